Context: an optimization exercise on an open-source flow, tuned for small area, a short achievable clock period and few clock cycles per item. The choices shown serve that exercise and are no tape-out recipe.
Only simulation tests tie the RTL to the original design; equivalence was not proved.
Runs are listed by start time; runs that overlapped did not see each other's results, and the first one shown may already differ from the original design.
Not every run is shown, and edits may drop behaviour that the tests do not exercise.
Power is estimated from default activity; no workload was simulated. No driver is modelled on the clock port, so clocking that relies on it looks cheaper here than on a real chip.

`flow/run.sh`:
```
#!/bin/bash
# synth_recipe.tcl (not shown) runs the flow's synth.tcl, then flattens the netlist and writes it again
# the make line also repeats each setting of config.mk as NAME=value (left out here)
make -C /OpenROAD-flow-scripts/flow DESIGN_CONFIG=/design/flow/config.mk WORK_HOME=/design/flow/orfs CLKGATE_MAP_FILE= SYNTH_SCRIPT=/design/flow/synth_recipe.tcl finish
```
`flow/config.mk`:
```
export PLATFORM = sky130hd
export DESIGN_NAME = contact_pair_refcount_table
export DESIGN_NICKNAME = contact_pair_refcount_table
export VERILOG_FILES = /design/flow/design.v
export SDC_FILE = /design/flow/constraint.sdc
export NUM_CORES = 4
export LEC_CHECK = 0
export CAP_MARGIN = 20
export CORE_MARGIN = 2
export CORE_UTILIZATION = 40
export SLEW_MARGIN = 20
```
`flow/constraint.sdc`:
```
create_clock -name core_clock -period 5.0 [get_ports {clk}]
set_input_delay 1.0000 -clock core_clock [delete_from_list [all_inputs] [get_ports {clk}]]
set_output_delay 1.0000 -clock core_clock [all_outputs]
set_load 0.01 [all_outputs]
```
`flow/design.v`:
```
package cprt_pkg;
  localparam int TABLE_DEPTH = 64;
  localparam int IDX_BITS    = $clog2(TABLE_DEPTH);
  localparam int ID_BITS     = 16;
  localparam int COUNT_BITS  = 8;
  localparam logic [IDX_BITS-1:0]   IDX_LAST  = IDX_BITS'(TABLE_DEPTH - 1);
  localparam logic [COUNT_BITS-1:0] COUNT_MAX = {COUNT_BITS{1'b1}};
  localparam logic [COUNT_BITS-1:0] COUNT_ONE = COUNT_BITS'(1);
  localparam logic [1:0] EV_NONE  = 2'd0;
  localparam logic [1:0] EV_BEGAN = 2'd1;
  localparam logic [1:0] EV_ENDED = 2'd2;
  localparam logic [1:0] EV_FULL  = 2'd3;
  typedef struct packed {
    logic [ID_BITS-1:0]    low_id;
    logic [ID_BITS-1:0]    high_id;
    logic [COUNT_BITS-1:0] count;
  } entry_t;
  typedef struct packed {
    logic load;      
    logic scan_en;   
    logic update;    
  } cprt_cmd_t;
  typedef struct packed {
    logic scan_last;  
  } cprt_sts_t;
endpackage
module cprt_ctrl
(
  input  logic      clk,
  input  logic      rst_n,
  input  logic      start,
  input  cprt_pkg::cprt_sts_t sts,
  output cprt_pkg::cprt_cmd_t cmd,
  output logic      busy
);
  localparam logic [1:0] ST_IDLE   = 2'd0;
  localparam logic [1:0] ST_SCAN   = 2'd1;
  localparam logic [1:0] ST_FINISH = 2'd2;
  localparam logic [1:0] ST_UPDATE = 2'd3;
  logic [1:0] state_r;
  logic [1:0] state_nxt;
  always_comb begin
    state_nxt   = state_r;
    cmd.load    = 1'b0;
    cmd.scan_en = 1'b0;
    cmd.update  = 1'b0;
    case (state_r)
      ST_IDLE: begin
        if (start) begin
          cmd.load  = 1'b1;
          state_nxt = ST_SCAN;
        end
      end
      ST_SCAN: begin
        cmd.scan_en = 1'b1;
        if (sts.scan_last) begin
          state_nxt = ST_FINISH;
        end
      end
      ST_FINISH: begin
        state_nxt = ST_UPDATE;
      end
      ST_UPDATE: begin
        cmd.update = 1'b1;
        state_nxt  = ST_IDLE;
      end
      default: begin
        state_nxt = ST_IDLE;
      end
    endcase
  end
  always_ff @(posedge clk) begin
    if (!rst_n) begin
      state_r <= ST_IDLE;
    end else begin
      state_r <= state_nxt;
    end
  end
  assign busy = (state_r != ST_IDLE);
endmodule
module cprt_dp
(
  input  logic                  clk,
  input  logic                  rst_n,
  input  cprt_pkg::cprt_cmd_t             cmd,
  output cprt_pkg::cprt_sts_t             sts,
  input  logic                  in_is_end,
  input  logic [cprt_pkg::ID_BITS-1:0]    in_body_a,
  input  logic [cprt_pkg::ID_BITS-1:0]    in_body_b,
  output logic                  out_strobe,
  output logic [1:0]            out_event_res,
  output logic [cprt_pkg::ID_BITS-1:0]    out_pair_low,
  output logic [cprt_pkg::ID_BITS-1:0]    out_pair_high,
  output logic [cprt_pkg::COUNT_BITS-1:0] out_live_count
);
  logic [2*cprt_pkg::ID_BITS+cprt_pkg::COUNT_BITS-1:0] mem [0:cprt_pkg::TABLE_DEPTH-1];
  logic [cprt_pkg::TABLE_DEPTH-1:0] valid_r;
  logic                  is_end_r;
  logic [cprt_pkg::ID_BITS-1:0]    lo_r;
  logic [cprt_pkg::ID_BITS-1:0]    hi_r;
  logic [cprt_pkg::IDX_BITS-1:0]   scan_idx_r;
  cprt_pkg::entry_t                q_data_r;
  logic                  q_vld_r;
  logic [cprt_pkg::IDX_BITS-1:0]   q_idx_r;
  logic                  q_live_r;
  logic                  hit_r;
  logic [cprt_pkg::IDX_BITS-1:0]   hit_idx_r;
  logic [cprt_pkg::COUNT_BITS-1:0] hit_cnt_r;
  logic                  free_r;
  logic [cprt_pkg::IDX_BITS-1:0]   free_idx_r;
  logic                  strobe_r;
  logic [1:0]            ev_r;
  logic [cprt_pkg::COUNT_BITS-1:0] live_r;
  logic                  q_match;
  logic                  wr_en;
  logic [cprt_pkg::IDX_BITS-1:0]   wr_idx;
  logic [cprt_pkg::COUNT_BITS-1:0] wr_cnt;
  logic                  set_vld;
  logic                  clr_vld;
  logic [1:0]            ev_nxt;
  logic [cprt_pkg::COUNT_BITS-1:0] live_nxt;
  assign sts.scan_last = (scan_idx_r == cprt_pkg::IDX_LAST);
  assign q_match       = q_vld_r && (q_data_r.low_id == lo_r) && (q_data_r.high_id == hi_r);
  always_ff @(posedge clk) begin
    if (cmd.load) begin
      is_end_r <= in_is_end;
      lo_r     <= (in_body_a < in_body_b) ? in_body_a : in_body_b;
      hi_r     <= (in_body_a < in_body_b) ? in_body_b : in_body_a;
    end
  end
  always_ff @(posedge clk) begin
    if (!rst_n) begin
      scan_idx_r <= '0;
    end else if (cmd.load) begin
      scan_idx_r <= '0;
    end else if (cmd.scan_en) begin
      scan_idx_r <= scan_idx_r + 1'b1;
    end
  end
  always_ff @(posedge clk) begin
    q_data_r <= mem[scan_idx_r];
    q_vld_r  <= valid_r[scan_idx_r];
    q_idx_r  <= scan_idx_r;
    if (wr_en) begin
      mem[wr_idx] <= {lo_r, hi_r, wr_cnt};
    end
  end
  always_ff @(posedge clk) begin
    if (!rst_n) begin
      q_live_r <= 1'b0;
      hit_r    <= 1'b0;
      free_r   <= 1'b0;
    end else begin
      q_live_r <= cmd.scan_en;
      if (cmd.load) begin
        hit_r  <= 1'b0;
        free_r <= 1'b0;
      end else if (q_live_r) begin
        if (q_match && !hit_r) begin
          hit_r     <= 1'b1;
          hit_idx_r <= q_idx_r;
          hit_cnt_r <= q_data_r.count;
        end
        if (!q_vld_r && !free_r) begin
          free_r     <= 1'b1;
          free_idx_r <= q_idx_r;
        end
      end
    end
  end
  always_comb begin
    wr_en    = 1'b0;
    wr_idx   = hit_idx_r;
    wr_cnt   = hit_cnt_r;
    set_vld  = 1'b0;
    clr_vld  = 1'b0;
    ev_nxt   = cprt_pkg::EV_NONE;
    live_nxt = '0;
    if (!is_end_r) begin
      if (hit_r) begin
        wr_cnt   = (hit_cnt_r == cprt_pkg::COUNT_MAX) ? hit_cnt_r : hit_cnt_r + cprt_pkg::COUNT_ONE;
        wr_en    = 1'b1;
        live_nxt = wr_cnt;
      end else if (free_r) begin
        wr_idx   = free_idx_r;
        wr_cnt   = cprt_pkg::COUNT_ONE;
        wr_en    = 1'b1;
        set_vld  = 1'b1;
        ev_nxt   = cprt_pkg::EV_BEGAN;
        live_nxt = cprt_pkg::COUNT_ONE;
      end else begin
        ev_nxt = cprt_pkg::EV_FULL;
      end
    end else if (hit_r) begin
      if (hit_cnt_r <= cprt_pkg::COUNT_ONE) begin
        clr_vld = 1'b1;
        ev_nxt  = cprt_pkg::EV_ENDED;
      end else begin
        wr_cnt   = hit_cnt_r - cprt_pkg::COUNT_ONE;
        wr_en    = 1'b1;
        live_nxt = wr_cnt;
      end
    end
    wr_en   = wr_en && cmd.update;
    set_vld = set_vld && cmd.update;
    clr_vld = clr_vld && cmd.update;
  end
  always_ff @(posedge clk) begin
    if (!rst_n) begin
      valid_r <= '0;
    end else if (set_vld) begin
      valid_r[free_idx_r] <= 1'b1;
    end else if (clr_vld) begin
      valid_r[hit_idx_r] <= 1'b0;
    end
  end
  always_ff @(posedge clk) begin
    if (!rst_n) begin
      strobe_r <= 1'b0;
    end else begin
      strobe_r <= cmd.update;
    end
    if (cmd.update) begin
      ev_r   <= ev_nxt;
      live_r <= live_nxt;
    end
  end
  assign out_strobe     = strobe_r;
  assign out_event_res  = ev_r;
  assign out_pair_low   = lo_r;
  assign out_pair_high  = hi_r;
  assign out_live_count = live_r;
endmodule
module contact_pair_refcount_table
(
  input  logic                  clk,
  input  logic                  rst_n,
  input  logic                  start,
  output logic                  busy,
  input  logic                  in_is_end,
  input  logic [cprt_pkg::ID_BITS-1:0]    in_body_a,
  input  logic [cprt_pkg::ID_BITS-1:0]    in_body_b,
  output logic                  out_strobe,
  output logic [1:0]            out_event_res,
  output logic [cprt_pkg::ID_BITS-1:0]    out_pair_low,
  output logic [cprt_pkg::ID_BITS-1:0]    out_pair_high,
  output logic [cprt_pkg::COUNT_BITS-1:0] out_live_count
);
  cprt_pkg::cprt_cmd_t cmd;
  cprt_pkg::cprt_sts_t sts;
  cprt_ctrl u_ctrl (
    .clk   (clk),
    .rst_n (rst_n),
    .start (start),
    .sts   (sts),
    .cmd   (cmd),
    .busy  (busy)
  );
  cprt_dp u_dp (
    .clk            (clk),
    .rst_n          (rst_n),
    .cmd            (cmd),
    .sts            (sts),
    .in_is_end      (in_is_end),
    .in_body_a      (in_body_a),
    .in_body_b      (in_body_b),
    .out_strobe     (out_strobe),
    .out_event_res  (out_event_res),
    .out_pair_low   (out_pair_low),
    .out_pair_high  (out_pair_high),
    .out_live_count (out_live_count)
  );
endmodule
```
==> impl_metrics.tcl, run 1 <==
set metrics [dict create \
    grt_usage 0.210 \
    nets 5394 \
    p_leak_nw 36.9 \
    fin_crit_sh 0.803 \
    cts_resized 0 \
    critPathKind "flop to flop" \
    cts_num_sinks 2746 \
    finalWirelength_um 288000 \
    synth_cell_types 73 \
    ys.flop_type "edfxtp_1" \
    drt_iter0_drc 7084 \
    cts_setup_buffers 0 \
    rsz0062_at_grt "false" \
    crit_top_cell "buf_4" \
    fp.dieW_um 520 \
    maxCapViolations 0 \
    path_max_fanout 27 \
    ioPinCount 80 \
    slew_viol_final 0 \
    startpoint_type "flop" \
    postSynth.asyncResetShare 0 \
    drive_above_1_share 0.271 \
    cts_root_buffer "clkbuf_16" \
    clock.fmax_mhz 249 \
    cp_num_cells 7 \
    area_growth_pct 15.3 \
    dpl.cell_count 8564 \
    setup_viol 0 \
    avgRoutedWirePerCell_um 31.7 \
    hold_path.class "flop to flop" \
    gp_congestion 0.834 \
    postCtsHoldBufs 0 \
    core_sq_um 265000 \
    cts_tree "built" \
    arrival_ns 4.53 \
    pwr_density_cell_nw_per_um2 453 \
    dp_hpwl_um 171000 \
    grt_pass1_vias 52600 \
    peakVddDrop_uv 272 \
    fin_crit_ns 4.01 \
    dr.pass1.iters 6 \
    htree_num_levels 5 \
    start_util 0.401 \
    crit_chain "nor3b_4 -> buf_4 -> o31ai_1 -> nand3_1 -> buf_4 -> nor2_4 -> buf_12" \
    grt-ovfl-total 0 \
    grt_max_degree 82 \
    die-area_sq_um 270000 \
    power_w 0.0556 \
    antenna_left 0 \
    hold-path-cell-count 0 \
    grt_pass1_wl_um 405000 \
    synth_edf_count 2623 \
    synthCells 4946 \
    tightestPinTransition_ns 1.28 \
    clk_latency_ns 0.85 \
    critical-path-max-stage-delay_ns 0.82 \
    final.setup.tns_ns 0 \
    critPathRequiredTime_ns 5.52 \
    synth_area_sq_um 106000 \
    ys_ff_latch 2746 \
    cts_buffer_depth 4 \
    synth_warnings 2 \
    crit_path_top_delay_cell "dfxtp_1" \
    finalHoldViolCount 0 \
    die_h_um 520 \
    relSlewSlack 0.124 \
    clk_pin_slew_ns 0.06 \
    clock_skew_ns 0.0323 \
    row_count 189 \
    port_buffers 79 \
    ys_seq_area_frac 0.764 \
    viasPerCell 5.87 \
    crit_buf_inv 3 \
    num_vias 53300 \
    outcome "no timing/DRC/antenna violations" \
    cts_buffers 291 \
    synth_area_per_cell_sq_um 21.5 \
    crit_path_end_kind "flop" \
    crit_family "simple AND/OR/NAND/NOR gates" \
    final_cells 9077 \
    r2r_cells 7 \
    fill_cells 21900 \
    post-route-drc-count 0 \
    synth_fp_nets 5016 \
    antenna_found_initial 10 \
]
metal layers:
metal | track usage | up-vias | wire length, um
met1 | 0.302 | 28900 | 120000
met4 | 0.0671 | 0 | 9060
met3 | 0.0401 | 379 | 24300
li1 | - | 21600 | -
met2 | 0.325 | 2463 | 134000
met5 | 0 | - | 0
cell families after synthesis:
| group | after synthesis | share of synthesized area |
|---|---|---|
| xor gates and xnor gates | 50 | 0.00412 |
| DFF | 2746 | 0.764 |
| AOI/OAI and AO/OA | 472 | 0.0293 |
| and+or+nand+nor | 422 | 0.0195 |
| muxes | 924 | 0.167 |
| buffers and inverters | 298 | 0.0127 |
| adders and majority gates | 34 | 0.00400 |
sequential cells by signal, indices dropped and copies added (netlist names):
name and count:
u_dp.mem 2560, u_dp.valid_r 64, u_dp.q_data_r 40, u_dp.hi_r 16
u_dp.lo_r 16, u_dp.hit_cnt_r 8, u_dp.live_r 8, u_dp.free_idx_r 6
u_dp.hit_idx_r 6, u_dp.q_idx_r 6, u_dp.scan_idx_r 6, u_ctrl.state_r 2
u_dp.ev_r 2, u_dp.free_r 1, u_dp.hit_r 1, u_dp.is_end_r 1
u_dp.q_live_r 1, u_dp.q_vld_r 1, u_dp.strobe_r 1
final timing paths:
path                                 start                          end  slack, ns
setup / recovery   u_dp.hit_r$_SDFFE_PP0P_    u_dp.mem[2][32]$_DFFE_PP_       0.99
hold / removal    u_dp.q_data_r[1]$_DFF_P_  u_dp.hit_cnt_r[1]$_DFFE_PP_       0.40
hold reg to reg   u_dp.q_data_r[1]$_DFF_P_  u_dp.hit_cnt_r[1]$_DFFE_PP_       0.40
setup reg to reg   u_dp.hit_r$_SDFFE_PP0P_    u_dp.mem[2][32]$_DFFE_PP_       0.99
metrics by stage:
stage,worst slack (ns),util,hold slack (ns),instance area [sq um]
global route,0.921,0.463,0.404,123000
CTS,1.12,0.463,0.403,123000
finish,0.986,0.463,0.403,123000
floorplan,0.842,-,0.326,106000
detailed placement,0.937,0.429,0.389,114000
global placement,0.504,0.429,0.386,114000
cell usage after synthesis (10+ instances only):
cell	n	area (sq um)
a21oi_1	105	526
nand2_1	63	236
a211oi_1	56	420
a21o_1	12	90.1
buf_4	28	210
ha_1	34	425
mux2_2	70	788
o21ai_1	21	105
nor2b_1	46	288
o21ai_0	68	340
a221oi_1	12	105
mux2i_1	185	1850
nand4_1	13	81.3
buf_1	26	97.6
nor2_1	162	608
o22ai_1	44	275
a22oi_1	19	143
nor3_1	31	155
inv_1	31	116
xnor2_1	31	272
nand2b_1	15	93.8
clkbuf_1	120	450
buf_2	89	445
o211ai_1	42	315
a32oi_1	10	87.6
mux4_2	669	15100
nand3_1	35	175
o221ai_1	32	280
xor2_1	19	166
edfxtp_1	2623	78800
dfxtp_1	123	2460
where the power goes:
part | switching [W] | total (W) | internal (W)
registers | 0.000399 | 0.0269 | 0.0265
logic | 0.00467 | 0.00794 | 0.00327
clock network | 0.00881 | 0.0207 | 0.0119
total | 0.0139 | 0.0556 | 0.0417
final cells by class:
cell class	instances	area [sq um]	share of cell area
Sequential cell	2746	81200	0.663
Tap cell	3533	4420	0.0361
Multi-Input combinational cell	1902	24300	0.198
Antenna cell	4	10.0	0.0000816
Clock buffer	360	7730	0.0630
Timing Repair Buffer	350	3460	0.0282
Clock inverter	149	1320	0.0107
Inverter	33	124	0.00101
cell usage in the layout, fill, tap and decap left out, types with 35 or more instances in the layout:
cell type,n
a211oi_1,56
nand3_1,35
clkdlybuf4s50_1,78
o21ai_0,68
clkinv_1,65
nor2b_1,44
clkbuf_1,57
nand2_1,63
a21oi_1,105
buf_12,51
mux2_2,70
clkbuf_16,297
mux4_2,669
edfxtp_1,2623
o22ai_1,44
dfxtp_1,117
mux2i_1,185
nor2_1,96
o211ai_1,42
clkinv_2,39
nor2_4,65
buf_4,220
Testbench counts, summed over its fixed seeds: cycles 268,008, items 4,000.
==> run 2, diff against run 1 <==
==> flow/design.v (replaced) <==
package cprt_pkg;
  localparam int TABLE_DEPTH = 64;
  localparam int IDX_BITS    = $clog2(TABLE_DEPTH);
  localparam int ID_BITS     = 16;
  localparam int COUNT_BITS  = 8;
  localparam logic [IDX_BITS-1:0]   IDX_LAST  = IDX_BITS'(TABLE_DEPTH - 1);
  localparam logic [COUNT_BITS-1:0] COUNT_MAX = {COUNT_BITS{1'b1}};
  localparam logic [COUNT_BITS-1:0] COUNT_ONE = COUNT_BITS'(1);
  localparam logic [1:0] EV_NONE  = 2'd0;
  localparam logic [1:0] EV_BEGAN = 2'd1;
  localparam logic [1:0] EV_ENDED = 2'd2;
  localparam logic [1:0] EV_FULL  = 2'd3;
  typedef struct packed {
    logic [ID_BITS-1:0]    low_id;
    logic [ID_BITS-1:0]    high_id;
    logic [COUNT_BITS-1:0] count;
  } entry_t;
  typedef struct packed {
    logic load;      
  } cprt_cmd_t;
  typedef struct packed {
    logic unused;
  } cprt_sts_t;
endpackage
module cprt_ctrl
(
  input  logic      clk,
  input  logic      rst_n,
  input  logic      start,
  input  cprt_pkg::cprt_sts_t sts,
  output cprt_pkg::cprt_cmd_t cmd,
  output logic      busy
);
  assign cmd.load = start & rst_n;
  assign busy     = 1'b0;
endmodule
module cprt_dp
(
  input  logic                  clk,
  input  logic                  rst_n,
  input  cprt_pkg::cprt_cmd_t             cmd,
  output cprt_pkg::cprt_sts_t             sts,
  input  logic                  in_is_end,
  input  logic [cprt_pkg::ID_BITS-1:0]    in_body_a,
  input  logic [cprt_pkg::ID_BITS-1:0]    in_body_b,
  output logic                  out_strobe,
  output logic [1:0]            out_event_res,
  output logic [cprt_pkg::ID_BITS-1:0]    out_pair_low,
  output logic [cprt_pkg::ID_BITS-1:0]    out_pair_high,
  output logic [cprt_pkg::COUNT_BITS-1:0] out_live_count
);
  localparam int N  = cprt_pkg::TABLE_DEPTH;
  localparam int IB = cprt_pkg::ID_BITS;
  localparam int CB = cprt_pkg::COUNT_BITS;
  logic [IB-1:0] lo_m  [0:N-1];
  logic [IB-1:0] hi_m  [0:N-1];
  logic [CB-1:0] cnt_m [0:N-1];
  logic [N-1:0]  valid_r;
  logic          v2_r;
  logic          e2_r;
  logic [IB-1:0] lo2_r;
  logic [IB-1:0] hi2_r;
  logic          v3_r;
  logic          e3_r;
  logic [IB-1:0] lo3_r;
  logic [IB-1:0] hi3_r;
  logic [N-1:0]  m_r;
  logic          strobe_r;
  logic [1:0]    ev_r;
  logic [CB-1:0] live_r;
  logic [IB-1:0] out_lo_r;
  logic [IB-1:0] out_hi_r;
  logic [N-1:0]  hv;
  logic          same;
  logic [N-1:0]  first_free;
  logic          any_hit;
  logic          any_free;
  logic [CB-1:0] hit_cnt;
  logic [CB-1:0] new_cnt;
  logic          alloc;
  logic          freed;
  logic [N-1:0]  res_vec;
  logic [1:0]    ev_nxt;
  logic [CB-1:0] live_nxt;
  assign sts.unused = 1'b0;
  always_ff @(posedge clk) begin
    v2_r  <= cmd.load;
    e2_r  <= in_is_end;
    lo2_r <= (in_body_a < in_body_b) ? in_body_a : in_body_b;
    hi2_r <= (in_body_a < in_body_b) ? in_body_b : in_body_a;
  end
  always_comb begin
    for (int i = 0; i < N; i++) begin
      hv[i] = valid_r[i] && (lo_m[i] == lo2_r) && (hi_m[i] == hi2_r);
    end
  end
  assign same = v3_r && (lo2_r == lo3_r) && (hi2_r == hi3_r);
  always_ff @(posedge clk) begin
    v3_r  <= v2_r && rst_n;
    e3_r  <= e2_r;
    lo3_r <= lo2_r;
    hi3_r <= hi2_r;
    m_r   <= !v2_r ? '0 : same ? res_vec : hv;
  end
  assign any_hit = |m_r;
  always_comb begin
    logic seen;
    seen = 1'b0;
    for (int i = 0; i < N; i++) begin
      first_free[i] = !valid_r[i] && !seen;
      seen          = seen || !valid_r[i];
    end
    any_free = seen;
  end
  always_comb begin
    hit_cnt = '0;
    for (int i = 0; i < N; i++) begin
      hit_cnt = hit_cnt | ({CB{m_r[i]}} & cnt_m[i]);
    end
  end
  assign new_cnt = !e3_r ? ((hit_cnt == cprt_pkg::COUNT_MAX) ? hit_cnt : hit_cnt + cprt_pkg::COUNT_ONE)
                         : hit_cnt - cprt_pkg::COUNT_ONE;
  assign alloc = v3_r && !e3_r && !any_hit && any_free;
  assign freed = v3_r && e3_r && any_hit && (hit_cnt <= cprt_pkg::COUNT_ONE);
  assign res_vec = (m_r & {N{!freed}}) | (first_free & {N{alloc}});
  always_ff @(posedge clk) begin
    for (int i = 0; i < N; i++) begin
      if (first_free[i]) begin
        lo_m[i] <= lo3_r;
        hi_m[i] <= hi3_r;
      end
      if (first_free[i] || m_r[i]) begin
        cnt_m[i] <= new_cnt;
      end
    end
  end
  always_ff @(posedge clk) begin
    if (!rst_n) begin
      valid_r <= '0;
    end else begin
      valid_r <= (valid_r & ~(m_r & {N{freed}})) | (first_free & {N{alloc}});
    end
  end
  always_comb begin
    ev_nxt   = cprt_pkg::EV_NONE;
    live_nxt = new_cnt;
    if (!e3_r) begin
      if (!any_hit) begin
        if (any_free) begin
          ev_nxt = cprt_pkg::EV_BEGAN;
        end else begin
          ev_nxt   = cprt_pkg::EV_FULL;
          live_nxt = '0;
        end
      end
    end else begin
      if (!any_hit) begin
        live_nxt = '0;
      end else if (hit_cnt <= cprt_pkg::COUNT_ONE) begin
        ev_nxt = cprt_pkg::EV_ENDED;
      end
    end
  end
  always_ff @(posedge clk) begin
    if (!rst_n) begin
      strobe_r <= 1'b0;
    end else begin
      strobe_r <= v3_r;
    end
    ev_r     <= ev_nxt;
    live_r   <= live_nxt;
    out_lo_r <= lo3_r;
    out_hi_r <= hi3_r;
  end
  assign out_strobe     = strobe_r;
  assign out_event_res  = ev_r;
  assign out_pair_low   = out_lo_r;
  assign out_pair_high  = out_hi_r;
  assign out_live_count = live_r;
endmodule
module contact_pair_refcount_table
(
  input  logic                  clk,
  input  logic                  rst_n,
  input  logic                  start,
  output logic                  busy,
  input  logic                  in_is_end,
  input  logic [cprt_pkg::ID_BITS-1:0]    in_body_a,
  input  logic [cprt_pkg::ID_BITS-1:0]    in_body_b,
  output logic                  out_strobe,
  output logic [1:0]            out_event_res,
  output logic [cprt_pkg::ID_BITS-1:0]    out_pair_low,
  output logic [cprt_pkg::ID_BITS-1:0]    out_pair_high,
  output logic [cprt_pkg::COUNT_BITS-1:0] out_live_count
);
  cprt_pkg::cprt_cmd_t cmd;
  cprt_pkg::cprt_sts_t sts;
  cprt_ctrl u_ctrl (
    .clk   (clk),
    .rst_n (rst_n),
    .start (start),
    .sts   (sts),
    .cmd   (cmd),
    .busy  (busy)
  );
  cprt_dp u_dp (
    .clk            (clk),
    .rst_n          (rst_n),
    .cmd            (cmd),
    .sts            (sts),
    .in_is_end      (in_is_end),
    .in_body_a      (in_body_a),
    .in_body_b      (in_body_b),
    .out_strobe     (out_strobe),
    .out_event_res  (out_event_res),
    .out_pair_low   (out_pair_low),
    .out_pair_high  (out_pair_high),
    .out_live_count (out_live_count)
  );
endmodule
==> impl_metrics.tcl, run 2 <==
set metrics [dict create \
    antenna_left 0 \
    final_common_cell "edfxtp_1" \
    cts_buffer_depth 4 \
    hold_path.class "flop to flop" \
    setup_ws_ns 0.356 \
    startpoint_type "flop" \
    postSynth.asyncResetShare 0 \
    dr.pass1.iters 6 \
    finalWirelength_um 427000 \
    relSlewSlack 0.148 \
    ioPinCount 80 \
    htree_num_levels 5 \
    area_growth_pct 16.4 \
    maxCapViolations 0 \
    avgRoutedWirePerCell_um 36.8 \
    grt_max_degree 68 \
    grt_pass1_wl_um 573000 \
    rsz0062_at_grt "false" \
    setup_viol 0 \
    crit_path_end_kind "flop" \
    grt-ovfl-total 0 \
    viasPerCell 6.00 \
    yosys-top-cells-count "2,560 x edfxtp_1, 1,714 x xnor2_1, 481 x nand4_1" \
    ys_seq_area_frac 0.722 \
    drt_iter0_drc 10000 \
    cts_num_sinks 2799 \
    synthTopCellsByArea "edfxtp_1 68%, xnor2_1 13%, dfxtp_1 4.2%" \
    reg.largest.list "u_dp.hi_m (1024), u_dp.lo_m (1024), u_dp.cnt_m (512)" \
    yosysMostFrequentCell "edfxtp_1" \
    dp_hpwl_um 261000 \
    fp.dieW_um 536 \
    synth_warnings 4 \
    netlist.area_leader.share 0.680 \
    die-area_sq_um 287000 \
    pwr_density_cell_nw_per_um2 417 \
    arrival_ns 5.29 \
    finalHoldViolCount 0 \
    final_cell_mix "2,560 x edfxtp_1, 1,712 x xnor2_1, 481 x nand4_1, 399 x buf_4, 365 x xor2_1" \
    yosysTopAreaCell "edfxtp_1" \
    antenna_found_initial 38 \
    fill_cells 24000 \
    nets 7648 \
    cts_buffers 304 \
    cts_root_buffer "clkbuf_16" \
    ys_ff_latch 2799 \
    grt_pass1_vias 66800 \
    fin_crit_sh 0.929 \
    dpl_cell_area_sq_um 122000 \
    grt_usage 0.292 \
    critPathRequiredTime_ns 5.64 \
    cts_setup_buffers 0 \
    multi_input_area_sq_um 30300 \
    post-route-drc-count 0 \
    ys.flop_type "edfxtp_1" \
    port_buffers 78 \
    p_leak_nw 40.5 \
    start_util 0.401 \
    clk_pin_slew_ns 0.06 \
    peakVddDrop_uv 276 \
    slew_viol_final 0 \
    drive_above_1_share 0.139 \
    synth_cell_types 64 \
    clock_skew_ns 0.0462 \
    gp_congestion 0.994 \
    dpl_worst_slack_ns 0.476 \
    cts_tree "built" \
    final_core_utilization 0.467 \
    synth_area_per_cell_sq_um 15.9 \
    synth_area_sq_um 113000 \
    critPathKind "flop to flop" \
    fin_crit_ns 4.64 \
    synthCells 7123 \
    row_count 195 \
    synth_fp_nets 7177 \
    postCtsHoldBufs 0 \
    clock.fmax_mhz 215 \
    post-route-cell-area_sq_um 132000 \
    die_h_um 536 \
    clk_latency_ns 0.93 \
    regArea_sq_um 81900 \
    tightestPinTransition_ns 1.28 \
    core_sq_um 282000 \
    cts_resized 0 \
    synth_edf_count 2560 \
    path_max_fanout 17 \
    outcome "no timing/DRC/antenna violations" \
    num_vias 69600 \
]
[run 2: metrics by stage]
step | power [W] | hold WS (ns) | setup TNS [ns] | instances
finish | 0.0548 | 0.332 | 0 | 11600
global route | 0.0560 | 0.346 | 0 | 11600
CTS | 0.0549 | 0.337 | 0 | 11600
detailed placement | 0.0330 | 0.320 | 0 | 11000
global placement | 0.0329 | 0.319 | 0 | 11000
floorplan | 0.0297 | 0.310 | -2.59 | 7123
[run 2: routing by layer]
layer | share of wire | global-route usage
met1 | 0.39 | 0.396
met2 | 0.47 | 0.471
met3 | 0.095 | 0.0442
met4 | 0.046 | 0.116
met5 | 0.000061 | 0
[run 2: layout make-up]
cell class / count / area share
inverters: 71 / 0.00202
flip-flops and latches: 2799 / 0.622
repair buffers: 524 / 0.0357
multi-input cells: 3894 / 0.230
clock inverters: 133 / 0.0105
well taps: 3743 / 0.0356
clock buffers: 425 / 0.0633
diodes: 12 / 0.000228
[run 2: cell families (layout without fill, tap and decap cells)]
family,count (synthesis),after routing,synth area share
mux,22,22,0.00216
fa+ha+maj,18,18,0.00199
flops,2799,2799,0.722
xor+xnor,2080,2080,0.161
simple gates,1198,1198,0.0607
other cells,1,13,0.0000332
buf+inv,430,1153,0.0153
compound gates,575,575,0.0365
[run 2: report_power, final]
part	total (W)	internal, W	switching (W)	leakage [nW]
sequential	0.0270	0.0261	0.000862	25.2
combinational	0.00568	0.00185	0.00382	10.6
clock	0.0222	0.0127	0.00949	4.69
total	0.0548	0.0407	0.0142	40.5
[run 2: worst paths after layout]
| check | cells after the start | endpoint | slack [ns] | startpoint |
|---|---|---|---|---|
| max | 10 | u_dp.cnt_m[22][3]$_DFFE_PP_ | 0.36 | u_dp.m_r[26]$_SDFF_PN0_ |
| min | 0 | u_dp.e3_r$_DFF_P_ | 0.33 | u_dp.e2_r$_DFF_P_ |
| max reg2reg | 10 | u_dp.cnt_m[22][3]$_DFFE_PP_ | 0.36 | u_dp.m_r[26]$_SDFF_PN0_ |
| min reg2reg | 0 | u_dp.e3_r$_DFF_P_ | 0.33 | u_dp.e2_r$_DFF_P_ |
[run 2: critical path, cell delays in order, from the launching register on]
cell and delay, ns:
dfxtp_1 0.68, a22o_1 0.46, a221oi_1 0.70, nand4_1 0.25, or4_1 0.76, nand4_1 0.22
nor2_1 0.15, o41ai_2 0.55, xor2_4 0.15, buf_4 0.25, buf_4 0.17
Testbench counts for the RTL of run 2, summed over its fixed seeds: cycles 4,024, items 4,000.
==> run 3, diff against run 2 <==
--- a/flow/design.v
+++ b/flow/design.v
@@ -57,13 +57,22 @@
   logic [CB-1:0] cnt_m [0:N-1];
   logic [N-1:0]  valid_r;
-  logic          v2_r;
-  logic          e2_r;
-  logic [IB-1:0] lo2_r;
-  logic [IB-1:0] hi2_r;
-  logic          v3_r;
-  logic          e3_r;
-  logic [IB-1:0] lo3_r;
-  logic [IB-1:0] hi3_r;
-  logic [N-1:0]  m_r;
+  logic [N-1:0]  ff_r;         
+  logic          va_r;
+  logic          ea_r;
+  logic [IB-1:0] loa_r;
+  logic [IB-1:0] hia_r;
+  logic          vb_r;
+  logic          eb_r;
+  logic [IB-1:0] lob_r;
+  logic [IB-1:0] hib_r;
+  logic [N-1:0]  mb_r;
+  logic          same_bc_r;    
+  logic          vc_r;
+  logic          ec_r;
+  logic [IB-1:0] loc_r;
+  logic [IB-1:0] hic_r;
+  logic [N-1:0]  mc_r;
+  logic          hc_r;         
+  logic [CB-1:0] cc_r;         
   logic          strobe_r;
   logic [1:0]    ev_r;
@@ -72,63 +81,85 @@
   logic [IB-1:0] out_hi_r;
   logic [N-1:0]  hv;
-  logic          same;
-  logic [N-1:0]  first_free;
-  logic          any_hit;
+  logic          same_ac;
+  logic [CB-1:0] rd_cnt;
+  logic [N-1:0]  ff_alloc;
+  logic [N-1:0]  ff_freed;
   logic          any_free;
-  logic [CB-1:0] hit_cnt;
   logic [CB-1:0] new_cnt;
   logic          alloc;
   logic          freed;
   logic [N-1:0]  res_vec;
+  logic          res_hit;
+  logic [CB-1:0] res_cnt;
   logic [1:0]    ev_nxt;
   logic [CB-1:0] live_nxt;
   assign sts.unused = 1'b0;
   always_ff @(posedge clk) begin
-    v2_r  <= cmd.load;
-    e2_r  <= in_is_end;
-    lo2_r <= (in_body_a < in_body_b) ? in_body_a : in_body_b;
-    hi2_r <= (in_body_a < in_body_b) ? in_body_b : in_body_a;
-  end
-  always_comb begin
-    for (int i = 0; i < N; i++) begin
-      hv[i] = valid_r[i] && (lo_m[i] == lo2_r) && (hi_m[i] == hi2_r);
-    end
-  end
-  assign same = v3_r && (lo2_r == lo3_r) && (hi2_r == hi3_r);
-  always_ff @(posedge clk) begin
-    v3_r  <= v2_r && rst_n;
-    e3_r  <= e2_r;
-    lo3_r <= lo2_r;
-    hi3_r <= hi2_r;
-    m_r   <= !v2_r ? '0 : same ? res_vec : hv;
-  end
-  assign any_hit = |m_r;
-  always_comb begin
-    logic seen;
-    seen = 1'b0;
-    for (int i = 0; i < N; i++) begin
-      first_free[i] = !valid_r[i] && !seen;
-      seen          = seen || !valid_r[i];
-    end
-    any_free = seen;
-  end
-  always_comb begin
-    hit_cnt = '0;
-    for (int i = 0; i < N; i++) begin
-      hit_cnt = hit_cnt | ({CB{m_r[i]}} & cnt_m[i]);
-    end
-  end
-  assign new_cnt = !e3_r ? ((hit_cnt == cprt_pkg::COUNT_MAX) ? hit_cnt : hit_cnt + cprt_pkg::COUNT_ONE)
-                         : hit_cnt - cprt_pkg::COUNT_ONE;
-  assign alloc = v3_r && !e3_r && !any_hit && any_free;
-  assign freed = v3_r && e3_r && any_hit && (hit_cnt <= cprt_pkg::COUNT_ONE);
-  assign res_vec = (m_r & {N{!freed}}) | (first_free & {N{alloc}});
-  always_ff @(posedge clk) begin
-    for (int i = 0; i < N; i++) begin
-      if (first_free[i]) begin
-        lo_m[i] <= lo3_r;
-        hi_m[i] <= hi3_r;
-      end
-      if (first_free[i] || m_r[i]) begin
+    va_r  <= cmd.load;
+    ea_r  <= in_is_end;
+    loa_r <= (in_body_a < in_body_b) ? in_body_a : in_body_b;
+    hia_r <= (in_body_a < in_body_b) ? in_body_b : in_body_a;
+  end
+  always_comb begin
+    for (int i = 0; i < N; i++) begin
+      hv[i] = valid_r[i] && (lo_m[i] == loa_r) && (hi_m[i] == hia_r);
+    end
+  end
+  assign same_ac = vc_r && (loa_r == loc_r) && (hia_r == hic_r);
+  always_ff @(posedge clk) begin
+    vb_r      <= va_r && rst_n;
+    eb_r      <= ea_r;
+    lob_r     <= loa_r;
+    hib_r     <= hia_r;
+    mb_r      <= !va_r ? '0 : same_ac ? res_vec : hv;
+    same_bc_r <= va_r && vb_r && (loa_r == lob_r) && (hia_r == hib_r);
+  end
+  always_comb begin
+    rd_cnt = '0;
+    for (int i = 0; i < N; i++) begin
+      rd_cnt = rd_cnt | ({CB{mb_r[i]}} & cnt_m[i]);
+    end
+  end
+  always_ff @(posedge clk) begin
+    vc_r  <= vb_r && rst_n;
+    ec_r  <= eb_r;
+    loc_r <= lob_r;
+    hic_r <= hib_r;
+    if (same_bc_r) begin
+      mc_r <= res_vec;
+      hc_r <= res_hit;
+      cc_r <= res_cnt;
+    end else begin
+      mc_r <= mb_r;
+      hc_r <= |mb_r;
+      cc_r <= rd_cnt;
+    end
+  end
+  always_comb begin
+    logic seen_a, seen_f;
+    seen_a = 1'b0;
+    seen_f = 1'b0;
+    for (int i = 0; i < N; i++) begin
+      ff_alloc[i] = !valid_r[i] && !ff_r[i] && !seen_a;
+      seen_a      = seen_a || (!valid_r[i] && !ff_r[i]);
+      ff_freed[i] = (ff_r[i] || mc_r[i]) && !seen_f;
+      seen_f      = seen_f || ff_r[i] || mc_r[i];
+    end
+  end
+  assign any_free = |ff_r;
+  assign new_cnt = !ec_r ? ((cc_r == cprt_pkg::COUNT_MAX) ? cc_r : cc_r + cprt_pkg::COUNT_ONE)
+                         : cc_r - cprt_pkg::COUNT_ONE;
+  assign alloc = vc_r && !ec_r && !hc_r && any_free;
+  assign freed = vc_r && ec_r && hc_r && (cc_r <= cprt_pkg::COUNT_ONE);
+  assign res_vec = (mc_r & {N{!freed}}) | (ff_r & {N{alloc}});
+  assign res_hit = (hc_r && !freed) || alloc;
+  assign res_cnt = res_hit ? new_cnt : '0;
+  always_ff @(posedge clk) begin
+    for (int i = 0; i < N; i++) begin
+      if (ff_r[i]) begin
+        lo_m[i] <= loc_r;
+        hi_m[i] <= hic_r;
+      end
+      if (ff_r[i] || mc_r[i]) begin
         cnt_m[i] <= new_cnt;
       end
@@ -138,6 +169,12 @@
     if (!rst_n) begin
       valid_r <= '0;
-    end else begin
-      valid_r <= (valid_r & ~(m_r & {N{freed}})) | (first_free & {N{alloc}});
+      ff_r    <= N'(1);
+    end else begin
+      valid_r <= (valid_r & ~(mc_r & {N{freed}})) | (ff_r & {N{alloc}});
+      if (alloc) begin
+        ff_r <= ff_alloc;
+      end else if (freed) begin
+        ff_r <= ff_freed;
+      end
     end
   end
@@ -145,6 +182,6 @@
     ev_nxt   = cprt_pkg::EV_NONE;
     live_nxt = new_cnt;
-    if (!e3_r) begin
-      if (!any_hit) begin
+    if (!ec_r) begin
+      if (!hc_r) begin
         if (any_free) begin
           ev_nxt = cprt_pkg::EV_BEGAN;
@@ -155,7 +192,7 @@
       end
     end else begin
-      if (!any_hit) begin
+      if (!hc_r) begin
         live_nxt = '0;
-      end else if (hit_cnt <= cprt_pkg::COUNT_ONE) begin
+      end else if (cc_r <= cprt_pkg::COUNT_ONE) begin
         ev_nxt = cprt_pkg::EV_ENDED;
       end
@@ -166,10 +203,10 @@
       strobe_r <= 1'b0;
     end else begin
-      strobe_r <= v3_r;
+      strobe_r <= vc_r;
     end
     ev_r     <= ev_nxt;
     live_r   <= live_nxt;
-    out_lo_r <= lo3_r;
-    out_hi_r <= hi3_r;
+    out_lo_r <= loc_r;
+    out_hi_r <= hic_r;
   end
   assign out_strobe     = strobe_r;
--- a/flow/config.mk
+++ b/flow/config.mk
@@ -8,4 +8,5 @@
 export CAP_MARGIN = 20
 export CORE_MARGIN = 2
-export CORE_UTILIZATION = 40
+export CORE_UTILIZATION = 55
+export SETUP_SLACK_MARGIN = 1.5
 export SLEW_MARGIN = 20
==> impl_metrics.tcl, run 3 <==
set metrics [dict create \
    grt_pass1_wl_um 592000 \
    tightestPinTransition_ns 1.27 \
    post-route-drc-count 0 \
    final.setup.tns_ns 0 \
    antenna_left 0 \
    ioPinCount 80 \
    clock.fmax_mhz 285 \
    synth_area_per_cell_sq_um 15.2 \
    dp_hpwl_um 249000 \
    setup_viol 0 \
    row_count 171 \
    fin_crit_sh 0.703 \
    crit_buf_inv 2 \
    r2r_slack_ns 1.49 \
    viasPerCell 6.73 \
    cts_buffer_depth 4 \
    core_sq_um 217000 \
    synth_fp_nets 7957 \
    hold_path.class "flop to flop" \
    path_max_fanout 29 \
    finalWirelength_um 439000 \
    gp_congestion 1.02 \
    drt_iter0_drc 13400 \
    timing.rr.start "u_dp.hic_r[5]$_DFF_P_" \
    crit_path_top_delay_cell "or4_4" \
    grt-ovfl-total 0 \
    synth_warnings 4 \
    pwr_density_cell_nw_per_um2 414 \
    crit_path_end_kind "flop" \
    whs_endpoint "u_dp.eb_r$_DFF_P_" \
    crit_top_cell "buf_4" \
    postCtsHoldBufs 0 \
    fp.dieW_um 472 \
    hold-path-cell-count 0 \
    reg.largest.list "u_dp.hi_m (1024), u_dp.lo_m (1024), u_dp.cnt_m (512)" \
    num_vias 75700 \
    cts_buffers 322 \
    area_growth_pct 12.9 \
    postSynth.asyncResetShare 0 \
    grt_usage 0.389 \
    min-delay-start "u_dp.ea_r$_DFF_P_" \
    final_common_cell "edfxtp_1" \
    die_h_um 472 \
    crit_family "simple AND/OR/NAND/NOR gates" \
    synthTopCellsByArea "edfxtp_1 64%, xor2_1 14%, dfxtp_1 6.8%" \
    cts_num_sinks 2971 \
    crit_chain "xnor2_1 -> nand4_1 -> or4_4 -> buf_4 -> buf_4 -> nor4b_1 -> o21a_1" \
    drive_above_1_share 0.110 \
    cts_root_buffer "clkbuf_16" \
    nets 8205 \
    grt_pass1_vias 70400 \
    clock_skew_ns 0.0390 \
    slew_viol_final 0 \
    yosysTopAreaCell "edfxtp_1" \
    yosys-top-cells-count "2,560 x edfxtp_1, 1,933 x xor2_1, 510 x nor4_1" \
    rsz0062_at_grt "true" \
    synthCells 7903 \
    critPathRequiredTime_ns 5.80 \
    cts_tree "built" \
    start_util 0.554 \
    arrival_ns 4.31 \
    fin_crit_ns 3.51 \
    die-area_sq_um 222000 \
    yosysMostFrequentCell "edfxtp_1" \
    htree_num_levels 5 \
    maxCapViolations 0 \
    r2r_end "u_dp.mb_r[11]$_SDFF_PN0_" \
    port_buffers 78 \
    peakVddDrop_uv 346 \
    clk_latency_ns 0.93 \
    ys_seq_area_frac 0.708 \
    synth_edf_count 2560 \
    fill_cells 16100 \
    critPathKind "flop to flop" \
    avgRoutedWirePerCell_um 39.1 \
    final_cell_mix "2,560 x edfxtp_1, 1,933 x xor2_1, 502 x nor4_1, 330 x clkbuf_16, 286 x dfxtp_1" \
    finalHoldViolCount 0 \
    ys.flop_type "edfxtp_1" \
    synth_cell_types 76 \
    relSlewSlack 0.155 \
    ys_ff_latch 2971 \
    hold_slack_ns 0.329 \
    p_leak_nw 45.2 \
    antenna_found_initial 38 \
    grt_max_degree 127 \
    outcome "no timing/DRC/antenna violations" \
    r2r_cells 7 \
    startpoint_type "flop" \
    netlist.area_leader.share 0.639 \
    critical-path-max-stage-delay_ns 0.86 \
    synth_area_sq_um 120000 \
    clk_pin_slew_ns 0.06 \
    dr.pass1.iters 6 \
]
==> run 3: cell count changes after synthesis, moves of 67 or more <==
cell      change
a21oi_1     +106
a22oi_1      +82
clkbuf_1     +90
dfxtp_1     +172
nand2_1      -85
nand3_1      +69
nand4_1     -329
nor2_1      +182
nor4_1      +281
o21a_1       +67
o21ai_0      -96
xnor2_1    -1541
xor2_1     +1567
==> run 3: per-stage QoR <==
stage | utilization | cells | setup WS (ns) | area, sq um | total power (W)
finish | 0.625 | 11300 | 1.49 | 136000 | 0.0562
global route | 0.625 | 11200 | 1.45 | 136000 | 0.0573
CTS | 0.624 | 11200 | 1.49 | 135000 | 0.0561
detailed placement | 0.578 | 10700 | 0.962 | 126000 | 0.0341
global placement | 0.578 | 10700 | 0.723 | 126000 | 0.0340
floorplan | - | 7903 | 1.49 | 120000 | 0.0311
==> run 3: logic make-up after synthesis <==
family,after synthesis,synth area share
AO/OA/AOI/OAI,752,0.0460
XOR/XNOR,2106,0.153
adder cells (fa/ha/maj),18,0.00187
buffers and inverters,501,0.0158
flip-flops,2971,0.708
multiplexers,36,0.00333
other,1,0.0000312
AND/OR/NAND/NOR,1518,0.0719
==> run 3: per-layer routing <==
metal,track usage,vias up,share of wire
met2,0.596,5489,0.45
met5,0,-,0.00011
li1,-,30000,-
met4,0.132,8,0.040
met3,0.0702,943,0.12
met1,0.565,39300,0.39
==> run 3: what timing repair did <==
item                                   in CTS  in global routing
endpoints found under the hold margin       0                  0
cloned                                      3                  0
setup buffers                               4                  6
setup endpoints to repair                 172                 47
pin swaps                                   5                  0
resized for setup                          44                 31
==> run 3: worst reg2reg max path: stages, from the launching register on <==
cell     delay (ns)
dfxtp_4        0.82
xnor2_1        0.22
nand4_1        0.55
or4_4          0.87
buf_4          0.29
buf_4          0.31
nor4b_1        0.18
o21a_1         0.17
==> run 3: worst max path at each step <==
stage	from	to	slack (ns)	cells past startpoint
after global routing	u_dp.ff_r[49]$_SDFFE_PN0P_	u_dp.ff_r[61]$_SDFFE_PN0P_	1.45	8
after CTS	u_dp.ff_r[52]$_SDFFE_PN0P_	u_dp.ff_r[56]$_SDFFE_PN0P_	1.49	8
final	u_dp.hic_r[5]$_DFF_P_	u_dp.mb_r[11]$_SDFF_PN0_	1.49	7
after global placement	in_body_b[4]	u_dp.hia_r[1]$_DFF_P_	0.72	11
after detailed placement	in_body_b[3]	u_dp.hia_r[1]$_DFF_P_	0.96	11
after floorplan	in_body_b[4]	u_dp.hia_r[0]$_DFF_P_	1.49	10
==> run 3: area by class of cell <==
| type | count | area, sq um | share of cell area |
|---|---|---|---|
| multi-input combinational | 4434 | 33500 | 0.247 |
| clock buffer | 450 | 8910 | 0.0656 |
| tap | 2854 | 3570 | 0.0263 |
| clock inverter | 107 | 737 | 0.00543 |
| timing repair buffer | 350 | 3190 | 0.0235 |
| antenna | 14 | 35.0 | 0.000258 |
| inverter | 72 | 273 | 0.00201 |
| sequential | 2971 | 85500 | 0.630 |
==> run 3: power breakdown <==
group          internal (W)  switching (W)
logic               0.00137        0.00415
registers            0.0276       0.000571
clock network        0.0129        0.00960
total                0.0419         0.0143
Testbench counts for the RTL of run 3, summed over its fixed seeds: cycles 4,032, items 4,000.
==> run 4, diff against run 3 <==
--- a/flow/design.v
+++ b/flow/design.v
@@ -58,4 +58,5 @@
   logic [N-1:0]  valid_r;
   logic [N-1:0]  ff_r;         
+  logic          nfull_r;      
   logic          va_r;
   logic          ea_r;
@@ -147,5 +148,5 @@
     end
   end
-  assign any_free = |ff_r;
+  assign any_free = nfull_r;
   assign new_cnt = !ec_r ? ((cc_r == cprt_pkg::COUNT_MAX) ? cc_r : cc_r + cprt_pkg::COUNT_ONE)
                          : cc_r - cprt_pkg::COUNT_ONE;
@@ -170,10 +171,13 @@
       valid_r <= '0;
       ff_r    <= N'(1);
+      nfull_r <= 1'b1;
     end else begin
       valid_r <= (valid_r & ~(mc_r & {N{freed}})) | (ff_r & {N{alloc}});
       if (alloc) begin
-        ff_r <= ff_alloc;
+        ff_r    <= ff_alloc;
+        nfull_r <= |ff_alloc;
       end else if (freed) begin
-        ff_r <= ff_freed;
+        ff_r    <= ff_freed;
+        nfull_r <= 1'b1;
       end
     end
--- a/flow/config.mk
+++ b/flow/config.mk
@@ -9,4 +9,5 @@
 export CORE_MARGIN = 2
 export CORE_UTILIZATION = 55
-export SETUP_SLACK_MARGIN = 1.5
+export CTS_BUF_LIST = sky130_fd_sc_hd__clkbuf_8
+export SETUP_SLACK_MARGIN = 2.0
 export SLEW_MARGIN = 20
==> impl_metrics.tcl, run 4 <==
set metrics [dict create \
    crit_path_end_kind "flop" \
    r2r_end "u_dp.ff_r[57]$_SDFFE_PN0P_" \
    nets 8431 \
    cts_tree "built" \
    clock_skew_ns 0.0590 \
    clock.fmax_mhz 312 \
    die-area_sq_um 221000 \
    hold-path-cell-count 1 \
    antenna_found_initial 44 \
    viasPerCell 6.63 \
    critPathRequiredTime_ns 6.08 \
    num_vias 77200 \
    synthCells 7828 \
    grt_pass1_wl_um 606000 \
    fin_crit_sh 0.641 \
    tightestPinTransition_ns 1.25 \
    drive_above_1_share 0.144 \
    final_core_utilization 0.630 \
    grt_usage 0.402 \
    synth_edf_count 2560 \
    cts_num_sinks 2972 \
    timing.rr.start "u_dp.nfull_r$_SDFFE_PN1P_" \
    core_sq_um 217000 \
    gp_congestion 1.00 \
    netlist.area_leader.share 0.642 \
    postSynth.asyncResetShare 0 \
    port_buffers 78 \
    peakVddDrop_uv 396 \
    final.setup.tns_ns 0 \
    slew_viol_final 0 \
    ioPinCount 80 \
    synth_area_sq_um 120000 \
    synth_cell_types 76 \
    p_leak_nw 46.7 \
    netSwitchingPower_w 0.0147 \
    row_count 171 \
    yosys-top-cells-count "2,560 x edfxtp_1, 1,904 x xor2_1, 486 x nor4_1" \
    path_max_fanout 5 \
    cts_buffers 490 \
    die_h_um 471 \
    synth_area_per_cell_sq_um 15.3 \
    swShare 0.274 \
    outcome "no timing/DRC/antenna violations" \
    synth_fp_nets 7882 \
    post-route-cell-area_sq_um 137000 \
    postCtsHoldBufs 0 \
    ys.flop_type "edfxtp_1" \
    antenna_left 0 \
    combPwrFrac 0.108 \
    reg.largest.list "u_dp.hi_m (1024), u_dp.lo_m (1024), u_dp.cnt_m (512)" \
    r2r_slack_ns 1.80 \
    r2r_cells 8 \
    setup_viol 0 \
    clk_latency_ns 1.18 \
    clockPowerShare 0.370 \
    grt_max_degree 66 \
    startpoint "u_dp.nfull_r$_SDFFE_PN1P_" \
    internal_power_w 0.0390 \
    post-route-drc-count 0 \
    finalHoldViolCount 0 \
    dr.pass1.iters 6 \
    avgRoutedWirePerCell_um 38.9 \
    grt_pass1_vias 72800 \
    fill_cells 16300 \
    startpoint_type "flop" \
    dp_hpwl_um 247000 \
    synth_warnings 4 \
    pwr_density_cell_nw_per_um2 393 \
    critPathKind "flop to flop" \
    cts_buffer_depth 4 \
    whs_endpoint "u_dp.ea_r$_DFF_P_" \
    arrival_ns 4.28 \
    htree_num_levels 5 \
    area_growth_pct 14.1 \
    final_common_cell "edfxtp_1" \
    fp.dieW_um 471 \
    finalWirelength_um 453000 \
    maxCapViolations 0 \
    ys_ff_latch 2972 \
    dpl_cell_area_sq_um 125000 \
    drt_iter0_drc 12800 \
    rsz0062_at_grt "true" \
    yosysMostFrequentCell "edfxtp_1" \
    grt-ovfl-total 0 \
    synthTopCellsByArea "edfxtp_1 64%, xor2_1 14%, dfxtp_1 6.9%" \
    min-delay-start "in_is_end" \
    start_util 0.552 \
    hold_path.class "input port to flop" \
    fin_crit_ns 3.20 \
    seq_power_share 0.522 \
    clk_pin_slew_ns 0.06 \
    yosysTopAreaCell "edfxtp_1" \
    final_cell_mix "2,560 x edfxtp_1, 1,903 x xor2_1, 544 x clkbuf_8, 474 x nor4_1, 321 x nor2_1" \
    relSlewSlack 0.165 \
    cts_root_buffer "clkbuf_8" \
    ys_seq_area_frac 0.711 \
]
-- run 4: worst max-delay path by stage --
stage	to	slack (ns)	cells past startpoint
CTS	u_dp.ff_r[57]$_SDFFE_PN0P_	1.81	9
global placement	u_dp.ff_r[57]$_SDFFE_PN0P_	0.97	7
floorplan	u_dp.cnt_m[0][6]$_DFFE_PP_	1.78	5
finish	u_dp.ff_r[57]$_SDFFE_PN0P_	1.80	8
global route	u_dp.ff_r[57]$_SDFFE_PN0P_	1.80	8
detailed placement	u_dp.ff_r[57]$_SDFFE_PN0P_	0.95	7
-- run 4: critical path, cell delays in order, from the launching register on --
cell      delay [ns]
dfxtp_4         0.43
and4bb_4        0.30
o221ai_2        0.10
buf_6           0.16
and4bb_4        0.42
or4b_4          0.55
or4_4           0.50
or4_1           0.54
a21oi_2         0.12
-- run 4: cell families (layout without fill, tap and decap cells) --
kind of cell | count (synthesis) | after routing | synth area share
and+or+nand+nor | 1490 | 1492 | 0.0690
muxes | 33 | 33 | 0.00309
DFF | 2972 | 2972 | 0.711
buffers and inverters | 477 | 1423 | 0.0151
adders and majority gates | 18 | 18 | 0.00188
AOI/OAI and AO/OA | 733 | 734 | 0.0459
xor gates and xnor gates | 2104 | 2105 | 0.154
other | 1 | 14 | 0.0000313
-- run 4: repair_timing --
item,CTS,global route
gates cloned,3,1
setup buffers,109,31
setup endpoints to repair,374,271
gates resized for setup,125,56
pin swaps,26,10
-- run 4: per-stage QoR --
step	std cells	hold slack, ns	power [W]	worst slack [ns]
final	11600	0.301	0.0537	1.80
after global routing	11600	0.262	0.0548	1.80
after CTS	11600	0.221	0.0535	1.81
after detailed placement	10600	0.314	0.0341	0.953
after global placement	10600	0.319	0.0340	0.970
after floorplan	7828	0.310	0.0308	1.78
-- run 4: cell type report --
| cell class | instances | area (sq um) | share of cell area |
|---|---|---|---|
| clock buffers | 544 | 7490 | 0.0548 |
| repair buffers | 455 | 4710 | 0.0345 |
| diodes | 13 | 32.5 | 0.000238 |
| well taps | 2854 | 3570 | 0.0261 |
| clock inverters | 349 | 1500 | 0.0110 |
| inverters | 75 | 295 | 0.00216 |
| multi-input cells | 4383 | 33400 | 0.245 |
| flip-flops and latches | 2972 | 85600 | 0.627 |
-- run 4: metal layers --
metal  routed length (um)  GRT usage  up-vias
met2               206000      0.622     5898
met4                24100      0.185        6
met3                55300     0.0899     1228
met1               168000      0.546    39600
li1                     -          -    30500
met5                   51          0        -
-- run 4: power groups by stage --
stage / clock network, W / registers (W) / logic (W)
after global placement: 0 / 0.0286 / 0.00540
final: 0.0199 / 0.0280 / 0.00580
after detailed placement: 0 / 0.0286 / 0.00543
after CTS: 0.0199 / 0.0280 / 0.00563
after global routing: 0.0210 / 0.0280 / 0.00585
after floorplan: 0 / 0.0284 / 0.00247
Testbench counts for the RTL of run 4, summed over its fixed seeds: cycles 4,032, items 4,000.
==> run 5, diff against run 4 <==
--- a/flow/design.v
+++ b/flow/design.v
@@ -59,8 +59,18 @@
   logic [N-1:0]  ff_r;         
   logic          nfull_r;      
+  logic          v0_r;
+  logic          e0_r;
+  logic [IB-1:0] a0_r;
+  logic [IB-1:0] b0_r;
+  logic          va1_r;
+  logic          ea1_r;
+  logic [IB-1:0] loa1_r;
+  logic [IB-1:0] hia1_r;
   logic          va_r;
   logic          ea_r;
   logic [IB-1:0] loa_r;
   logic [IB-1:0] hia_r;
+  logic [N-1:0]  pml_r;        
+  logic [N-1:0]  pmh_r;        
   logic          vb_r;
   logic          eb_r;
@@ -81,4 +91,6 @@
   logic [IB-1:0] out_lo_r;
   logic [IB-1:0] out_hi_r;
+  logic [N-1:0]  pml;
+  logic [N-1:0]  pmh;
   logic [N-1:0]  hv;
   logic          same_ac;
@@ -97,14 +109,28 @@
   assign sts.unused = 1'b0;
   always_ff @(posedge clk) begin
-    va_r  <= cmd.load;
-    ea_r  <= in_is_end;
-    loa_r <= (in_body_a < in_body_b) ? in_body_a : in_body_b;
-    hia_r <= (in_body_a < in_body_b) ? in_body_b : in_body_a;
-  end
-  always_comb begin
-    for (int i = 0; i < N; i++) begin
-      hv[i] = valid_r[i] && (lo_m[i] == loa_r) && (hi_m[i] == hia_r);
-    end
-  end
+    v0_r   <= cmd.load;
+    e0_r   <= in_is_end;
+    a0_r   <= in_body_a;
+    b0_r   <= in_body_b;
+    va1_r  <= v0_r && rst_n;
+    ea1_r  <= e0_r;
+    loa1_r <= (a0_r < b0_r) ? a0_r : b0_r;
+    hia1_r <= (a0_r < b0_r) ? b0_r : a0_r;
+  end
+  always_comb begin
+    for (int i = 0; i < N; i++) begin
+      pml[i] = ff_r[i] ? (loc_r == loa1_r) : (lo_m[i] == loa1_r);
+      pmh[i] = ff_r[i] ? (hic_r == hia1_r) : (hi_m[i] == hia1_r);
+    end
+  end
+  always_ff @(posedge clk) begin
+    va_r  <= va1_r && rst_n;
+    ea_r  <= ea1_r;
+    loa_r <= loa1_r;
+    hia_r <= hia1_r;
+    pml_r <= pml;
+    pmh_r <= pmh;
+  end
+  assign hv = valid_r & pml_r & pmh_r;
   assign same_ac = vc_r && (loa_r == loc_r) && (hia_r == hic_r);
   always_ff @(posedge clk) begin
--- a/flow/config.mk
+++ b/flow/config.mk
@@ -8,6 +8,7 @@
 export CAP_MARGIN = 20
 export CORE_MARGIN = 2
-export CORE_UTILIZATION = 55
-export CTS_BUF_LIST = sky130_fd_sc_hd__clkbuf_8
-export SETUP_SLACK_MARGIN = 2.0
+export CORE_UTILIZATION = 45
+export CTS_CLUSTER_DIAMETER = 100
+export CTS_CLUSTER_SIZE = 30
+export SETUP_SLACK_MARGIN = 2.2
 export SLEW_MARGIN = 20
==> impl_metrics.tcl, run 5 <==
set metrics [dict create \
    area_growth_pct 10.7 \
    dpl_cell_area_sq_um 131000 \
    grt_pass1_vias 71800 \
    ys_seq_area_frac 0.711 \
    antenna_left 0 \
    dp_hpwl_um 243000 \
    rsz0062_at_grt "true" \
    r2r_slack_ns 2.06 \
    clk_latency_ns 0.88 \
    finalHoldViolCount 0 \
    synth_fp_nets 8404 \
    netlist.area_leader.share 0.614 \
    arrival_ns 3.74 \
    grt_usage 0.301 \
    startpoint_type "flop" \
    clock.fmax_mhz 340 \
    antenna_found_initial 19 \
    r2r_cells 8 \
    ys_ff_latch 3168 \
    fin_crit_ns 2.94 \
    fill_cells 23300 \
    port_buffers 78 \
    synth_area_sq_um 125000 \
    postSynth.asyncResetShare 0 \
    cts_buffer_depth 3 \
    post-route-drc-count 0 \
    dr.pass1.iters 8 \
    post-route-cell-area_sq_um 139000 \
    synth_cell_types 66 \
    cts_num_sinks 3168 \
    path_max_fanout 5 \
    clk_pin_slew_ns 0.12 \
    whs_endpoint "u_dp.ea1_r$_DFF_P_" \
    htree_num_levels 3 \
    peakVddDrop_uv 329 \
    cts_buffers 121 \
    cts_tree "built" \
    core_sq_um 277000 \
    critPathKind "flop to flop" \
    grt-ovfl-total 0 \
    maxCapViolations 0 \
    final.setup.tns_ns 0 \
    synthCells 8350 \
    final_common_cell "edfxtp_1" \
    r2r_end "u_dp.ff_r[20]$_SDFFE_PN0P_" \
    final_core_utilization 0.501 \
    timing.rr.start "u_dp.cc_r[3]$_DFF_P_" \
    setup_viol 0 \
    postCtsHoldBufs 0 \
    multi_input_area_sq_um 35100 \
    die_h_um 532 \
    viasPerCell 6.16 \
    critPathRequiredTime_ns 5.80 \
    grt_max_degree 129 \
    crit_path_end_kind "flop" \
    cts_root_buffer "clkbuf_16" \
    yosysTopAreaCell "edfxtp_1" \
    synth_warnings 4 \
    synth_area_per_cell_sq_um 15.0 \
    reg.largest.list "u_dp.hi_m (1024), u_dp.lo_m (1024), u_dp.cnt_m (512)" \
    pwr_density_cell_nw_per_um2 341 \
    ioPinCount 80 \
    ys.flop_type "edfxtp_1" \
    relSlewSlack 0.170 \
    grt_pass1_wl_um 592000 \
    finalWirelength_um 440000 \
    die-area_sq_um 283000 \
    fin_crit_sh 0.588 \
    row_count 193 \
    yosysMostFrequentCell "edfxtp_1" \
    nets 8551 \
    slew_viol_final 0 \
    final_cells 12300 \
    num_vias 75900 \
    min-delay-start "u_dp.e0_r$_DFF_P_" \
    gp_congestion 0.965 \
    outcome "no timing/DRC/antenna violations" \
    p_leak_nw 45.7 \
    yosys-top-cells-count "2,560 x edfxtp_1, 2,080 x xor2_1, 608 x dfxtp_1" \
    tightestPinTransition_ns 1.24 \
    start_util 0.453 \
    drt_iter0_drc 11300 \
    clock_skew_ns 0.0531 \
    dpl.cell_count 11900 \
    hold_path.class "flop to flop" \
    avgRoutedWirePerCell_um 35.8 \
    synth_edf_count 2560 \
    synthTopCellsByArea "edfxtp_1 61%, xor2_1 15%, dfxtp_1 9.7%" \
    regArea_sq_um 89500 \
    power_w 0.0472 \
    hold-path-cell-count 0 \
    drive_above_1_share 0.106 \
    final_cell_mix "2,560 x edfxtp_1, 2,077 x xor2_1, 559 x nor4_1, 471 x dfxtp_1, 266 x buf_4" \
    fp.dieW_um 532 \
]
-- run 5: worst max-delay path, stage by stage, from the launching register on --
cell,delay (ns)
dfxtp_4,0.37
or4_4,0.57
or4_4,0.61
buf_12,0.16
or4_4,0.46
nor3_4,0.20
nand2_2,0.13
nor4b_4,0.25
o21a_1,0.13
-- run 5: cells by family (layout without fill, tap and decap cells) --
family	Yosys count	after routing	share of synthesized area
buf+inv	522	769	0.0158
simple gates	1600	1602	0.0710
flops	3168	3168	0.711
mux	33	33	0.00297
compound gates	857	858	0.0471
other cells	1	8	0.0000299
xor+xnor	2151	2153	0.150
fa+ha+maj	18	18	0.00180
-- run 5: area by class of cell --
cell class / count / area share
diodes: 7 / 0.000126
clock buffers: 199 / 0.0246
clock inverters: 29 / 0.00269
inverters: 58 / 0.00177
multi-input cells: 4665 / 0.253
flip-flops and latches: 3168 / 0.646
well taps: 3705 / 0.0334
repair buffers: 483 / 0.0384
-- run 5: worst max-delay path by stage --
| stage | start | endpoint | slack, ns | cells past startpoint |
|---|---|---|---|---|
| 4_1_cts | u_dp.cc_r[2]$_DFF_P_ | u_dp.ff_r[20]$_SDFFE_PN0P_ | 2.01 | 8 |
| 6_report | u_dp.cc_r[3]$_DFF_P_ | u_dp.ff_r[20]$_SDFFE_PN0P_ | 2.06 | 8 |
| 5_1_grt | u_dp.cc_r[3]$_DFF_P_ | u_dp.ff_r[47]$_SDFFE_PN0P_ | 1.94 | 9 |
| 2_1_floorplan | u_dp.cc_r[4]$_DFF_P_ | u_dp.cnt_m[0][4]$_DFFE_PP_ | 2.17 | 5 |
| 3_3_place_gp | u_dp.ff_r[2]$_SDFFE_PN0P_ | u_dp.ff_r[56]$_SDFFE_PN0P_ | 1.11 | 7 |
| 3_5_place_dp | u_dp.ff_r[2]$_SDFFE_PN0P_ | u_dp.ff_r[56]$_SDFFE_PN0P_ | 1.09 | 7 |
-- run 5: power by group --
group          internal [W]  switching [W]  leakage (nW)  total (W)
clock network       0.00496        0.00818          1.82     0.0131
logic               0.00132        0.00296          16.0    0.00428
registers            0.0290       0.000874          27.9     0.0298
total                0.0352         0.0120          45.7     0.0472
-- run 5: repair_timing --
action | 4_1_cts | 5_1_grt
setup buffers | 120 | 65
gates cloned | 5 | 1
gates resized for setup | 127 | 117
setup endpoints to repair | 562 | 278
pin swaps | 23 | 42
-- run 5: layer usage --
metal | share of wire | wire, um | track usage | vias up
met2 | 0.45 | 199000 | 0.475 | 4376
met3 | 0.099 | 43500 | 0.0590 | 871
li1 | - | - | - | 31100
met5 | 0.00043 | 188 | 0 | -
met4 | 0.063 | 27800 | 0.145 | 8
met1 | 0.38 | 169000 | 0.398 | 39500
-- run 5: per-stage QoR --
step	worst slack, ns	hold WS (ns)
final	2.06	0.343
after global routing	1.94	0.359
after CTS	2.01	0.348
after detailed placement	1.09	0.314
after global placement	1.11	0.319
after floorplan	2.17	0.310
Testbench counts for the RTL of run 5, summed over its fixed seeds: cycles 4,048, items 4,000.
==> run 6, diff against run 5 <==
==> flow/flow/run.sh (new file) <==
#!/bin/bash
# Own layout flow: the standard flow (standard.sh, unchanged synthesis)
# with two placement/CTS choices made through ORFS's own variables:
#  - ports are buffered with buf_4 instead of the default delay buffer
#  - CTS clusters up to 30 sinks and inserts no dummy loads
# Each tool's full output goes to ORFS's logs under orfs/logs; the make
# output goes to standard.log in the work folder.
set -euo pipefail
export BUFFER_PORTS_ARGS="-buffer_cell sky130_fd_sc_hd__buf_4"
export CTS_ARGS="-sink_clustering_enable -repair_clock_nets -sink_clustering_size 30 -sink_clustering_max_diameter 100 -dont_use_dummy_load"
bash standard.sh > standard.log 2>&1
==> flow/standard.sh (new file) <==
#!/bin/bash
# synth_recipe.tcl (not shown) runs the flow's synth.tcl, then flattens the netlist and writes it again
# the make line also repeats each setting of config.mk as NAME=value (left out here)
make -C /OpenROAD-flow-scripts/flow DESIGN_CONFIG=/design/flow/config.mk WORK_HOME=/design/flow/orfs CLKGATE_MAP_FILE= SYNTH_SCRIPT=/design/flow/synth_recipe.tcl "${@:-finish}"
--- a/flow/config.mk
+++ b/flow/config.mk
@@ -9,6 +9,4 @@
 export CORE_MARGIN = 2
 export CORE_UTILIZATION = 45
-export CTS_CLUSTER_DIAMETER = 100
-export CTS_CLUSTER_SIZE = 30
-export SETUP_SLACK_MARGIN = 2.2
+export SETUP_SLACK_MARGIN = 2.4
 export SLEW_MARGIN = 20
removed: flow/run.sh
==> impl_metrics.tcl, run 6 <==
set metrics [dict create \
    viasPerCell 6.19 \
    peakVddDrop_uv 336 \
    post-route-drc-count 0 \
    p_leak_nw 46.6 \
    cts_buffers 121 \
    dr.pass1.iters 6 \
    maxCapViolations 0 \
    clk_latency_ns 0.88 \
    cts_root_buffer "clkbuf_16" \
    dp_hpwl_um 236000 \
    drive_above_1_share 0.140 \
    htree_num_levels 3 \
    grt_pass1_vias 72900 \
    avgRoutedWirePerCell_um 36.4 \
    synthCells 8350 \
    area_growth_pct 11.9 \
    dpl_worst_slack_ns 1.10 \
    finalHoldViolCount 0 \
    crit_path_end_kind "flop" \
    nets 8680 \
    pwr_density_cell_nw_per_um2 331 \
    yosys-top-cells-count "2,560 x edfxtp_1, 2,080 x xor2_1, 608 x dfxtp_1" \
    clk_pin_slew_ns 0.11 \
    yosysTopAreaCell "edfxtp_1" \
    netlist.area_leader.share 0.614 \
    tightestPinTransition_ns 1.16 \
    fill_cells 23000 \
    final_cells 12300 \
    cts_tree "built" \
    die-area_sq_um 283000 \
    synth_cell_types 66 \
    cts_buffer_depth 3 \
    relSlewSlack 0.227 \
    critPathKind "flop to flop" \
    critPathRequiredTime_ns 5.79 \
    ys_ff_latch 3168 \
    gp_congestion 0.986 \
    ioPinCount 80 \
    num_vias 76400 \
    fin_crit_ns 2.91 \
    grt-ovfl-total 0 \
    rsz0062_at_grt "true" \
    grt_pass1_wl_um 602000 \
    ys.flop_type "edfxtp_1" \
    antenna_left 0 \
    outcome "no timing/DRC/antenna violations" \
    synthTopCellsByArea "edfxtp_1 61%, xor2_1 15%, dfxtp_1 9.7%" \
    row_count 193 \
    grt_max_degree 77 \
    port_buffers 78 \
    hold_path.class "input port to flop" \
    antenna_found_initial 18 \
    final_core_utilization 0.507 \
    reg.largest.list "u_dp.hi_m (1024), u_dp.lo_m (1024), u_dp.cnt_m (512)" \
    setup_ws_ns 2.09 \
    slew_viol_final 0 \
    postSynth.asyncResetShare 0 \
    fp.dieW_um 532 \
    synth_warnings 4 \
    setup_viol 0 \
    postCtsHoldBufs 0 \
    start_util 0.453 \
    arrival_ns 3.71 \
    ys_seq_area_frac 0.711 \
    synth_fp_nets 8404 \
    startpoint_type "flop" \
    path_max_fanout 7 \
    dpl.cell_count 11800 \
    hold_slack_ns 0.218 \
    final_common_cell "edfxtp_1" \
    synth_area_sq_um 125000 \
    synth_edf_count 2560 \
    cts_num_sinks 3168 \
    final_cell_mix "2,560 x edfxtp_1, 2,077 x xor2_1, 555 x nor4_1, 450 x dfxtp_1, 400 x buf_4" \
    grt_usage 0.306 \
    die_h_um 532 \
    final.setup.tns_ns 0 \
    synth_area_per_cell_sq_um 15.0 \
    core_sq_um 277000 \
    yosysMostFrequentCell "edfxtp_1" \
    clock.fmax_mhz 343 \
    drt_iter0_drc 11300 \
    r2r_slack_ns 2.09 \
    finalWirelength_um 449000 \
    fin_crit_sh 0.582 \
    clock_skew_ns 0.163 \
]
-- run 6: cell count changes in the layout (fill, tap and decap cells not counted), sizes merged --
| cell | delta |
|---|---|
| bufinv | -2 |
| a21oi | -1 |
| clkdlybuf4s50 | -54 |
| inv | -12 |
| clkbuf | -72 |
| bufbuf | -1 |
| clkinvlp | +1 |
| clkinv | -16 |
| diode | +4 |
| xor2 | -1 |
| dlygate4sd2 | -23 |
| or4 | +2 |
| buf | +203 |
| and3 | -2 |
-- run 6: final timing paths --
path / endpoint / cells after the start / startpoint
min: u_dp.a0_r[12]$_DFF_P_ / 1 / in_body_a[12]
max reg2reg: u_dp.ff_r[54]$_SDFFE_PN0P_ / 8 / u_dp.cc_r[3]$_DFF_P_
min reg2reg: u_dp.ea_r$_DFF_P_ / 0 / u_dp.ea1_r$_DFF_P_
max: u_dp.ff_r[54]$_SDFFE_PN0P_ / 8 / u_dp.cc_r[3]$_DFF_P_
-- run 6: what timing repair did --
item,4_1_cts,5_1_grt
gates cloned,4,12
resized for setup,257,194
setup buffers,284,60
pin swaps,80,80
setup endpoints to repair,687,416
-- run 6: routing by layer --
metal	up-vias	global-route usage	routed length [um]
met3	901	0.0688	46200
met4	8	0.168	30500
met1	39700	0.400	171000
met2	4473	0.475	201000
met5	-	0	69
li1	31300	-	-
-- run 6: kinds of logic after synthesis --
logic type               share of synthesized area
multiplexers                               0.00297
adder cells (fa/ha/maj)                    0.00180
AND/OR/NAND/NOR                             0.0710
flip-flops                                   0.711
XOR/XNOR                                     0.150
AO/OA/AOI/OAI                               0.0471
other                                    0.0000299
buffers and inverters                       0.0158
-- run 6: per-stage QoR --
step	power, W	cell area, sq um
4_1_cts	0.0465	139000
3_5_place_dp	0.0345	131000
5_1_grt	0.0476	140000
3_3_place_gp	0.0344	131000
6_report	0.0464	140000
2_1_floorplan	0.0323	126000
-- run 6: layout make-up --
type | count | area (sq um) | share of cell area
clock buffers | 121 | 3030 | 0.0216
flip-flops and latches | 3168 | 89500 | 0.639
multi-input cells | 4663 | 35800 | 0.255
diodes | 11 | 27.5 | 0.000196
inverters | 58 | 282 | 0.00201
well taps | 3705 | 4640 | 0.0331
repair buffers | 614 | 6920 | 0.0494
-- run 6: critical path, cell delays in order (launching register included) --
cell and delay, ns:
dfxtp_4 0.36, or4_4 0.58, or4_4 0.62, buf_6 0.17, nor3_4 0.30, and4_4 0.37
and4_1 0.21, a21oi_1 0.05, o22ai_1 0.16
-- run 6: power breakdown --
part	internal, W	total, W	switching [W]
combinational	0.00146	0.00490	0.00344
sequential	0.0290	0.0295	0.000504
clock	0.00434	0.0121	0.00775
total	0.0347	0.0464	0.0117
==> run 7, diff against run 6 <==
--- a/flow/design.v
+++ b/flow/design.v
@@ -86,4 +86,5 @@
   logic          hc_r;         
   logic [CB-1:0] cc_r;         
+  logic          le1_r;        
   logic          strobe_r;
   logic [1:0]    ev_r;
@@ -98,4 +99,5 @@
   logic [N-1:0]  ff_alloc;
   logic [N-1:0]  ff_freed;
+  logic          any_alloc;    
   logic          any_free;
   logic [CB-1:0] new_cnt;
@@ -105,4 +107,5 @@
   logic          res_hit;
   logic [CB-1:0] res_cnt;
+  logic          res_le1;
   logic [1:0]    ev_nxt;
   logic [CB-1:0] live_nxt;
@@ -154,23 +157,44 @@
     hic_r <= hib_r;
     if (same_bc_r) begin
-      mc_r <= res_vec;
-      hc_r <= res_hit;
-      cc_r <= res_cnt;
+      mc_r  <= res_vec;
+      hc_r  <= res_hit;
+      cc_r  <= res_cnt;
+      le1_r <= res_le1;
     end else begin
-      mc_r <= mb_r;
-      hc_r <= |mb_r;
-      cc_r <= rd_cnt;
+      mc_r  <= mb_r;
+      hc_r  <= |mb_r;
+      cc_r  <= rd_cnt;
+      le1_r <= (rd_cnt <= cprt_pkg::COUNT_ONE);
     end
   end
   always_comb begin
-    logic seen_a, seen_f;
-    seen_a = 1'b0;
-    seen_f = 1'b0;
-    for (int i = 0; i < N; i++) begin
-      ff_alloc[i] = !valid_r[i] && !ff_r[i] && !seen_a;
-      seen_a      = seen_a || (!valid_r[i] && !ff_r[i]);
-      ff_freed[i] = (ff_r[i] || mc_r[i]) && !seen_f;
-      seen_f      = seen_f || ff_r[i] || mc_r[i];
-    end
+    logic [N-1:0] cand_a, cand_f;
+    logic [7:0]   gany_a, gany_f;
+    logic         gbelow_a, gbelow_f, bbelow_a, bbelow_f;
+    cand_a = ~valid_r & ~ff_r;
+    cand_f = ff_r | mc_r;
+    for (int g = 0; g < N / 8; g++) begin
+      gany_a[g] = |cand_a[8*g +: 8];
+      gany_f[g] = |cand_f[8*g +: 8];
+    end
+    for (int g = 0; g < N / 8; g++) begin
+      gbelow_a = 1'b0;
+      gbelow_f = 1'b0;
+      for (int h = 0; h < g; h++) begin
+        gbelow_a = gbelow_a | gany_a[h];
+        gbelow_f = gbelow_f | gany_f[h];
+      end
+      for (int b = 0; b < 8; b++) begin
+        bbelow_a = 1'b0;
+        bbelow_f = 1'b0;
+        for (int c = 0; c < b; c++) begin
+          bbelow_a = bbelow_a | cand_a[8*g+c];
+          bbelow_f = bbelow_f | cand_f[8*g+c];
+        end
+        ff_alloc[8*g+b] = cand_a[8*g+b] && !bbelow_a && !gbelow_a;
+        ff_freed[8*g+b] = cand_f[8*g+b] && !bbelow_f && !gbelow_f;
+      end
+    end
+    any_alloc = |gany_a;
   end
   assign any_free = nfull_r;
@@ -178,8 +202,9 @@
                          : cc_r - cprt_pkg::COUNT_ONE;
   assign alloc = vc_r && !ec_r && !hc_r && any_free;
-  assign freed = vc_r && ec_r && hc_r && (cc_r <= cprt_pkg::COUNT_ONE);
+  assign freed = vc_r && ec_r && hc_r && le1_r;
   assign res_vec = (mc_r & {N{!freed}}) | (ff_r & {N{alloc}});
   assign res_hit = (hc_r && !freed) || alloc;
   assign res_cnt = res_hit ? new_cnt : '0;
+  assign res_le1 = !res_hit || (!ec_r ? (cc_r == '0) : (cc_r == 8'd1 || cc_r == 8'd2));
   always_ff @(posedge clk) begin
     for (int i = 0; i < N; i++) begin
@@ -202,5 +227,5 @@
       if (alloc) begin
         ff_r    <= ff_alloc;
-        nfull_r <= |ff_alloc;
+        nfull_r <= any_alloc;
       end else if (freed) begin
         ff_r    <= ff_freed;
@@ -224,5 +249,5 @@
       if (!hc_r) begin
         live_nxt = '0;
-      end else if (cc_r <= cprt_pkg::COUNT_ONE) begin
+      end else if (le1_r) begin
         ev_nxt = cprt_pkg::EV_ENDED;
       end
==> flow/run.sh (new file) <==
#!/bin/bash
# synth_recipe.tcl (not shown) runs the flow's synth.tcl, then flattens the netlist and writes it again
# the make line also repeats each setting of config.mk as NAME=value (left out here)
make -C /OpenROAD-flow-scripts/flow DESIGN_CONFIG=/design/flow/config.mk WORK_HOME=/design/flow/orfs CLKGATE_MAP_FILE= SYNTH_SCRIPT=/design/flow/synth_recipe.tcl finish
--- a/flow/config.mk
+++ b/flow/config.mk
@@ -9,4 +9,6 @@
 export CORE_MARGIN = 2
 export CORE_UTILIZATION = 45
+export CTS_CLUSTER_DIAMETER = 90
+export CTS_CLUSTER_SIZE = 24
 export SETUP_SLACK_MARGIN = 2.4
 export SLEW_MARGIN = 20
removed: flow/flow/run.sh
removed: flow/standard.sh
==> impl_metrics.tcl, run 7 <==
set metrics [dict create \
    avgRoutedWirePerCell_um 35.5 \
    netlist.area_leader.share 0.613 \
    ys_ff_latch 3169 \
    num_vias 76600 \
    arrival_ns 3.70 \
    fill_cells 23000 \
    outcome "no timing/DRC/antenna violations" \
    startpoint_type "flop" \
    final.setup.tns_ns 0 \
    critPathRequiredTime_ns 5.79 \
    core_sq_um 277000 \
    r2r_slack_ns 2.09 \
    p_leak_nw 47.3 \
    die_h_um 532 \
    final_core_utilization 0.509 \
    dp_hpwl_um 246000 \
    finalHoldViolCount 0 \
    crit_path_top_delay_cell "or4b_4" \
    rsz0062_at_grt "true" \
    pwr_density_cell_nw_per_um2 352 \
    row_count 193 \
    synth_warnings 4 \
    postSynth.asyncResetShare 0 \
    cp-endpoint "u_dp.ff_r[61]$_SDFFE_PN0P_" \
    fp.dieW_um 532 \
    synthTopCellsByArea "edfxtp_1 61%, xor2_1 15%, dfxtp_1 9.7%" \
    path_max_fanout 5 \
    grt_pass1_wl_um 596000 \
    startpoint "u_dp.valid_r[28]$_SDFF_PN0_" \
    r2r_end "u_dp.ff_r[61]$_SDFFE_PN0P_" \
    final_common_cell "edfxtp_1" \
    htree_num_levels 4 \
    clock_skew_ns 0.0870 \
    critPathKind "flop to flop" \
    synth_area_sq_um 125000 \
    grt_usage 0.303 \
    grt_pass1_vias 71700 \
    yosysTopAreaCell "edfxtp_1" \
    crit_top_cell "or4b_4" \
    dr.pass1.iters 6 \
    cts_tree "built" \
    final_cells 12500 \
    start_util 0.453 \
    yosysMostFrequentCell "edfxtp_1" \
    cts_buffers 159 \
    r2r_cells 8 \
    clk_latency_ns 0.93 \
    viasPerCell 6.15 \
    clock.fmax_mhz 343 \
    synth_area_per_cell_sq_um 15.0 \
    multi_input_area_sq_um 35500 \
    final_cell_mix "2,560 x edfxtp_1, 2,103 x xor2_1, 555 x nor4_1, 428 x dfxtp_1, 298 x buf_4" \
    grt_max_degree 80 \
    dpl.cell_count 11900 \
    finalWirelength_um 443000 \
    fin_crit_sh 0.582 \
    crit_chain "o22ai_2 -> or4b_4 -> or4b_4 -> buf_4 -> nor4_4 -> and2b_2 -> nand4b_1 -> o41ai_2" \
    setup_viol 0 \
    antenna_found_initial 25 \
    grt-ovfl-total 0 \
    area_growth_pct 12.2 \
    cts_buffer_depth 4 \
    yosys-top-cells-count "2,560 x edfxtp_1, 2,106 x xor2_1, 609 x dfxtp_1" \
    gp_congestion 0.984 \
    postCtsHoldBufs 0 \
    post-route-drc-count 0 \
    cts_root_buffer "clkbuf_16" \
    tightestPinTransition_ns 1.20 \
    relSlewSlack 0.201 \
    ys.flop_type "edfxtp_1" \
    clk_pin_slew_ns 0.10 \
    die-area_sq_um 283000 \
    hold_path.class "flop to flop" \
    ys_seq_area_frac 0.710 \
    regArea_sq_um 89600 \
    timing.rr.start "u_dp.valid_r[28]$_SDFF_PN0_" \
    cts_num_sinks 3169 \
    slew_viol_final 0 \
    peakVddDrop_uv 269 \
    power_w 0.0495 \
    fin_crit_ns 2.91 \
    synth_edf_count 2560 \
    maxCapViolations 0 \
    nets 8670 \
    antenna_left 0 \
    ioPinCount 80 \
    synthCells 8368 \
    synth_fp_nets 8424 \
    port_buffers 78 \
    crit_path_end_kind "flop" \
    critical-path-max-stage-delay_ns 0.61 \
    synth_cell_types 71 \
    hold_slack_ns 0.334 \
    drive_above_1_share 0.124 \
    reg.largest.list "u_dp.hi_m (1024), u_dp.lo_m (1024), u_dp.cnt_m (512)" \
    drt_iter0_drc 11400 \
]
[run 7: cell types whose count changed after synthesis, sizes merged, moves of 13 or more]
cell    delta
a21oi     +15
a311oi    -13
clkbuf    +13
nand2     -23
nor2      -35
nor2b     +65
o21ai     +23
xnor2     -26
xor2      +26
[run 7: worst min path at each step]
stage                                  from                  to  cells past startpoint
after floorplan           u_dp.e0_r$_DFF_P_  u_dp.ea1_r$_DFF_P_                      0
after global placement    u_dp.ea_r$_DFF_P_   u_dp.eb_r$_DFF_P_                      0
after detailed placement  u_dp.ea_r$_DFF_P_   u_dp.eb_r$_DFF_P_                      0
after CTS                 u_dp.ea_r$_DFF_P_   u_dp.eb_r$_DFF_P_                      0
after global routing      u_dp.e0_r$_DFF_P_  u_dp.ea1_r$_DFF_P_                      0
final                     u_dp.e0_r$_DFF_P_  u_dp.ea1_r$_DFF_P_                      0
[run 7: what timing repair did]
action	4_1_cts	5_1_grt
pin swaps	50	47
endpoints found under the setup margin	597	451
gates cloned	4	3
gates resized for setup	292	119
setup buffers	166	67
[run 7: kinds of logic (layout without fill, tap and decap cells)]
logic type,after synthesis,in the layout,synth area share
adders and majority gates,20,20,0.00200
xor gates and xnor gates,2151,2152,0.150
AOI/OAI and AO/OA,874,876,0.0472
and+or+nand+nor,1589,1592,0.0712
DFF,3169,3169,0.710
other,1,12,0.0000299
muxes,32,32,0.00287
buffers and inverters,532,900,0.0161
[run 7: stage by stage]
stage / cell area (sq um) / setup WS [ns]
final: 141000 / 2.09
after global routing: 141000 / 2.05
after floorplan: 126000 / 1.90
after detailed placement: 132000 / 0.887
after global placement: 132000 / 0.871
after CTS: 140000 / 2.15
[run 7: worst max-delay path: cells and delay by family (launching register included)]
kind / cells / cell delay [ns]
simple gates: 5 / 1.86
compound gates: 2 / 0.37
flops: 1 / 0.35
buf+inv: 1 / 0.17
[run 7: per-layer routing]
layer / GRT usage / vias up / routed length, um
met2: 0.477 / 4492 / 202000
met1: 0.409 / 39900 / 172000
li1: - / 31400 / -
met5: 0 / - / 34
met4: 0.136 / 6 / 23700
met3: 0.0571 / 781 / 44900
[run 7: report_power, final]
part	switching (W)	internal (W)
clock	0.00858	0.00632
sequential	0.000523	0.0290
combinational	0.00358	0.00146
total	0.0127	0.0368
[run 7: area by class of cell]
| class | count | share of cell area |
|---|---|---|
| Sequential cell | 3169 | 0.637 |
| Multi-Input combinational cell | 4673 | 0.253 |
| Timing Repair Buffer | 546 | 0.0421 |
| Tap cell | 3705 | 0.0329 |
| Clock buffer | 265 | 0.0320 |
| Inverter | 65 | 0.00180 |
| Clock inverter | 24 | 0.00177 |
| Antenna cell | 11 | 0.000196 |
Testbench counts for the RTL of run 7, summed over its fixed seeds: cycles 4,048, items 4,000.
==> run 8, diff against run 7 <==
--- a/flow/design.v
+++ b/flow/design.v
@@ -63,4 +63,5 @@
   logic [IB-1:0] a0_r;
   logic [IB-1:0] b0_r;
+  logic          lt0_r;        
   logic          va1_r;
   logic          ea1_r;
@@ -116,8 +117,9 @@
     a0_r   <= in_body_a;
     b0_r   <= in_body_b;
+    lt0_r  <= in_body_a < in_body_b;
     va1_r  <= v0_r && rst_n;
     ea1_r  <= e0_r;
-    loa1_r <= (a0_r < b0_r) ? a0_r : b0_r;
-    hia1_r <= (a0_r < b0_r) ? b0_r : a0_r;
+    loa1_r <= lt0_r ? a0_r : b0_r;
+    hia1_r <= lt0_r ? b0_r : a0_r;
   end
   always_comb begin
@@ -169,32 +171,16 @@
   end
   always_comb begin
-    logic [N-1:0] cand_a, cand_f;
-    logic [7:0]   gany_a, gany_f;
-    logic         gbelow_a, gbelow_f, bbelow_a, bbelow_f;
+    logic [N-1:0] cand_a, cand_f, pre_a, pre_f;
     cand_a = ~valid_r & ~ff_r;
     cand_f = ff_r | mc_r;
-    for (int g = 0; g < N / 8; g++) begin
-      gany_a[g] = |cand_a[8*g +: 8];
-      gany_f[g] = |cand_f[8*g +: 8];
+    pre_a = cand_a;
+    pre_f = cand_f;
+    for (int d = 1; d < N; d = d * 2) begin
+      pre_a = pre_a | (pre_a << d);
+      pre_f = pre_f | (pre_f << d);
     end
-    for (int g = 0; g < N / 8; g++) begin
-      gbelow_a = 1'b0;
-      gbelow_f = 1'b0;
-      for (int h = 0; h < g; h++) begin
-        gbelow_a = gbelow_a | gany_a[h];
-        gbelow_f = gbelow_f | gany_f[h];
-      end
-      for (int b = 0; b < 8; b++) begin
-        bbelow_a = 1'b0;
-        bbelow_f = 1'b0;
-        for (int c = 0; c < b; c++) begin
-          bbelow_a = bbelow_a | cand_a[8*g+c];
-          bbelow_f = bbelow_f | cand_f[8*g+c];
-        end
-        ff_alloc[8*g+b] = cand_a[8*g+b] && !bbelow_a && !gbelow_a;
-        ff_freed[8*g+b] = cand_f[8*g+b] && !bbelow_f && !gbelow_f;
-      end
-    end
-    any_alloc = |gany_a;
+    ff_alloc  = cand_a & ~(pre_a << 1);
+    ff_freed  = cand_f & ~(pre_f << 1);
+    any_alloc = pre_a[N-1];
   end
   assign any_free = nfull_r;
--- a/flow/config.mk
+++ b/flow/config.mk
@@ -11,4 +11,4 @@
 export CTS_CLUSTER_DIAMETER = 90
 export CTS_CLUSTER_SIZE = 24
-export SETUP_SLACK_MARGIN = 2.4
+export SETUP_SLACK_MARGIN = 2.5
 export SLEW_MARGIN = 20
==> impl_metrics.tcl, run 8 <==
set metrics [dict create \
    ys_ff_latch 3170 \
    cts_buffers 161 \
    dp_hpwl_um 242000 \
    p_leak_nw 47.2 \
    grt_max_degree 76 \
    hold-path-cell-count 0 \
    grt_pass1_vias 72700 \
    seq_power_share 0.593 \
    ioPinCount 80 \
    synth_edf_count 2560 \
    min-delay-start "u_dp.e0_r$_DFF_P_" \
    power_w 0.0498 \
    cts_tree "built" \
    grt_usage 0.311 \
    crit_path_end_kind "flop" \
    final_common_cell "edfxtp_1" \
    drive_above_1_share 0.119 \
    pwr_density_cell_nw_per_um2 352 \
    drt_iter0_drc 12400 \
    core_sq_um 277000 \
    synthAdderAreaFrac 0.00199 \
    r2r_cells 7 \
    synth_warnings 4 \
    viasPerCell 6.22 \
    cts_num_sinks 3170 \
    avgRoutedWirePerCell_um 36.9 \
    num_vias 77600 \
    yosysMostFrequentCell "edfxtp_1" \
    synth_fp_nets 8444 \
    r2r_end "u_dp.le1_r$_DFF_P_" \
    swShare 0.258 \
    grt_pass1_wl_um 610000 \
    fp.dieW_um 532 \
    synthCells 8388 \
    antenna_found_initial 36 \
    netlist.area_leader.share 0.612 \
    netSwitchingPower_w 0.0128 \
    critPathRequiredTime_ns 5.81 \
    clk_latency_ns 0.91 \
    whs_endpoint "u_dp.ea1_r$_DFF_P_" \
    nets 8685 \
    gp_congestion 0.971 \
    antenna_left 0 \
    port_buffers 78 \
    fin_crit_ns 2.58 \
    reg.largest.list "u_dp.hi_m (1024), u_dp.lo_m (1024), u_dp.cnt_m (512)" \
    clock.fmax_mhz 387 \
    synthXorXnorAreaFrac 0.150 \
    yosysTopAreaCell "edfxtp_1" \
    grt-ovfl-total 0 \
    r2r_slack_ns 2.42 \
    postCtsHoldBufs 0 \
    final.setup.tns_ns 0 \
    rsz0062_at_grt "true" \
    clock_skew_ns 0.0666 \
    die-area_sq_um 283000 \
    cts_root_buffer "clkbuf_16" \
    htree_num_levels 4 \
    post-route-drc-count 0 \
    clockPowerShare 0.302 \
    post-route-cell-area_sq_um 141000 \
    slew_viol_final 0 \
    cts_buffer_depth 4 \
    synthTopCellsByArea "edfxtp_1 61%, xor2_1 14%, dfxtp_1 9.7%" \
    ys.flop_type "edfxtp_1" \
    internal_power_w 0.0369 \
    die_h_um 532 \
    startpoint_type "flop" \
    synthMuxAreaShare 0.00304 \
    outcome "no timing/DRC/antenna violations" \
    row_count 193 \
    dpl_cell_area_sq_um 131000 \
    hold_path.class "flop to flop" \
    clk_pin_slew_ns 0.10 \
    synth_compound_area_frac 0.0481 \
    fin_crit_sh 0.517 \
    area_growth_pct 12.5 \
    combPwrFrac 0.105 \
    yosys.area_share.simple 0.0715 \
    finalWirelength_um 461000 \
    startpoint "u_dp.mb_r[13]$_SDFF_PN0_" \
    peakVddDrop_uv 269 \
    arrival_ns 3.40 \
    start_util 0.454 \
    relSlewSlack 0.210 \
    tightestPinTransition_ns 1.18 \
    maxCapViolations 0 \
    synth_area_per_cell_sq_um 15.0 \
    timing.rr.start "u_dp.mb_r[13]$_SDFF_PN0_" \
    finalHoldViolCount 0 \
    yosys-top-cells-count "2,560 x edfxtp_1, 2,077 x xor2_1, 610 x dfxtp_1" \
    synth_cell_types 74 \
    dr.pass1.iters 8 \
    setup_viol 0 \
    path_max_fanout 10 \
    critPathKind "flop to flop" \
    ys_seq_area_frac 0.709 \
    synth_comb_area_leader "XOR/XNOR gates" \
    final_cell_mix "2,560 x edfxtp_1, 2,074 x xor2_1, 556 x nor4_1, 444 x dfxtp_1, 313 x nor2_1" \
    synth_area_sq_um 126000 \
    postSynth.asyncResetShare 0 \
]
## run 8: changes by cell type after synthesis, sizes merged, moves of 54 or more
cell / change
and2: -67
and4: +65
nand4: -54
nor2: +125
nor2b: -69
o21a: +64
o21ai: -67
## run 8: worst max-delay path, stage by stage (launching register included)
cell and delay, ns:
dfxtp_1 0.65, a22o_1 0.35, a221oi_1 0.27, nand4_1 0.40, nor4_4 0.37, buf_4 0.18, a41oi_1 0.11, nor3_1 0.19
## run 8: what timing repair did
action                                  in CTS  in global routing
resized for setup                          309                107
pin swaps                                   25                 39
gates cloned                                 2                  7
setup buffers                              174                 95
endpoints found under the setup margin     763                424
## run 8: worst max-delay path by stage
stage,endpoint,slack [ns]
final,u_dp.le1_r$_DFF_P_,2.42
after global routing,u_dp.ff_r[49]$_SDFFE_PN0P_,2.42
after CTS,u_dp.ff_r[37]$_SDFFE_PN0P_,2.48
after detailed placement,u_dp.ff_r[29]$_SDFFE_PN0P_,1.58
after global placement,u_dp.ff_r[29]$_SDFFE_PN0P_,1.60
after floorplan,u_dp.ff_r[55]$_SDFFE_PN0P_,2.50
## run 8: per-layer routing
metal / vias up / GRT usage / wire length (um) / share of wire
li1: 31500 / - / - / -
met1: 40300 / 0.422 / 177000 / 0.38
met2: 4943 / 0.483 / 206000 / 0.45
met3: 916 / 0.0617 / 49500 / 0.11
met4: 16 / 0.142 / 27800 / 0.060
met5: - / 0 / 107 / 0.00023
## run 8: cells by family (layout without fill, tap and decap cells)
kind of cell / after synthesis / in the layout
flip-flops: 3170 / 3170
adder cells (fa/ha/maj): 20 / 20
buffers and inverters: 542 / 906
multiplexers: 34 / 34
AND/OR/NAND/NOR: 1603 / 1604
other: 1 / 30
XOR/XNOR: 2146 / 2146
AO/OA/AOI/OAI: 872 / 872
## run 8: through the flow
stage / std cells / hold WS, ns / setup WS [ns] / util
4_1_cts: 12400 / 0.341 / 2.48 / 0.505
5_1_grt: 12500 / 0.354 / 2.42 / 0.510
2_1_floorplan: 8388 / 0.310 / 2.50 / -
3_3_place_gp: 11900 / 0.326 / 1.60 / 0.475
3_5_place_dp: 11900 / 0.313 / 1.58 / 0.475
6_report: 12500 / 0.339 / 2.42 / 0.510
## run 8: final cells by class
| cell class | instances | area, sq um |
|---|---|---|
| diodes | 29 | 72.6 |
| clock buffers | 256 | 4450 |
| clock inverters | 31 | 359 |
| fillers | 22900 | 136000 |
| inverters | 69 | 297 |
| multi-input cells | 4677 | 35200 |
| flip-flops and latches | 3170 | 89600 |
| well taps | 3705 | 4640 |
| repair buffers | 550 | 6710 |
## run 8: power groups by stage
stage / clock network [W] / logic, W / registers [W]
2_1_floorplan: 0 / 0.00236 / 0.0301
3_3_place_gp: 0 / 0.00408 / 0.0306
3_5_place_dp: 0 / 0.00412 / 0.0307
4_1_cts: 0.0151 / 0.00504 / 0.0296
5_1_grt: 0.0160 / 0.00542 / 0.0295
6_report: 0.0150 / 0.00521 / 0.0295
Testbench counts for the RTL of run 8, summed over its fixed seeds: cycles 4,048, items 4,000.
==> run 9, diff against run 8 <==
==> flow/flow/run.sh (new file) <==
#!/bin/bash
# Own layout flow: the standard flow (standard.sh, unchanged synthesis)
# with two placement/CTS choices made through ORFS's own variables:
#  - ports are buffered with buf_4 instead of the default delay buffer
#  - CTS clusters up to 24 sinks and inserts no dummy loads
# Each tool's full output goes to ORFS's logs under orfs/logs; the make
# output goes to standard.log in the work folder.
set -euo pipefail
export BUFFER_PORTS_ARGS="-buffer_cell sky130_fd_sc_hd__buf_4"
export CTS_ARGS="-sink_clustering_enable -repair_clock_nets -sink_clustering_size 24 -sink_clustering_max_diameter 90 -dont_use_dummy_load"
bash standard.sh > standard.log 2>&1
==> flow/standard.sh (new file) <==
#!/bin/bash
# synth_recipe.tcl (not shown) runs the flow's synth.tcl, then flattens the netlist and writes it again
# the make line also repeats each setting of config.mk as NAME=value (left out here)
make -C /OpenROAD-flow-scripts/flow DESIGN_CONFIG=/design/flow/config.mk WORK_HOME=/design/flow/orfs CLKGATE_MAP_FILE= SYNTH_SCRIPT=/design/flow/synth_recipe.tcl "${@:-finish}"
--- a/flow/config.mk
+++ b/flow/config.mk
@@ -9,6 +9,4 @@
 export CORE_MARGIN = 2
 export CORE_UTILIZATION = 45
-export CTS_CLUSTER_DIAMETER = 90
-export CTS_CLUSTER_SIZE = 24
 export SETUP_SLACK_MARGIN = 2.5
 export SLEW_MARGIN = 20
removed: flow/run.sh
==> impl_metrics.tcl, run 9 <==
set metrics [dict create \
    path_max_fanout 10 \
    setup_ws_ns 2.34 \
    cts_buffers 158 \
    post-route-drc-count 0 \
    start_util 0.454 \
    dpl_worst_slack_ns 1.63 \
    pwr_density_cell_nw_per_um2 348 \
    synth_edf_count 2560 \
    cts_root_buffer "clkbuf_16" \
    ys_ff_latch 3170 \
    slew_viol_final 0 \
    fin_crit_sh 0.531 \
    final_cells 12400 \
    ioPinCount 80 \
    p_leak_nw 46.6 \
    port_buffers 78 \
    crit_path_end_kind "flop" \
    relSlewSlack 0.194 \
    final.setup.tns_ns 0 \
    grt_usage 0.308 \
    clk_pin_slew_ns 0.10 \
    finalHoldViolCount 0 \
    critPathKind "flop to flop" \
    dp_hpwl_um 249000 \
    synth_warnings 4 \
    fp.dieW_um 532 \
    postSynth.asyncResetShare 0 \
    grt_pass1_vias 71700 \
    cts_tree "built" \
    antenna_left 0 \
    finalWirelength_um 457000 \
    yosys-top-cells-count "2,560 x edfxtp_1, 2,077 x xor2_1, 610 x dfxtp_1" \
    regArea_sq_um 89500 \
    peakVddDrop_uv 242 \
    synthTopCellsByArea "edfxtp_1 61%, xor2_1 14%, dfxtp_1 9.7%" \
    cts_num_sinks 3170 \
    netlist.area_leader.share 0.612 \
    synthCells 8388 \
    reg.largest.list "u_dp.hi_m (1024), u_dp.lo_m (1024), u_dp.cnt_m (512)" \
    yosysTopAreaCell "edfxtp_1" \
    drive_above_1_share 0.120 \
    num_vias 76800 \
    post-route-cell-area_sq_um 140000 \
    tightestPinTransition_ns 1.21 \
    grt_pass1_wl_um 603000 \
    cts_buffer_depth 4 \
    critPathRequiredTime_ns 5.81 \
    arrival_ns 3.46 \
    synth_area_sq_um 126000 \
    area_growth_pct 11.3 \
    htree_num_levels 4 \
    dpl_cell_area_sq_um 131000 \
    ys.flop_type "edfxtp_1" \
    fill_cells 23100 \
    startpoint_type "flop" \
    drt_iter0_drc 11800 \
    antenna_found_initial 45 \
    gp_congestion 0.995 \
    core_sq_um 277000 \
    final_common_cell "edfxtp_1" \
    dr.pass1.iters 7 \
    die-area_sq_um 283000 \
    nets 8658 \
    synth_area_per_cell_sq_um 15.0 \
    ys_seq_area_frac 0.709 \
    hold_path.class "input port to flop" \
    clk_latency_ns 0.91 \
    synth_cell_types 74 \
    avgRoutedWirePerCell_um 37.0 \
    yosysMostFrequentCell "edfxtp_1" \
    row_count 193 \
    rsz0062_at_grt "true" \
    maxCapViolations 0 \
    final_cell_mix "2,560 x edfxtp_1, 2,075 x xor2_1, 558 x nor4_1, 457 x dfxtp_1, 344 x buf_4" \
    outcome "no timing/DRC/antenna violations" \
    synth_fp_nets 8444 \
    die_h_um 532 \
    multi_input_area_sq_um 35200 \
    postCtsHoldBufs 0 \
    clock_skew_ns 0.104 \
    dpl.cell_count 11900 \
    viasPerCell 6.21 \
    clock.fmax_mhz 377 \
    setup_viol 0 \
    fin_crit_ns 2.66 \
    grt_max_degree 85 \
    grt-ovfl-total 0 \
]
run 9: cell count changes in the layout (fill, tap and decap cells not counted), moves of 16 or more:
| cell | change |
|---|---|
| buf_12 | -16 |
| buf_4 | +79 |
| clkbuf_1 | -92 |
| clkdlybuf4s15_1 | -22 |
| clkdlybuf4s50_1 | -34 |
| diode_2 | +22 |
run 9: path summary, 6_finish.rpt:
path,start,to,slack (ns),cells after the start
setup / recovery,u_dp.mb_r[26]$_SDFF_PN0_,u_dp.le1_r$_DFF_P_,2.34,5
hold / removal,in_is_end,u_dp.e0_r$_DFF_P_,0.19,1
setup reg to reg,u_dp.mb_r[26]$_SDFF_PN0_,u_dp.le1_r$_DFF_P_,2.34,5
hold reg to reg,u_dp.hib_r[1]$_DFF_P_,u_dp.hic_r[1]$_DFF_P_,0.33,0
run 9: layer usage:
layer / vias to the layer above / GRT usage / wire (um)
met5: - / 0 / 102
met4: 12 / 0.154 / 28300
met3: 863 / 0.0614 / 47400
met2: 4720 / 0.474 / 203000
met1: 39800 / 0.415 / 177000
li1: 31300 / - / -
run 9: report_power, final:
part           switching [W]  total [W]  internal, W  leakage (nW)
Clock                0.00816     0.0138      0.00568          1.95
Sequential          0.000519     0.0295       0.0290          27.9
Combinational        0.00368    0.00521      0.00153          16.8
run 9: cells by family (layout without fill, tap and decap cells):
family / count (synthesis) / in the layout / share of synthesized area
AND/OR/NAND/NOR: 1603 / 1603 / 0.0715
AO/OA/AOI/OAI: 872 / 872 / 0.0481
XOR/XNOR: 2146 / 2146 / 0.150
buffers and inverters: 542 / 754 / 0.0167
multiplexers: 34 / 34 / 0.00304
flip-flops: 3170 / 3170 / 0.709
adder cells (fa/ha/maj): 20 / 20 / 0.00199
other: 1 / 52 / 0.0000298
run 9: timing repair:
action / CTS / global route
gates cloned: 3 / 6
hold endpoints to repair: 0 / 0
setup endpoints to repair: 755 / 393
gates resized for setup: 189 / 115
pin swaps: 20 / 24
setup buffers: 130 / 79
run 9: layout make-up:
cell class              instances  share of cell area
repair buffers                527              0.0428
diodes                         51            0.000913
inverters                      69             0.00230
flip-flops and latches       3170               0.641
well taps                    3705              0.0332
multi-input cells            4676               0.252
clock buffers                 158              0.0283
run 9: through the flow:
stage / util / power (W) / hold WS (ns)
final: 0.505 / 0.0486 / 0.188
after global routing: 0.505 / 0.0497 / 0.176
after CTS: 0.499 / 0.0485 / 0.142
after detailed placement: 0.475 / 0.0348 / 0.319
after global placement: 0.475 / 0.0348 / 0.320
after floorplan: - / 0.0324 / 0.310
run 9: critical path, stage by stage (launching register included):
cell      delay [ns]
dfxtp_1         0.68
a221oi_1        0.57
nand4_1         0.37
nor4_1          0.52
a41oi_1         0.19
nor3_1          0.21
==> run 10, diff against run 9 <==
==> flow/run.sh (new file) <==
#!/bin/bash
# synth_recipe.tcl (not shown) runs the flow's synth.tcl, then flattens the netlist and writes it again
# the make line also repeats each setting of config.mk as NAME=value (left out here)
make -C /OpenROAD-flow-scripts/flow DESIGN_CONFIG=/design/flow/config.mk WORK_HOME=/design/flow/orfs CLKGATE_MAP_FILE= SYNTH_SCRIPT=/design/flow/synth_recipe.tcl finish
--- a/flow/config.mk
+++ b/flow/config.mk
@@ -6,7 +6,9 @@
 export NUM_CORES = 4
 export LEC_CHECK = 0
-export CAP_MARGIN = 20
+export CAP_MARGIN = 10
 export CORE_MARGIN = 2
 export CORE_UTILIZATION = 45
+export CTS_CLUSTER_DIAMETER = 90
+export CTS_CLUSTER_SIZE = 24
 export SETUP_SLACK_MARGIN = 2.5
-export SLEW_MARGIN = 20
+export SLEW_MARGIN = 10
removed: flow/flow/run.sh
removed: flow/standard.sh
==> impl_metrics.tcl, run 10 <==
set metrics [dict create \
    slew_viol_final 0 \
    cts_buffers 164 \
    fin_crit_ns 2.58 \
    reg.largest.list "u_dp.hi_m (1024), u_dp.lo_m (1024), u_dp.cnt_m (512)" \
    ys.flop_type "edfxtp_1" \
    outcome "no timing/DRC/antenna violations" \
    grt_usage 0.309 \
    grt-ovfl-total 0 \
    power_w 0.0499 \
    pwr_density_cell_nw_per_um2 353 \
    fill_cells 22900 \
    start_util 0.454 \
    finalHoldViolCount 0 \
    die_h_um 532 \
    htree_num_levels 4 \
    final_cell_mix "2,560 x edfxtp_1, 2,075 x xor2_1, 554 x nor4_1, 445 x dfxtp_1, 315 x nor2_1" \
    relSlewSlack 0.185 \
    ys_seq_area_frac 0.709 \
    critical-path-max-stage-delay_ns 0.67 \
    grt_pass1_wl_um 607000 \
    cts_num_sinks 3170 \
    synth_fp_nets 8444 \
    grt_pass1_vias 72600 \
    dpl_cell_area_sq_um 131000 \
    synth_area_sq_um 126000 \
    multi_input_area_sq_um 35300 \
    area_growth_pct 12.7 \
    maxCapViolations 0 \
    viasPerCell 6.21 \
    ioPinCount 80 \
    wl_met1_um 177000 \
    drt_iter0_drc 12300 \
    critPathRequiredTime_ns 5.79 \
    yosysMostFrequentCell "edfxtp_1" \
    highest_layer "met5" \
    wl_met3_um 48100 \
    netlist.area_leader.share 0.612 \
    critPathKind "flop to flop" \
    antenna_left 0 \
    num_vias 77600 \
    post-route-cell-area_sq_um 142000 \
    final_core_utilization 0.511 \
    postCtsHoldBufs 0 \
    cts_root_buffer "clkbuf_16" \
    finalWirelength_um 460000 \
    avgRoutedWirePerCell_um 36.8 \
    die-area_sq_um 283000 \
    post-route-drc-count 0 \
    synth_warnings 4 \
    rsz0062_at_grt "true" \
    crit_chain "a221oi_1 -> nand4_1 -> nor4_2 -> a41oi_2 -> nor3_1" \
    arrival_ns 3.36 \
    regArea_sq_um 89600 \
    setup_viol 0 \
    path_max_fanout 10 \
    fin_crit_sh 0.515 \
    yosys-top-cells-count "2,560 x edfxtp_1, 2,077 x xor2_1, 610 x dfxtp_1" \
    fp.dieW_um 532 \
    synthTopCellsByArea "edfxtp_1 61%, xor2_1 14%, dfxtp_1 9.7%" \
    crit_family "simple AND/OR/NAND/NOR gates" \
    crit_buf_inv 0 \
    core_sq_um 277000 \
    grt_max_degree 76 \
    dr.pass1.iters 10 \
    postSynth.asyncResetShare 0 \
    peakVddDrop_uv 240 \
    drive_above_1_share 0.121 \
    dr_wl_met2_um 205000 \
    hold_slack_ns 0.339 \
    dp_hpwl_um 242000 \
    synth_edf_count 2560 \
    crit_path_top_delay_cell "dfxtp_1" \
    synth_area_per_cell_sq_um 15.0 \
    tightestPinTransition_ns 1.21 \
    row_count 193 \
    yosysTopAreaCell "edfxtp_1" \
    startpoint_type "flop" \
    p_leak_nw 47.3 \
    cts_buffer_depth 4 \
    antenna_found_initial 32 \
    clk_latency_ns 0.90 \
    port_buffers 78 \
    clock_skew_ns 0.0895 \
    clock.fmax_mhz 388 \
    hold_path.class "flop to flop" \
    clk_pin_slew_ns 0.10 \
    crit_path_end_kind "flop" \
    cts_tree "built" \
    nets 8698 \
    gp_congestion 0.971 \
    synth_cell_types 74 \
    synthCells 8388 \
    final.setup.tns_ns 0 \
    ys_ff_latch 3170 \
    final_common_cell "edfxtp_1" \
]
==> run 10: worst register-to-register path: stages, from the launching register on <==
cell and delay [ns]:
dfxtp_1 0.67, a221oi_1 0.56, nand4_1 0.38, nor4_2 0.52, a41oi_2 0.17, nor3_1 0.18
==> run 10: repair_timing <==
action / in CTS / in global routing
pin swaps: 27 / 45
gates cloned: 2 / 8
resized for setup: 306 / 125
setup buffers: 164 / 115
setup endpoints to repair: 751 / 532
==> run 10: routing by layer <==
metal	vias to the layer above	track usage
met5	-	0
met4	12	0.142
met3	962	0.0601
met2	4884	0.479
met1	40200	0.419
li1	31500	-
==> run 10: cell families after synthesis <==
family                     Yosys count  synth area share
DFF                               3170             0.709
xor gates and xnor gates          2146             0.150
AOI/OAI and AO/OA                  872            0.0481
muxes                               34           0.00304
buffers and inverters              542            0.0167
adders and majority gates           20           0.00199
other                                1         0.0000298
and+or+nand+nor                   1603            0.0715
==> run 10: path summary, 6_finish.rpt <==
check             slack [ns]  cells past startpoint                    start                 end
setup / recovery        2.42                      5  u_dp.mb_r[8]$_SDFF_PN0_  u_dp.le1_r$_DFF_P_
hold / removal          0.34                      0        u_dp.e0_r$_DFF_P_  u_dp.ea1_r$_DFF_P_
setup reg to reg        2.42                      5  u_dp.mb_r[8]$_SDFF_PN0_  u_dp.le1_r$_DFF_P_
hold reg to reg         0.34                      0        u_dp.e0_r$_DFF_P_  u_dp.ea1_r$_DFF_P_
==> run 10: layout make-up <==
class,count,share of cell area
tap,3705,0.0328
sequential,3170,0.633
antenna,31,0.000548
clock inverter,27,0.00258
multi-input combinational,4677,0.249
inverter,69,0.00212
clock buffer,261,0.0322
timing repair buffer,560,0.0478
==> run 10: per-stage QoR <==
| stage | cells | worst slack, ns |
|---|---|---|
| 6_report | 12500 | 2.42 |
| 5_1_grt | 12500 | 2.46 |
| 4_1_cts | 12300 | 2.42 |
| 3_5_place_dp | 11900 | 1.58 |
| 3_3_place_gp | 11900 | 1.60 |
| 2_1_floorplan | 8388 | 2.50 |
==> run 10: power by group <==
group          internal [W]  switching [W]
registers            0.0290       0.000537
logic               0.00153        0.00359
clock network       0.00662        0.00862
total                0.0372         0.0128
==> run 11, diff against run 10 <==
--- a/flow/config.mk
+++ b/flow/config.mk
@@ -6,9 +6,9 @@
 export NUM_CORES = 4
 export LEC_CHECK = 0
-export CAP_MARGIN = 10
+export CAP_MARGIN = 20
 export CORE_MARGIN = 2
 export CORE_UTILIZATION = 45
 export CTS_CLUSTER_DIAMETER = 90
 export CTS_CLUSTER_SIZE = 24
-export SETUP_SLACK_MARGIN = 2.5
-export SLEW_MARGIN = 10
+export SETUP_SLACK_MARGIN = 2.35
+export SLEW_MARGIN = 20
==> impl_metrics.tcl, run 11 <==
set metrics [dict create \
    clk_latency_ns 0.92 \
    dp_hpwl_um 244000 \
    yosys-top-cells-count "2,560 x edfxtp_1, 2,077 x xor2_1, 610 x dfxtp_1" \
    nets 8649 \
    pwr_density_cell_nw_per_um2 354 \
    ioPinCount 80 \
    synth_area_per_cell_sq_um 15.0 \
    drive_above_1_share 0.106 \
    peakVddDrop_uv 261 \
    clock_skew_ns 0.0757 \
    dr.pass1.iters 8 \
    gp_congestion 0.971 \
    dr_wl_met2_um 200000 \
    wl_met3_um 43200 \
    min-delay-start "u_dp.e0_r$_DFF_P_" \
    ys_ff_latch 3170 \
    antenna_found_initial 38 \
    finalHoldViolCount 0 \
    wl_met1_um 174000 \
    ys_seq_area_frac 0.709 \
    slew_viol_final 0 \
    clock.fmax_mhz 365 \
    setup_viol 0 \
    grt_pass1_vias 72000 \
    die_h_um 532 \
    grt_max_degree 110 \
    cts_tree "built" \
    synthCells 8388 \
    htree_num_levels 4 \
    outcome "no timing/DRC/antenna violations" \
    drt_iter0_drc 11600 \
    num_vias 76500 \
    final_cell_mix "2,560 x edfxtp_1, 2,074 x xor2_1, 560 x nor4_1, 472 x dfxtp_1, 318 x nor2_1" \
    cts_buffer_depth 4 \
    startpoint_type "flop" \
    finalWirelength_um 439000 \
    synth_fp_nets 8444 \
    synth_edf_count 2560 \
    critPathKind "flop to flop" \
    start_util 0.454 \
    viasPerCell 6.13 \
    cts_num_sinks 3170 \
    grt_usage 0.297 \
    setup_ws_ns 2.26 \
    tightestPinTransition_ns 1.13 \
    p_leak_nw 46.7 \
    startpoint "u_dp.hia1_r[12]$_DFF_P_" \
    cts_buffers 163 \
    final.setup.tns_ns 0 \
    reg.largest.list "u_dp.hi_m (1024), u_dp.lo_m (1024), u_dp.cnt_m (512)" \
    grt-ovfl-total 0 \
    hold_path.class "flop to flop" \
    postCtsHoldBufs 0 \
    fp.dieW_um 532 \
    fin_crit_sh 0.548 \
    arrival_ns 3.51 \
    avgRoutedWirePerCell_um 35.2 \
    critPathRequiredTime_ns 5.77 \
    relSlewSlack 0.243 \
    final_common_cell "edfxtp_1" \
    crit_path_end_kind "flop" \
    highest_layer "met5" \
    netlist.area_leader.share 0.612 \
    path_max_fanout 24 \
    synth_area_sq_um 126000 \
    post-route-drc-count 0 \
    rsz0062_at_grt "true" \
    synth_warnings 4 \
    die-area_sq_um 283000 \
    port_buffers 78 \
    yosysTopAreaCell "edfxtp_1" \
    maxCapViolations 0 \
    synth_cell_types 74 \
    yosysMostFrequentCell "edfxtp_1" \
    row_count 193 \
    dpl_worst_slack_ns 1.26 \
    fin_crit_ns 2.74 \
    antenna_left 0 \
    area_growth_pct 11.3 \
    core_sq_um 277000 \
    cts_root_buffer "clkbuf_16" \
    postSynth.asyncResetShare 0 \
    ys.flop_type "edfxtp_1" \
    timing.rr.start "u_dp.hia1_r[12]$_DFF_P_" \
    synthTopCellsByArea "edfxtp_1 61%, xor2_1 14%, dfxtp_1 9.7%" \
    grt_pass1_wl_um 590000 \
    clk_pin_slew_ns 0.09 \
]
==> run 11: kinds of logic (layout without fill, tap and decap cells) <==
family,after synthesis,in the layout,share of synthesized area
muxes,34,34,0.00304
AOI/OAI and AO/OA,872,872,0.0481
DFF,3170,3170,0.709
and+or+nand+nor,1603,1603,0.0715
xor gates and xnor gates,2146,2146,0.150
buffers and inverters,542,868,0.0167
adders and majority gates,20,20,0.00199
other,1,53,0.0000298
==> run 11: path summary, 6_finish.rpt <==
check	slack [ns]	endpoint	cells after the start
max	2.26	u_dp.pmh_r[57]$_DFF_P_	5
min	0.33	u_dp.ea1_r$_DFF_P_	0
max reg2reg	2.26	u_dp.pmh_r[57]$_DFF_P_	5
min reg2reg	0.33	u_dp.ea1_r$_DFF_P_	0
==> run 11: stage by stage <==
| stage | total power, W | utilization | std cells | hold slack, ns | cell area, sq um |
|---|---|---|---|---|---|
| 2_1_floorplan | 0.0324 | - | 8388 | 0.310 | 126000 |
| 3_3_place_gp | 0.0347 | 0.475 | 11900 | 0.323 | 132000 |
| 3_5_place_dp | 0.0348 | 0.475 | 11900 | 0.320 | 132000 |
| 4_1_cts | 0.0495 | 0.500 | 12300 | 0.334 | 138000 |
| 5_1_grt | 0.0508 | 0.505 | 12500 | 0.344 | 140000 |
| 6_report | 0.0496 | 0.505 | 12500 | 0.331 | 140000 |
==> run 11: layout make-up <==
class,count,area [sq um]
clock inverters,23,231
diodes,52,130
multi-input cells,4676,35000
clock buffers,263,4530
fillers,23100,137000
repair buffers,513,5610
well taps,3705,4640
flip-flops and latches,3170,89500
inverters,69,289
==> run 11: critical path, stage by stage, from the launching register on <==
cell     delay [ns]
dfxtp_4        0.84
buf_4          0.44
xor2_1         0.12
nor4_1         0.31
nand4_1        0.38
o21ai_1        0.47
==> run 11: repair_timing <==
| action | in CTS | in global routing |
|---|---|---|
| gates cloned | 1 | 4 |
| endpoints found under the hold margin | 0 | 0 |
| pin swaps | 15 | 22 |
| setup buffers | 83 | 103 |
| gates resized for setup | 170 | 73 |
| setup endpoints to repair | 426 | 364 |
==> run 11: metal layers <==
layer / vias up / GRT usage
li1: 31400 / -
met1: 39800 / 0.413
met2: 4457 / 0.463
met3: 786 / 0.0486
met4: 4 / 0.127
met5: - / 0
==> run 11: report_power, final <==
group | internal, W | leakage [nW] | switching, W
registers | 0.0290 | 27.9 | 0.000777
logic | 0.00152 | 16.5 | 0.00329
clock network | 0.00636 | 2.29 | 0.00859
total | 0.0369 | 46.7 | 0.0126
==> run 12, diff against run 11 <==
==> flow/flow/run.sh (new file) <==
#!/bin/bash
# Own layout flow: the standard flow (standard.sh, unchanged synthesis)
# with two placement/CTS choices made through ORFS's own variables:
#  - ports are buffered with buf_4 instead of the default delay buffer
#  - CTS clusters up to 24 sinks and inserts no dummy loads
# Each tool's full output goes to ORFS's logs under orfs/logs; the make
# output goes to standard.log in the work folder.
set -euo pipefail
export BUFFER_PORTS_ARGS="-buffer_cell sky130_fd_sc_hd__buf_4"
export CTS_ARGS="-sink_clustering_enable -repair_clock_nets -sink_clustering_size 24 -sink_clustering_max_diameter 90 -dont_use_dummy_load"
bash standard.sh > standard.log 2>&1
==> flow/standard.sh (new file) <==
#!/bin/bash
# synth_recipe.tcl (not shown) runs the flow's synth.tcl, then flattens the netlist and writes it again
# the make line also repeats each setting of config.mk as NAME=value (left out here)
make -C /OpenROAD-flow-scripts/flow DESIGN_CONFIG=/design/flow/config.mk WORK_HOME=/design/flow/orfs CLKGATE_MAP_FILE= SYNTH_SCRIPT=/design/flow/synth_recipe.tcl "${@:-finish}"
--- a/flow/config.mk
+++ b/flow/config.mk
@@ -9,6 +9,4 @@
 export CORE_MARGIN = 2
 export CORE_UTILIZATION = 45
-export CTS_CLUSTER_DIAMETER = 90
-export CTS_CLUSTER_SIZE = 24
 export SETUP_SLACK_MARGIN = 2.35
 export SLEW_MARGIN = 20
removed: flow/run.sh
==> impl_metrics.tcl, run 12 <==
set metrics [dict create \
    outcome "no timing/DRC/antenna violations" \
    grt_pass1_vias 71500 \
    fp.dieW_um 532 \
    cts_num_sinks 3170 \
    final.setup.tns_ns 0 \
    drive_above_1_share 0.111 \
    fin_crit_ns 2.75 \
    combPwrFrac 0.103 \
    ys.flop_type "edfxtp_1" \
    fill_cells 23300 \
    grt_usage 0.306 \
    cts_buffer_depth 4 \
    maxCapViolations 0 \
    htree_num_levels 4 \
    synth_area_sq_um 126000 \
    finalHoldViolCount 0 \
    critPathRequiredTime_ns 5.87 \
    clk_latency_ns 0.94 \
    clock_skew_ns 0.135 \
    grt_util_met3 0.0696 \
    clockPowerShare 0.290 \
    synth_edf_count 2560 \
    post-route-drc-count 0 \
    internal_power_w 0.0365 \
    startpoint_type "flop" \
    swShare 0.255 \
    r2r_slack_ns 2.25 \
    drt_iter0_drc 12500 \
    yosysTopAreaCell "edfxtp_1" \
    synthCells 8388 \
    final_core_utilization 0.501 \
    cts_tree "built" \
    path_max_fanout 10 \
    timing.rr.start "u_dp.mb_r[18]$_SDFF_PN0_" \
    die_h_um 532 \
    gr-usage-met1 0.428 \
    num_vias 76700 \
    cts_root_buffer "clkbuf_16" \
    ys_seq_area_frac 0.709 \
    fin_crit_sh 0.551 \
    core_sq_um 277000 \
    row_count 193 \
    peakVddDrop_uv 246 \
    crit_path_end_kind "flop" \
    synth_fp_nets 8444 \
    startpoint "u_dp.mb_r[18]$_SDFF_PN0_" \
    nets 8613 \
    synth_warnings 4 \
    avgRoutedWirePerCell_um 36.7 \
    die-area_sq_um 283000 \
    postSynth.asyncResetShare 0 \
    cts_buffers 167 \
    slew_viol_final 0 \
    relSlewSlack 0.130 \
    grt-ovfl-total 0 \
    port_buffers 78 \
    setup_viol 0 \
    r2r_cells 6 \
    dr.pass1.iters 8 \
    pwr_density_cell_nw_per_um2 353 \
    finalWirelength_um 452000 \
    reg.largest.list "u_dp.hi_m (1024), u_dp.lo_m (1024), u_dp.cnt_m (512)" \
    gp_congestion 0.991 \
    final_cell_mix "2,560 x edfxtp_1, 2,074 x xor2_1, 559 x nor4_1, 467 x dfxtp_1, 341 x buf_4" \
    arrival_ns 3.62 \
    met2_usage 0.461 \
    critPathKind "flop to flop" \
    rsz0062_at_grt "true" \
    grt_pass1_wl_um 600000 \
    start_util 0.454 \
    netSwitchingPower_w 0.0125 \
    ys_ff_latch 3170 \
    synthTopCellsByArea "edfxtp_1 61%, xor2_1 14%, dfxtp_1 9.7%" \
    yosysMostFrequentCell "edfxtp_1" \
    synth_cell_types 74 \
    final_common_cell "edfxtp_1" \
    synth_area_per_cell_sq_um 15.0 \
    r2r_end "u_dp.le1_r$_DFF_P_" \
    viasPerCell 6.23 \
    area_growth_pct 10.4 \
    grt_max_degree 129 \
    yosys-top-cells-count "2,560 x edfxtp_1, 2,077 x xor2_1, 610 x dfxtp_1" \
    hold-path-cell-count 1 \
    top_usage_layer "met2" \
    clock.fmax_mhz 363 \
    cp-endpoint "u_dp.le1_r$_DFF_P_" \
    seq_power_share 0.607 \
    ioPinCount 80 \
    antenna_found_initial 43 \
    clk_pin_slew_ns 0.11 \
    antenna_left 0 \
    hold_path.class "input port to flop" \
    p_leak_nw 46.2 \
    dp_hpwl_um 253000 \
    tightestPinTransition_ns 1.30 \
    netlist.area_leader.share 0.612 \
]
==> run 12: cell count changes in the layout (fill, tap and decap cells not counted), sizes merged <==
| cell | delta |
|---|---|
| buf | +39 |
| bufbuf | -1 |
| clkbuf | -97 |
| clkdlybuf4s50 | -34 |
| clkinv | -11 |
| clkinvlp | +1 |
| diode | -2 |
| dlygate4sd2 | -43 |
| inv | -13 |
==> run 12: area by class of cell <==
type	count	area [sq um]	share of cell area
sequential	3170	89500	0.645
multi-input combinational	4676	35000	0.252
timing repair buffer	473	4970	0.0358
tap	3705	4640	0.0334
clock buffer	167	4180	0.0301
inverter	69	287	0.00207
antenna	50	125	0.000902
==> run 12: metal layers <==
| layer | part of all wire | wire [um] | up-vias |
|---|---|---|---|
| met5 | 0.00010 | 46 | - |
| met1 | 0.40 | 179000 | 39700 |
| met4 | 0.050 | 22600 | 6 |
| met3 | 0.12 | 52100 | 798 |
| li1 | - | - | 31200 |
| met2 | 0.44 | 199000 | 4918 |
==> run 12: worst max-delay path: stages, from the launching register on <==
cell and delay (ns):
dfxtp_1 0.61, a22o_1 0.32, a221oi_1 0.47, nand4_1 0.48
nor4_4 0.51, a21oi_1 0.12, nor3_1 0.18
==> run 12: what timing repair did <==
action                                  4_1_cts  5_1_grt
endpoints found under the setup margin      450      434
cloned                                        1        3
resized for setup                           122       99
hold buffers                                  0        0
setup buffers                                96       65
pin swaps                                    17       22
==> run 12: stage by stage <==
step / power, W / hold WS [ns] / instances / worst slack [ns] / cell area, sq um
floorplan: 0.0324 / 0.310 / 8388 / 2.36 / 126000
global placement: 0.0348 / 0.319 / 11900 / 1.34 / 131000
detailed placement: 0.0349 / 0.318 / 11900 / 1.30 / 131000
CTS: 0.0489 / 0.154 / 12200 / 2.27 / 137000
global route: 0.0501 / 0.181 / 12300 / 2.34 / 139000
finish: 0.0489 / 0.200 / 12300 / 2.25 / 139000
==> run 12: how the worst min path moves through the flow <==
stage                 startpoint                   end  slack (ns)
5_1_grt             in_body_a[0]  u_dp.a0_r[0]$_DFF_P_        0.18
3_5_place_dp   u_dp.ea_r$_DFF_P_     u_dp.eb_r$_DFF_P_        0.32
2_1_floorplan  u_dp.e0_r$_DFF_P_    u_dp.ea1_r$_DFF_P_        0.31
4_1_cts             in_body_a[0]  u_dp.a0_r[0]$_DFF_P_        0.15
3_3_place_gp   u_dp.ea_r$_DFF_P_     u_dp.eb_r$_DFF_P_        0.32
6_report               in_is_end     u_dp.e0_r$_DFF_P_        0.20
==> run 12: kinds of logic (layout without fill, tap and decap cells) <==
group	Yosys count	in the layout	synth area share
flops	3170	3170	0.709
xor+xnor	2146	2146	0.150
simple gates	1603	1603	0.0715
compound gates	872	872	0.0481
buf+inv	542	709	0.0167
mux	34	34	0.00304
fa+ha+maj	20	20	0.00199
other cells	1	51	0.0000298
==> run 12: power by group through the flow <==
| stage | registers (W) | logic (W) | clock network, W |
|---|---|---|---|
| 2_1_floorplan | 0.0301 | 0.00236 | 0 |
| 3_3_place_gp | 0.0306 | 0.00421 | 0 |
| 3_5_place_dp | 0.0306 | 0.00426 | 0 |
| 4_1_cts | 0.0298 | 0.00478 | 0.0143 |
| 5_1_grt | 0.0297 | 0.00524 | 0.0151 |
| 6_report | 0.0297 | 0.00503 | 0.0142 |
==> run 13, diff against run 12 <==
==> flow/run.sh (new file) <==
#!/bin/bash
# synth_recipe.tcl (not shown) runs the flow's synth.tcl, then flattens the netlist and writes it again
# the make line also repeats each setting of config.mk as NAME=value (left out here)
make -C /OpenROAD-flow-scripts/flow DESIGN_CONFIG=/design/flow/config.mk WORK_HOME=/design/flow/orfs CLKGATE_MAP_FILE= SYNTH_SCRIPT=/design/flow/synth_recipe.tcl finish
--- a/flow/config.mk
+++ b/flow/config.mk
@@ -9,4 +9,6 @@
 export CORE_MARGIN = 2
 export CORE_UTILIZATION = 45
-export SETUP_SLACK_MARGIN = 2.35
+export CTS_CLUSTER_DIAMETER = 90
+export CTS_CLUSTER_SIZE = 24
+export SETUP_SLACK_MARGIN = 2.65
 export SLEW_MARGIN = 20
removed: flow/flow/run.sh
removed: flow/standard.sh
==> impl_metrics.tcl, run 13 <==
set metrics [dict create \
    dpl_cell_area_sq_um 131000 \
    fin_crit_ns 2.59 \
    htree_num_levels 4 \
    viasPerCell 6.22 \
    crit_buf_inv 0 \
    rsz0062_at_grt "true" \
    hold_path.class "flop to flop" \
    reg.largest.list "u_dp.hi_m (1024), u_dp.lo_m (1024), u_dp.cnt_m (512)" \
    start_util 0.454 \
    final.setup.tns_ns 0 \
    ys_seq_area_frac 0.709 \
    clk_pin_slew_ns 0.10 \
    r2r_end "u_dp.ff_r[22]$_SDFFE_PN0P_" \
    startpoint "u_dp.mc_r[12]$_DFF_P_" \
    synthTopCellsByArea "edfxtp_1 61%, xor2_1 14%, dfxtp_1 9.7%" \
    clock_skew_ns 0.0514 \
    cp_num_cells 5 \
    cts_num_sinks 3170 \
    clock.fmax_mhz 386 \
    synth_cell_types 74 \
    fp.dieW_um 532 \
    finalHoldViolCount 0 \
    p_leak_nw 48.3 \
    ioPinCount 80 \
    peakVddDrop_uv 329 \
    r2r_cells 5 \
    area_growth_pct 14.0 \
    crit_path_top_delay_cell "nor4_1" \
    timing.rr.start "u_dp.mc_r[12]$_DFF_P_" \
    setup_viol 0 \
    synth_warnings 4 \
    yosysMostFrequentCell "edfxtp_1" \
    grt_usage 0.323 \
    maxCapViolations 0 \
    outcome "no timing/DRC/antenna violations" \
    die_h_um 532 \
    synth_area_per_cell_sq_um 15.0 \
    dr.pass1.iters 7 \
    dp_hpwl_um 243000 \
    critical-path-max-stage-delay_ns 1.02 \
    postCtsHoldBufs 0 \
    startpoint_type "flop" \
    pwr_density_cell_nw_per_um2 349 \
    clk_latency_ns 0.92 \
    grt-ovfl-total 0 \
    core_sq_um 277000 \
    arrival_ns 3.39 \
    post-route-cell-area_sq_um 143000 \
    path_max_fanout 4 \
    synth_fp_nets 8444 \
    yosysTopAreaCell "edfxtp_1" \
    cts_buffer_depth 4 \
    ys_ff_latch 3170 \
    relSlewSlack 0.226 \
    tightestPinTransition_ns 1.15 \
    antenna_left 0 \
    gp_congestion 0.967 \
    final_cell_mix "2,560 x edfxtp_1, 2,074 x xor2_1, 552 x nor4_1, 421 x dfxtp_1, 389 x buf_4" \
    drt_iter0_drc 12400 \
    critPathRequiredTime_ns 5.80 \
    fin_crit_sh 0.518 \
    crit_family "simple AND/OR/NAND/NOR gates" \
    synth_edf_count 2560 \
    slew_viol_final 0 \
    netlist.area_leader.share 0.612 \
    nets 8848 \
    yosys-top-cells-count "2,560 x edfxtp_1, 2,077 x xor2_1, 610 x dfxtp_1" \
    cts_root_buffer "clkbuf_16" \
    drive_above_1_share 0.145 \
    finalWirelength_um 474000 \
    cts_buffers 162 \
    die-area_sq_um 283000 \
    cts_tree "built" \
    synthCells 8388 \
    grt_pass1_vias 72900 \
    grt_max_degree 77 \
    postSynth.asyncResetShare 0 \
    num_vias 78800 \
    cp-endpoint "u_dp.ff_r[22]$_SDFFE_PN0P_" \
    critPathKind "flop to flop" \
    ys.flop_type "edfxtp_1" \
    grt_pass1_wl_um 629000 \
    final_common_cell "edfxtp_1" \
    r2r_slack_ns 2.41 \
    antenna_found_initial 35 \
    avgRoutedWirePerCell_um 37.5 \
    row_count 193 \
    synth_area_sq_um 126000 \
    crit_path_end_kind "flop" \
    crit_chain "nor4_4 -> nand4_1 -> nor4_1 -> nand3_1 -> a31oi_1" \
    port_buffers 78 \
    post-route-drc-count 0 \
    fill_cells 22700 \
]
==> run 13: cells by family (layout without fill, tap and decap cells) <==
logic type,count (synthesis),count (layout),synth area share
flops,3170,3170,0.709
mux,34,34,0.00304
xor+xnor,2146,2146,0.150
fa+ha+maj,20,20,0.00199
other cells,1,39,0.0000298
simple gates,1603,1603,0.0715
compound gates,872,872,0.0481
buf+inv,542,1066,0.0167
==> run 13: per-layer routing <==
layer / share of wire / track usage / vias up
li1: - / - / 31800
met1: 0.38 / 0.429 / 40700
met2: 0.44 / 0.489 / 5128
met3: 0.11 / 0.0728 / 1089
met4: 0.071 / 0.187 / 4
met5: 0.000061 / 0 / -
==> run 13: metrics by stage <==
step                setup slack [ns]  power [W]   util  hold WS [ns]  std cells
floorplan                       2.64     0.0324      -         0.310       8388
global placement                1.43     0.0347  0.474         0.321      11900
detailed placement              1.35     0.0348  0.474         0.317      11900
CTS                             2.46     0.0498  0.510         0.337      12500
global route                    2.51     0.0511  0.517         0.346      12600
finish                          2.41     0.0500  0.517         0.335      12700
==> run 13: repair_timing <==
item                       4_1_cts  5_1_grt
gates resized for setup        408      121
setup endpoints to repair      824      519
gates cloned                     9        1
pin swaps                       47       56
setup buffers                  308      146
==> run 13: worst min path at each step <==
stage	startpoint	endpoint	slack (ns)	cells past startpoint
after floorplan	u_dp.e0_r$_DFF_P_	u_dp.ea1_r$_DFF_P_	0.31	0
after global routing	u_dp.ea1_r$_DFF_P_	u_dp.ea_r$_DFF_P_	0.35	0
after detailed placement	u_dp.ea1_r$_DFF_P_	u_dp.ea_r$_DFF_P_	0.32	0
after CTS	u_dp.ea_r$_DFF_P_	u_dp.eb_r$_DFF_P_	0.34	0
after global placement	u_dp.e0_r$_DFF_P_	u_dp.ea1_r$_DFF_P_	0.32	0
final	u_dp.ea_r$_DFF_P_	u_dp.eb_r$_DFF_P_	0.33	0
==> run 13: power by group <==
part | total [W] | leakage (nW) | switching (W) | internal [W]
registers | 0.0294 | 27.9 | 0.000380 | 0.0290
clock network | 0.0149 | 2.25 | 0.00861 | 0.00632
logic | 0.00566 | 18.1 | 0.00394 | 0.00172
total | 0.0500 | 48.3 | 0.0129 | 0.0371
==> run 13: area by class of cell <==
type,count,area [sq um],area share
Clock buffer,267,4520,0.0315
Timing Repair Buffer,710,8230,0.0574
Inverter,69,319,0.00223
Antenna cell,38,95.1,0.000664
Timing Repair inverter,3,22.5,0.000157
Multi-Input combinational cell,4676,35600,0.249
Clock inverter,17,178,0.00124
Tap cell,3705,4640,0.0324
Sequential cell,3170,89600,0.626

static timing again, ports no longer ideal:
In the flow no input, the clock included, has a driving cell. The finished layouts below were timed again as built, in two steps.
Step 1 (the two cells are an assumption about what drives the block):
set clk [get_ports {clk}]
set_driving_cell -lib_cell sky130_fd_sc_hd__clkbuf_16 $clk
set_driving_cell -lib_cell sky130_fd_sc_hd__buf_2 [delete_from_list [all_inputs] $clk]
Step 2 times the ports against the registers' clock, not the clock port: input delays grow and output delays shrink by t, the midpoint of the rising clock arrivals with the driver on.
Three values: no drivers, after step 1, after step 2; two values: the first two.
| run | t (ns) | setup WS [ns] | hold slack, ns | worst data-port slew with drivers (ns) |
|---|---|---|---|---|
| run 1 | 0.925 | 0.986 / 0.986 / 0.664 | 0.403 / 0.403 / 0.403 | 0.05 |
| run 2 | 1.000 | 0.356 / 0.356 / 0.356 | 0.332 / 0.332 / 0.332 | 0.04 |
| run 3 | 1.014 | 1.487 / 1.487 / 0.911 | 0.329 / 0.329 / 0.329 | 0.06 |
| run 4 | 1.235 | 1.796 / 1.796 / 1.309 | 0.301 / 0.238 / 0.329 | 0.05 |
| run 5 | 0.954 | 2.061 / 2.061 / 1.657 | 0.343 / 0.343 / 0.343 | 0.17 |
| run 6 | 0.915 | 2.089 / 2.089 / 1.906 | 0.218 / 0.133 / 0.337 | 0.07 |
| run 7 | 0.981 | 2.088 / 2.088 / 2.088 | 0.334 / 0.334 / 0.334 | 0.04 |
| run 8 | 0.974 | 2.416 / 2.416 / 2.000 | 0.339 / 0.339 / 0.339 | 0.07 |
| run 9 | 0.963 | 2.345 / 2.345 / 1.695 | 0.188 / 0.118 / 0.331 | 0.21 |
| run 10 | 0.956 | 2.424 / 2.424 / 2.029 | 0.339 / 0.339 / 0.339 | 0.07 |
| run 11 | 0.980 | 2.259 / 2.259 / 2.065 | 0.331 / 0.331 / 0.331 | 0.04 |
| run 12 | 0.972 | 2.246 / 2.246 / 1.669 | 0.200 / 0.126 / 0.325 | 0.13 |
| run 13 | 0.982 | 2.411 / 2.411 / 2.051 | 0.335 / 0.335 / 0.335 | 0.03 |
After both steps every run listed still meets setup and hold. The setup slack of run 9, which loses most, moves by 0.000 ns with the drivers and by -0.650 ns with both steps.
